Background: an optimization exercise with open tools, aiming at small area and a short achievable clock period. Do not read the settings as production practice.
Where RTL was checked, it was by simulation tests only, not by an equivalence proof against the original.
Order is by start time. A run may have started before the one above it ended, and the first run may already hold edits.
Some runs may be left out. An edit can pass the tests and still lose a function that they never use.
The RTL of runs 2 to 5, 7 and 10 was laid out without a check of its function.
No activity file was given, so power comes from the tool's default toggle rates.

==> design/flow/design.v <==
package exu_pkg;
    localparam int xlen    = 64;
    localparam int aluop_w = 4;
    localparam int bcuop_w = 3;
    localparam logic [aluop_w-1:0] alu_add   = 4'd0;
    localparam logic [aluop_w-1:0] alu_sub   = 4'd1;
    localparam logic [aluop_w-1:0] alu_sll   = 4'd2;
    localparam logic [aluop_w-1:0] alu_slt   = 4'd3;
    localparam logic [aluop_w-1:0] alu_sltu  = 4'd4;
    localparam logic [aluop_w-1:0] alu_xor   = 4'd5;
    localparam logic [aluop_w-1:0] alu_srl   = 4'd6;
    localparam logic [aluop_w-1:0] alu_sra   = 4'd7;
    localparam logic [aluop_w-1:0] alu_or    = 4'd8;
    localparam logic [aluop_w-1:0] alu_and   = 4'd9;
    localparam logic [aluop_w-1:0] alu_auipc = 4'd10;
    localparam logic [aluop_w-1:0] alu_lui   = 4'd11;  
    localparam logic [aluop_w-1:0] alu_jalr  = 4'd12;
    localparam logic [bcuop_w-1:0] bcu_none = 3'd0;
    localparam logic [bcuop_w-1:0] bcu_beq  = 3'd1;
    localparam logic [bcuop_w-1:0] bcu_bne  = 3'd2;
    localparam logic [bcuop_w-1:0] bcu_blt  = 3'd3;
    localparam logic [bcuop_w-1:0] bcu_bge  = 3'd4;
    localparam logic [bcuop_w-1:0] bcu_bltu = 3'd5;
    localparam logic [bcuop_w-1:0] bcu_bgeu = 3'd6;
    localparam logic [bcuop_w-1:0] bcu_jal  = 3'd7;
    localparam logic [6:0] op_lui    = 7'b0110111;
    localparam logic [6:0] op_auipc  = 7'b0010111;
    localparam logic [6:0] op_jal    = 7'b1101111;
    localparam logic [6:0] op_jalr   = 7'b1100111;
    localparam logic [6:0] op_branch = 7'b1100011;
    localparam logic [6:0] op_load   = 7'b0000011;
    localparam logic [6:0] op_store  = 7'b0100011;
    localparam logic [6:0] op_imm    = 7'b0010011;
    localparam logic [6:0] op_imm32  = 7'b0011011;
    localparam logic [6:0] op_reg    = 7'b0110011;
    localparam logic [6:0] op_reg32  = 7'b0111011;
    localparam logic [1:0] sel_reg    = 2'd0;
    localparam logic [1:0] sel_offset = 2'd1;
    typedef struct packed {
        logic [6:0] funct7;
        logic [4:0] rs2;
        logic [4:0] rs1;
        logic [2:0] funct3;
        logic [4:0] rd;
        logic [6:0] opcode;
    } r_type_t;
    typedef struct packed {
        logic [11:0] imm;
        logic [4:0]  rs1;
        logic [2:0]  funct3;
        logic [4:0]  rd;
        logic [6:0]  opcode;
    } i_type_t;
    typedef struct packed {
        logic [6:0] imm_hi;
        logic [4:0] rs2;
        logic [4:0] rs1;
        logic [2:0] funct3;
        logic [4:0] imm_lo;
        logic [6:0] opcode;
    } s_type_t;
    typedef struct packed {
        logic       imm12;
        logic [5:0] imm10_5;
        logic [4:0] rs2;
        logic [4:0] rs1;
        logic [2:0] funct3;
        logic [3:0] imm4_1;
        logic       imm11;
        logic [6:0] opcode;
    } b_type_t;
    typedef struct packed {
        logic [19:0] imm;
        logic [4:0]  rd;
        logic [6:0]  opcode;
    } u_type_t;
    typedef struct packed {
        logic       imm20;
        logic [9:0] imm10_1;
        logic       imm11;
        logic [7:0] imm19_12;
        logic [4:0] rd;
        logic [6:0] opcode;
    } j_type_t;
    typedef union packed {
        r_type_t r;
        i_type_t i;
        s_type_t s;
        b_type_t b;
        u_type_t u;
        j_type_t j;
    } inst_t;
endpackage
import exu_pkg::*;
module idu (
    input  logic [31:0]        inst,
    output logic [aluop_w-1:0] aluop,
    output logic [bcuop_w-1:0] bcuop,
    output logic [xlen-1:0]    offset,
    output logic [1:0]         sl,
    output logic               wordop
);
    logic [xlen-1:0] imm_i;
    logic [xlen-1:0] imm_s;
    logic [xlen-1:0] imm_b;
    logic [xlen-1:0] imm_u;
    logic [xlen-1:0] imm_j;
    assign imm_i = {{52{inst[31]}}, inst[31:20]};
    assign imm_s = {{52{inst[31]}}, inst[31:25], inst[11:7]};
    assign imm_b = {{51{inst[31]}}, inst[31], inst[7], inst[30:25], inst[11:8], 1'b0};
    assign imm_u = {{44{inst[31]}}, inst[31:12]};  
    assign imm_j = {{43{inst[31]}}, inst[31], inst[19:12], inst[20], inst[30:21], 1'b0};
    always_comb begin
        aluop  = alu_add;
        bcuop  = bcu_none;
        offset = '0;
        sl     = sel_offset;
        wordop = 1'b0;
        case (inst[6:0])
            op_lui: begin
                aluop  = alu_lui;
                offset = imm_u;
            end
            op_auipc: begin
                aluop  = alu_auipc;
                offset = imm_u;
            end
            op_jal: begin
                bcuop  = bcu_jal;
                offset = imm_j;
            end
            op_jalr: begin
                aluop  = alu_jalr;
                offset = imm_i;
            end
            op_branch: begin
                aluop  = alu_sub;  
                sl     = sel_reg;
                offset = imm_b;
                case (inst[14:12])
                    3'b000:  bcuop = bcu_beq;
                    3'b001:  bcuop = bcu_bne;
                    3'b100:  bcuop = bcu_blt;
                    3'b101:  bcuop = bcu_bge;
                    3'b110:  bcuop = bcu_bltu;
                    3'b111:  bcuop = bcu_bgeu;
                    default: bcuop = bcu_none;
                endcase
            end
            op_load:  offset = imm_i;
            op_store: offset = imm_s;
            op_imm, op_reg: begin
                if (inst[6:0] == op_reg) begin
                    sl = sel_reg;
                end else begin
                    offset = imm_i;
                end
                case (inst[14:12])
                    3'b000: begin
                        aluop = (inst[6:0] == op_reg && inst[30]) ? alu_sub : alu_add;
                    end
                    3'b001:  aluop = alu_sll;
                    3'b010:  aluop = alu_slt;
                    3'b011:  aluop = alu_sltu;
                    3'b100:  aluop = alu_xor;
                    3'b101:  aluop = inst[30] ? alu_sra : alu_srl;
                    3'b110:  aluop = alu_or;
                    default: aluop = alu_and;
                endcase
            end
            op_imm32: begin
                if (inst[14:12] == 3'b000) begin  
                    offset = imm_i;
                    wordop = 1'b1;
                end
            end
            op_reg32: begin
                if (inst[14:12] == 3'b000) begin  
                    aluop  = inst[30] ? alu_sub : alu_add;
                    sl     = sel_reg;
                    wordop = 1'b1;
                end
            end
            default: ;
        endcase
    end
endmodule
import exu_pkg::*;
module alu (
    input  logic [aluop_w-1:0] aluop,
    input  logic [xlen-1:0]    op1,
    input  logic [xlen-1:0]    op2,
    output logic [xlen-1:0]    result,
    output logic               lt,
    output logic               ltu,
    output logic               zero
);
    logic [xlen-1:0] diff;
    logic            borrow;
    logic [5:0]      shamt;
    assign {borrow, diff} = {1'b0, op1} - {1'b0, op2};
    assign zero = (diff == '0);
    assign ltu  = borrow;
    assign lt   = (op1[xlen-1] != op2[xlen-1]) ? op1[xlen-1] : diff[xlen-1];
    assign shamt = op2[5:0];
    always_comb begin
        case (aluop)
            alu_add:   result = op1 + op2;
            alu_sub:   result = diff;
            alu_sll:   result = op1 << shamt;
            alu_slt:   result = {{(xlen-1){1'b0}}, lt};
            alu_sltu:  result = {{(xlen-1){1'b0}}, ltu};
            alu_xor:   result = op1 ^ op2;
            alu_srl:   result = op1 >> shamt;
            alu_sra:   result = $unsigned($signed(op1) >>> shamt);
            alu_or:    result = op1 | op2;
            alu_and:   result = op1 & op2;
            alu_auipc,
            alu_lui:   result = op2;
            alu_jalr:  result = op1 + op2;  
            default:   result = op1 + op2;
        endcase
    end
endmodule
import exu_pkg::*;
module bcu (
    input  logic               lt,
    input  logic               ltu,
    input  logic               zero,
    input  logic [bcuop_w-1:0] bcuop,
    input  logic [xlen-1:0]    pc,
    input  logic [xlen-1:0]    offset,
    output logic               jump_branch,
    output logic [xlen-1:0]    dnpc
);
    logic taken;
    always_comb begin
        case (bcuop)
            bcu_beq:  taken = zero;
            bcu_bne:  taken = ~zero;
            bcu_blt:  taken = lt;
            bcu_bge:  taken = ~lt;
            bcu_bltu: taken = ltu;
            bcu_bgeu: taken = ~ltu;
            bcu_jal:  taken = 1'b1;
            default:  taken = 1'b0;
        endcase
    end
    assign jump_branch = taken;
    assign dnpc = taken ? (pc + offset) : (pc + 64'd4);
endmodule
import exu_pkg::*;
module exu (
    input  logic [aluop_w-1:0] aluop,
    input  logic [bcuop_w-1:0] bcuop,
    input  logic [xlen-1:0]    op1,
    input  logic [xlen-1:0]    op2,
    input  logic [xlen-1:0]    pc,
    input  logic [xlen-1:0]    offset,
    input  logic [1:0]         sl,
    input  logic               wordop,
    output logic               jump_branch,
    output logic [xlen-1:0]    result,
    output logic [xlen-1:0]    dnpc,
    output logic [xlen-1:0]    mdata
);
    logic            lt;
    logic            ltu;
    logic            zero;
    logic            bcu_taken;
    logic [xlen-1:0] alu_op2;
    logic [xlen-1:0] alu_result;
    logic [xlen-1:0] bcu_dnpc;
    logic [xlen-1:0] adder_op1;
    logic [xlen-1:0] adder_op2;
    logic [xlen-1:0] adder_result;
    logic            auipc_op;
    logic            lui_op;
    logic            jal_op;
    logic            jalr_op;
    assign alu_op2 = (sl == sel_offset) ? offset : op2;
    alu u_alu (
        .aluop  (aluop),
        .op1    (op1),
        .op2    (alu_op2),
        .result (alu_result),
        .lt     (lt),
        .ltu    (ltu),
        .zero   (zero)
    );
    bcu u_bcu (
        .lt          (lt),
        .ltu         (ltu),
        .zero        (zero),
        .bcuop       (bcuop),
        .pc          (pc),
        .offset      (offset),
        .jump_branch (bcu_taken),
        .dnpc        (bcu_dnpc)
    );
    assign auipc_op = (aluop == alu_auipc);
    assign lui_op   = (aluop == alu_lui);
    assign jal_op   = (bcuop == bcu_jal);
    assign jalr_op  = (aluop == alu_jalr);
    assign adder_op1    = lui_op ? '0 : pc;
    assign adder_op2    = (auipc_op | lui_op) ? (alu_result << 12) :
                          (jal_op | jalr_op)  ? 64'd4 : '0;
    assign adder_result = adder_op1 + adder_op2;
    assign jump_branch = bcu_taken | jalr_op;
    assign dnpc        = jalr_op ? {alu_result[xlen-1:1], 1'b0} : bcu_dnpc;
    assign result      = (auipc_op | lui_op | jal_op | jalr_op) ? adder_result :
                         wordop ? {{32{alu_result[31]}}, alu_result[31:0]} : alu_result;
    assign mdata       = op2;  
endmodule
import exu_pkg::*;
module ex_top (
    input  logic            clk,
    input  logic            rst_n,
    input  logic            in_valid,
    input  logic [31:0]     inst,
    input  logic [xlen-1:0] pc,
    input  logic [xlen-1:0] rs1_data,
    input  logic [xlen-1:0] rs2_data,
    output logic            out_valid,
    output logic            jump_branch,
    output logic [xlen-1:0] result,
    output logic [xlen-1:0] dnpc,
    output logic [xlen-1:0] mdata
);
    logic [aluop_w-1:0] aluop;
    logic [bcuop_w-1:0] bcuop;
    logic [xlen-1:0]    offset;
    logic [1:0]         sl;
    logic               wordop;
    logic               ex_jump_branch;
    logic [xlen-1:0]    ex_result;
    logic [xlen-1:0]    ex_dnpc;
    logic [xlen-1:0]    ex_mdata;
    idu u_idu (
        .inst   (inst),
        .aluop  (aluop),
        .bcuop  (bcuop),
        .offset (offset),
        .sl     (sl),
        .wordop (wordop)
    );
    exu u_exu (
        .aluop       (aluop),
        .bcuop       (bcuop),
        .op1         (rs1_data),
        .op2         (rs2_data),
        .pc          (pc),
        .offset      (offset),
        .sl          (sl),
        .wordop      (wordop),
        .jump_branch (ex_jump_branch),
        .result      (ex_result),
        .dnpc        (ex_dnpc),
        .mdata       (ex_mdata)
    );
    always_ff @(posedge clk or negedge rst_n) begin
        if (!rst_n) begin
            out_valid   <= 1'b0;
            jump_branch <= 1'b0;
            result      <= '0;
            dnpc        <= '0;
            mdata       <= '0;
        end else begin
            out_valid <= in_valid;
            if (in_valid) begin  
                jump_branch <= ex_jump_branch;
                result      <= ex_result;
                dnpc        <= ex_dnpc;
                mdata       <= ex_mdata;
            end
        end
    end
endmodule
==> design/flow/run.sh <==
#!/bin/bash
# synth_recipe.tcl (not shown) runs the flow's synth.tcl, then flattens the netlist and writes it again
# the make line also repeats each setting of config.mk as NAME=value (left out here)
make -C /OpenROAD-flow-scripts/flow DESIGN_CONFIG=/design/flow/config.mk WORK_HOME=/design/flow/orfs CLKGATE_MAP_FILE= SYNTH_SCRIPT=/design/flow/synth_recipe.tcl finish
==> design/flow/config.mk <==
export PLATFORM = sky130hd
export DESIGN_NAME = ex_top
export DESIGN_NICKNAME = ex_top
export VERILOG_FILES = /design/flow/design.v
export SDC_FILE = /design/flow/constraint.sdc
export NUM_CORES = 4
export LEC_CHECK = 0
export CAP_MARGIN = 20
export CORE_MARGIN = 2
export CORE_UTILIZATION = 22
export PLACE_DENSITY = 0.4
export SLEW_MARGIN = 20
==> design/flow/constraint.sdc <==
create_clock -name core_clock -period 13.0 [get_ports {clk}]
set_input_delay 2.6000 -clock core_clock [delete_from_list [all_inputs] [get_ports {clk}]]
set_output_delay 2.6000 -clock core_clock [all_outputs]
set_load 0.01 [all_outputs]
==> impl_metrics.tcl, run 1 <==
set metrics [dict create \
    cp_max_fo 36 \
    hold_depth 1 \
    die_area_mm2 0.180 \
    async_flop_share 1.00 \
    drt_iter0_drc 5691 \
    ir_worst_vdd_mv 0.125 \
    worstMarginPinSlew_ns 1.36 \
    ios 421 \
    io_buffer_count 420 \
    synth_edf_count 0 \
    fin_crit_ns 12.23 \
    synthTopCellsByCount "708 x nor2_1, 525 x a21oi_1, 487 x nand2_1" \
    drt_wl_total_um 273000 \
    synth_nets 6196 \
    hpwlAfterDp_um 223000 \
    met2_length_um 114000 \
    ys.flop_type "dfrtp_1" \
    dr.pass1.iters 8 \
    p_comb_frac 0.548 \
    synthCells 5666 \
    skew_ns 0 \
    cp_data_arrival_time_ns 12.67 \
    antenna_found_initial 30 \
    hold_path.class "reg -> reg" \
    crit_type "in -> reg" \
    p_leak_nw 21.1 \
    cts.root.buffer_cell "clkbuf_16" \
    max-slew-margin-rel 0.0706 \
    gr-total-overflow 0 \
    grt_max_degree 141 \
    ys_seq_elements 194 \
    grt_pass1_wl_um 372000 \
    cp_slowest_cell "nor4_1" \
    die_w_um 424 \
    cp.required_ns 13.43 \
    synth.distinct_cells 102 \
    p_int_w 0.00150 \
    avgViaCountPerCell 5.68 \
    cpMostUsedCell "nor4_1" \
    numCtsBuffers 17 \
    slew_viol_final 0 \
    vias 47300 \
    outcome "finished clean" \
    min_from "result[24]" \
    clock_latency_ns 0.58 \
    fill_cells 19600 \
    nets 6488 \
    seqPwrFrac 0.248 \
    rr_worst_depth 2 \
    final_hold_viol_count 0 \
    pwr-share-clk 0.204 \
    synth_top_area_frac 0.125 \
    postLayoutCellArea_mm2 0.0473 \
    rrSetupSlack_ns 11.98 \
    core_mm2 0.176 \
    fin_crit_sh 0.941 \
    clockBufferDepth 2 \
    synth.area.top_cells "dfrtp_1 12%, ha_1 9.7%, mux2i_1 8.2%" \
    start_util 0.221 \
    swShare 0.496 \
    wire_per_inst_um 32.8 \
    num_rows 154 \
    cts_tree "built" \
    synth_area_mm2 0.0389 \
    r2r-start "result[59]" \
    place_ws_ns 0.0694 \
    dpl_cell_area_mm2 0.0466 \
    htreeDepth 4 \
    dieHeight_um 424 \
    rsz0062_at_grt "no" \
    highest_layer "met5" \
    synth.avg_cell_area_um2 6.86 \
    ant_nets 0 \
    globalplace.congestion 1.06 \
    yosysTopAreaCell "dfrtp_1" \
    wl_met1_um 118000 \
    min_to "result[24]" \
    worstReg2RegEnd "result[59]" \
    yosys_warnings 4 \
    p_total_w 0.00298 \
    start_kind "input port" \
    p_sw_w 0.00148 \
    area.growth.synth_to_final_pct 21.7 \
    ys_seq_area_frac 0.125 \
    cts_hold_buffers 0 \
    yosysMostFrequentCell "nor2_1" \
    fmax_mhz 81.7 \
    drc 0 \
    grt_usage 0.291 \
    finalSetupTns_ns 0 \
    numClockSinks 194 \
    finalSetupViolCount 0 \
    dr_wl_met3_um 24400 \
    end_kind "flop" \
    cp_slowest_stage_delay_ns 0.74 \
    drive_above_1_share 0.0807 \
    maxCapViolCount 0 \
    grt_pass1_vias 45200 \
    setup_ws_ns 0.766 \
    post-route-util 0.269 \
    powerDensity_mw_per_mm2 63.1 \
    clkSlewWorstSetupHoldPaths_ns 0.09 \
]
-- worst max-delay path, delay by kind of cell --
family                   cells  cell delay [ns]
XOR/XNOR                     1             0.13
AO/OA/AOI/OAI               12             2.85
AND/OR/NAND/NOR             14             4.24
adder cells (fa/ha/maj)      2             0.84
buffers and inverters        7             1.91
-- state kept, by name (all words and copies together) (netlist names) --
name         flops
jump_branch      1
dnpc            64
result          64
mdata           64
out_valid        1
-- per-stage QoR --
stage          hold slack, ns  instances
4_1_cts                 0.505       8308
6_report                0.495       8324
5_1_grt                 0.528       8316
3_5_place_dp            0.482       8276
3_3_place_gp            0.470       8274
2_1_floorplan           0.516       5666
-- final cells by class --
class                      count  area [µm²]  share of cell area
multi-input combinational   4739       31400               0.664
timing repair buffer         666        6190               0.131
sequential                   194        4850               0.103
tap                         2340        2930              0.0619
inverter                     340        1280              0.0271
clock buffer                  17         425             0.00899
clock inverter                15         176             0.00373
antenna                       13        32.5            0.000688
-- per-layer routing --
metal / vias to the layer above / GRT usage
li1: 21100 / -
met1: 23500 / 0.394
met2: 2195 / 0.427
met3: 416 / 0.0670
met4: 18 / 0.155
met5: - / 0
-- worst max-delay path by stage --
stage | to | slack [ns] | depth (start not counted) | from
finish | dnpc[28] | 0.77 | 36 | inst[12]
floorplan | dnpc[47] | 1.68 | 37 | inst[13]
global placement | dnpc[17] | 0.25 | 35 | inst[12]
detailed placement | dnpc[32] | 0.07 | 35 | inst[12]
global route | dnpc[36] | 0.06 | 39 | inst[12]
CTS | dnpc[32] | 0.65 | 35 | inst[12]
-- power groups by stage --
stage | sequential, W | clock [W] | combinational (W)
after floorplan | 0.000750 | 0 | 0.000726
after global placement | 0.000753 | 0 | 0.00159
after detailed placement | 0.000753 | 0 | 0.00158
after CTS | 0.000742 | 0.000639 | 0.00159
after global routing | 0.000744 | 0.000653 | 0.00170
final | 0.000740 | 0.000609 | 0.00163
-- cell usage in the layout (no fill, tap or decap), types with 135 or more instances in the layout --
| cell type | instances |
|---|---|
| dfrtp_1 | 194 |
| inv_1 | 326 |
| clkdlybuf4s50_1 | 418 |
| xnor2_1 | 167 |
| a21oi_1 | 522 |
| nand2_1 | 482 |
| buf_4 | 235 |
| mux2i_1 | 318 |
| o21ai_0 | 382 |
| nand3_1 | 135 |
| ha_1 | 300 |
| nor2_1 | 702 |
| a21o_1 | 182 |
-- timing repair --
item                                   in CTS  in global routing
setup buffers                               0                  2
resized for setup                           0                  2
setup endpoints to repair                   0                 61
endpoints found under the hold margin       0                  0
-- logic make-up (layout without fill, tap and decap cells) --
family,count (synthesis),after routing,share of synthesized area
AO/OA/AOI/OAI,1891,1891,0.316
AND/OR/NAND/NOR,1882,1882,0.221
buffers and inverters,733,1038,0.0725
multiplexers,422,422,0.113
adder cells (fa/ha/maj),305,305,0.0986
XOR/XNOR,239,239,0.0539
flip-flops,194,194,0.125
other,0,13,0
==> run 2: changes to the inputs <==
==> design/flow/design.v (replaced) <==
package exu_pkg;
    localparam int xlen = 64;
    localparam logic [6:0] op_lui    = 7'b0110111;
    localparam logic [6:0] op_auipc  = 7'b0010111;
    localparam logic [6:0] op_jal    = 7'b1101111;
    localparam logic [6:0] op_jalr   = 7'b1100111;
    localparam logic [6:0] op_branch = 7'b1100011;
    localparam logic [6:0] op_load   = 7'b0000011;
    localparam logic [6:0] op_store  = 7'b0100011;
    localparam logic [6:0] op_imm    = 7'b0010011;
    localparam logic [6:0] op_imm32  = 7'b0011011;
    localparam logic [6:0] op_reg    = 7'b0110011;
    localparam logic [6:0] op_reg32  = 7'b0111011;
endpackage
module pfx_add #(
    parameter int N = 64
) (
    input  logic [N-1:0] x,
    input  logic [N-1:0] y,
    input  logic         cin,
    output logic [N-1:0] s,
    output logic         cout
);
    localparam int L = $clog2(N);
    logic [(L+1)*N-1:0] g;
    logic [(L+1)*N-1:0] p;
    logic [N-1:0]       hp;
    assign hp = x ^ y;
    assign g[N-1:0] = {x[N-1:1] & y[N-1:1], (x[0] & y[0]) | (hp[0] & cin)};
    assign p[N-1:0] = hp;
    for (genvar l = 0; l < L; l++) begin : lvl
        for (genvar i = 0; i < N; i++) begin : bit_
            if ((i >> l) & 1) begin : op
                localparam int j = ((i >> l) << l) - 1;
                assign g[(l+1)*N+i] = g[l*N+i] | (p[l*N+i] & g[l*N+j]);
                assign p[(l+1)*N+i] = p[l*N+i] & p[l*N+j];
            end else begin : pass
                assign g[(l+1)*N+i] = g[l*N+i];
                assign p[(l+1)*N+i] = p[l*N+i];
            end
        end
    end
    assign s    = hp ^ {g[L*N +: N-1], cin};
    assign cout = g[L*N+N-1];
endmodule
module pfx_and #(
    parameter int N = 32
) (
    input  logic [N-1:0] x,
    output logic [N-1:0] o
);
    localparam int L = $clog2(N);
    logic [(L+1)*N-1:0] a;
    assign a[N-1:0] = x;
    for (genvar l = 0; l < L; l++) begin : lvl
        for (genvar i = 0; i < N; i++) begin : bit_
            if ((i >> l) & 1) begin : op
                localparam int j = ((i >> l) << l) - 1;
                assign a[(l+1)*N+i] = a[l*N+i] & a[l*N+j];
            end else begin : pass
                assign a[(l+1)*N+i] = a[l*N+i];
            end
        end
    end
    assign o = a[L*N +: N];
endmodule
module shr64 (
    input  logic [63:0] x,
    input  logic        fill,
    input  logic [5:0]  sh,
    output logic [63:0] r
);
    logic [7*64-1:0] st;
    assign st[63:0] = x;
    for (genvar l = 0; l < 6; l++) begin : lvl
        assign st[(l+1)*64 +: 64] = sh[l] ? {{(1 << l){fill}}, st[l*64+63 : l*64+(1 << l)]}
                                          : st[l*64 +: 64];
    end
    assign r = st[6*64 +: 64];
endmodule
import exu_pkg::*;
module ex_top (
    input  logic            clk,
    input  logic            rst_n,
    input  logic            in_valid,
    input  logic [31:0]     inst,
    input  logic [xlen-1:0] pc,
    input  logic [xlen-1:0] rs1_data,
    input  logic [xlen-1:0] rs2_data,
    output logic            out_valid,
    output logic            jump_branch,
    output logic [xlen-1:0] result,
    output logic [xlen-1:0] dnpc,
    output logic [xlen-1:0] mdata
);
    logic [6:0] opc;
    logic [2:0] f3;
    logic       f7b5;
    assign opc  = inst[6:0];
    assign f3   = inst[14:12];
    assign f7b5 = inst[30];
    logic is_lui, is_auipc, is_jal, is_jalr, is_br, is_load, is_store;
    logic is_opi, is_op, is_opi32, is_op32, is_alu, is_w;
    assign is_lui   = (opc == op_lui);
    assign is_auipc = (opc == op_auipc);
    assign is_jal   = (opc == op_jal);
    assign is_jalr  = (opc == op_jalr);
    assign is_br    = (opc == op_branch);
    assign is_load  = (opc == op_load);
    assign is_store = (opc == op_store);
    assign is_opi   = (opc == op_imm);
    assign is_op    = (opc == op_reg);
    assign is_opi32 = (opc == op_imm32);
    assign is_op32  = (opc == op_reg32);
    assign is_alu   = is_opi | is_op;
    assign is_w     = (is_opi32 | is_op32) & (f3 == 3'b000);
    logic [63:0] a, b, p;
    assign a = rs1_data;
    assign b = rs2_data;
    assign p = pc;
    logic use_b, use_i, use_s, sub;
    assign use_b = is_op | is_br | (is_op32 & (f3 == 3'b000));
    assign use_i = is_opi | is_load | is_jalr | (is_opi32 & (f3 == 3'b000));
    assign use_s = is_store;
    assign sub   = is_br
                 | ((is_op | is_op32) & (f3 == 3'b000) & f7b5)
                 | (is_alu & (f3[2:1] == 2'b01));
    logic [11:0] imm_lo;
    logic        imm_sg;
    assign imm_lo = use_s ? {inst[31:25], inst[11:7]} : inst[31:20];
    assign imm_sg = (use_i | use_s) & inst[31];
    logic [63:0] y, yx, s;
    logic        c64, ltu, lt, eq;
    assign y[11:0]  = use_b ? b[11:0] : ({12{use_i | use_s}} & imm_lo);
    assign y[63:12] = use_b ? b[63:12] : {52{imm_sg}};
    assign yx = y ^ {64{sub}};
    pfx_add #(.N(64)) u_add (.x(a), .y(yx), .cin(sub), .s(s), .cout(c64));
    assign ltu = ~c64;
    assign lt  = a[63] ^ yx[63] ^ c64;
    assign eq  = &(a ~^ b);
    logic [5:0]  sh;
    logic        shl, fill;
    logic [63:0] shx, shr, a_rev;
    assign sh   = inst[5] ? b[5:0] : inst[25:20];
    assign shl  = ~f3[2];
    assign fill = f3[2] & f7b5 & a[63];
    for (genvar i = 0; i < 64; i++) begin : rev_a
        assign a_rev[i] = a[63-i];
    end
    assign shx = shl ? a_rev : a;
    shr64 u_shr (.x(shx), .fill(fill), .sh(sh), .r(shr));
    logic [63:0] shr_rev;
    for (genvar i = 0; i < 64; i++) begin : rev_r
        assign shr_rev[i] = shr[63-i];
    end
    logic [31:0] off;
    logic [31:0] imm_b, imm_j, imm_u;
    assign imm_b = {{20{inst[31]}}, inst[7], inst[30:25], inst[11:8], 1'b0};
    assign imm_j = {{12{inst[31]}}, inst[19:12], inst[20], inst[30:21], 1'b0};
    assign imm_u = {inst[31:12], 12'b0};
    assign off   = ~inst[2] ? imm_b : inst[3] ? imm_j : imm_u;
    logic [31:0] t_lo;
    logic        c32;
    pfx_add #(.N(32)) u_tadd (.x(p[31:0]), .y(off), .cin(1'b0), .s(t_lo), .cout(c32));
    logic [31:0] p_hi, inc_hi, dec_hi, all1, all0;
    assign p_hi = p[63:32];
    pfx_and #(.N(32)) u_and1 (.x(p_hi),  .o(all1));
    pfx_and #(.N(32)) u_and0 (.x(~p_hi), .o(all0));
    assign inc_hi = p_hi ^ {all1[30:0], 1'b1};
    assign dec_hi = p_hi ^ {all0[30:0], 1'b1};
    logic [63:0] t;
    assign t[31:0]  = t_lo;
    assign t[63:32] = (c32 & ~inst[31]) ? inc_hi :
                      (~c32 & inst[31]) ? dec_hi : p_hi;
    logic [29:0] lo1;
    logic [63:0] p4;
    pfx_and #(.N(30)) u_and4 (.x(p[31:2]), .o(lo1));
    assign p4[1:0]   = p[1:0];
    assign p4[31:2]  = p[31:2] ^ {lo1[28:0], 1'b1};
    assign p4[63:32] = lo1[29] ? inc_hi : p_hi;
    logic taken, jb;
    assign taken = is_br & (f3[2] ? ((f3[1] ? ltu : lt) ^ f3[0])
                                  : (~f3[1] & (eq ^ f3[0])));
    assign jb = is_jal | is_jalr | taken;
    logic [63:0] npc;
    assign npc = is_jalr ? {s[63:1], 1'b0} : (is_jal | taken) ? t : p4;
    logic sel_s, sel_w, sel_sll, sel_sr, sel_slt, sel_x, sel_a, sel_lui, sel_t, sel_p4;
    assign sel_lui = is_lui;
    assign sel_t   = is_auipc;
    assign sel_p4  = is_jal | is_jalr;
    assign sel_w   = is_w;
    assign sel_sll = is_alu & (f3 == 3'b001);
    assign sel_sr  = is_alu & (f3 == 3'b101);
    assign sel_slt = is_alu & (f3[2:1] == 2'b01);
    assign sel_x   = is_alu & ((f3 == 3'b100) | (f3 == 3'b110));
    assign sel_a   = is_alu & f3[2] & f3[1];
    assign sel_s   = ~(sel_lui | sel_t | sel_p4 | sel_w | sel_sll | sel_sr | sel_slt | sel_x | sel_a);
    logic [63:0] res, luv;
    assign luv = {{32{inst[31]}}, imm_u};
    assign res = ({64{sel_s}}   & s)
               | ({64{sel_w}}   & {{32{s[31]}}, s[31:0]})
               | ({64{sel_sll}} & shr_rev)
               | ({64{sel_sr}}  & shr)
               | {63'd0, sel_slt & (f3[0] ? ltu : lt)}
               | ({64{sel_x}}   & (a ^ y))
               | ({64{sel_a}}   & (a & y))
               | ({64{sel_lui}} & luv)
               | ({64{sel_t}}   & t)
               | ({64{sel_p4}}  & p4);
    always_ff @(posedge clk or negedge rst_n) begin
        if (!rst_n) begin
            out_valid   <= 1'b0;
            jump_branch <= 1'b0;
            result      <= '0;
            dnpc        <= '0;
            mdata       <= '0;
        end else begin
            out_valid <= in_valid;
            if (in_valid) begin
                jump_branch <= jb;
                result      <= res;
                dnpc        <= npc;
                mdata       <= b;
            end
        end
    end
endmodule
==> impl_metrics.tcl, run 2 <==
set metrics [dict create \
    start_util 0.221 \
    cp.required_ns 13.39 \
    regArea_mm2 0.00485 \
    cts_hold_buffers 0 \
    clkSlewWorstSetupHoldPaths_ns 0.09 \
    gr-total-overflow 0 \
    dp_cells 4855 \
    clock_latency_ns 0.53 \
    synth.area.top_cells "dfrtp_1 20%, ha_1 8.7%, mux2i_1 7.4%" \
    area.growth.synth_to_final_pct 27.0 \
    skew_ns 0 \
    grt_pass1_vias 27100 \
    grt_max_degree 84 \
    grt_pass1_wl_um 220000 \
    place_ws_ns 2.28 \
    min_from "result[22]" \
    ios 421 \
    post_cts_buffers 0 \
    ys_seq_elements 194 \
    p_sw_w 0.00119 \
    worstReg2RegEnd "dnpc[23]" \
    cts.root.buffer_cell "clkbuf_16" \
    core_mm2 0.112 \
    synthCells 3067 \
    finalSetupViolCount 0 \
    fill_cells 12400 \
    rrSetupSlack_ns 12.07 \
    numCtsBuffers 17 \
    start_kind "input port" \
    finalNonFillerCells 4890 \
    hold_path.class "reg -> reg" \
    synth.avg_cell_area_um2 8.07 \
    htreeDepth 4 \
    end_kind "flop" \
    slew_viol_final 0 \
    p_leak_nw 13.1 \
    vias 27200 \
    cts_tree "built" \
    p_comb_frac 0.486 \
    maxCapViolCount 0 \
    worstMarginPinSlew_ns 1.31 \
    synth_comb_area_leader "compound AO/OA/AOI/OAI gates" \
    synth_area_mm2 0.0247 \
    ant_nets 0 \
    nets 3783 \
    crit_type "in -> reg" \
    yosysTopAreaCell "dfrtp_1" \
    fin_crit_sh 0.801 \
    yosys_warnings 1 \
    multi_input_area_mm2 0.0189 \
    synth.distinct_cells 77 \
    async_flop_share 1.00 \
    ys_seq_area_frac 0.196 \
    drive_above_1_share 0.0912 \
    r2r-start "dnpc[23]" \
    setup_ws_ns 2.59 \
    antenna_found_initial 18 \
    hold_depth 1 \
    avgViaCountPerCell 5.57 \
    finalSetupTns_ns 0 \
    dieHeight_um 339 \
    ys.flop_type "dfrtp_1" \
    die_w_um 339 \
    ir_worst_vdd_mv 0.115 \
    yosys.area_share.xor_xnor 0.103 \
    reg.largest.list "dnpc (64), mdata (64), result (64)" \
    yosysMostFrequentCell "nand2_1" \
    drt_wl_total_um 161000 \
    muxShareOfSynthArea 0.153 \
    cts_resized 0 \
    num_rows 123 \
    drt_iter0_drc 2819 \
    seqPwrFrac 0.279 \
    pwr-share-clk 0.235 \
    drc 0 \
    max-slew-margin-rel 0.124 \
    rsz0062_at_grt "no" \
    synth_edf_count 0 \
    synthTopCellsByCount "334 x nand2_1, 259 x nor2_1, 227 x a21oi_1" \
    final_common_cell "clkdlybuf4s50_1" \
    outcome "finished clean" \
    synth_top_area_frac 0.196 \
    p_int_w 0.00147 \
    min_to "result[22]" \
    final_hold_viol_count 0 \
    synthAdderAreaFrac 0.0951 \
    synth_nets 3476 \
    globalplace.congestion 0.984 \
    clockBufferDepth 2 \
    fin_crit_ns 10.41 \
    grt_usage 0.272 \
    wire_per_inst_um 32.9 \
    powerDensity_mw_per_mm2 84.7 \
    cp_max_fo 27 \
    layout_common_cells "416 x clkdlybuf4s50_1, 333 x nand2_1, 256 x nor2_1" \
    dr.pass1.iters 6 \
    io_buffer_count 420 \
    synthSimpleGateAreaFrac 0.156 \
    fmax_mhz 96.0 \
    cp_data_arrival_time_ns 10.80 \
    die_area_mm2 0.115 \
    numClockSinks 194 \
    synth_compound_area_frac 0.251 \
    rr_worst_depth 2 \
    hpwlAfterDp_um 128000 \
    swShare 0.448 \
]
[run 2: cell families (layout without fill, tap and decap cells)]
group	count (synthesis)	in the layout
flip-flops	194	194
multiplexers	324	324
buffers and inverters	295	615
AO/OA/AOI/OAI	917	917
adder cells (fa/ha/maj)	182	182
other	0	3
XOR/XNOR	290	290
AND/OR/NAND/NOR	865	865
[run 2: layout make-up]
cell class              count  area share
clock inverters            11     0.00490
multi-input cells        2578       0.601
clock buffers              21      0.0150
well taps                1500      0.0597
repair buffers            520       0.158
inverters                  63     0.00752
flip-flops and latches    194       0.154
diodes                      3    0.000239
[run 2: metal layers]
layer  GRT usage  up-vias  routed length, µm
li1            -    12000                  -
met1       0.319    13600              62100
met2       0.460     1315              76700
met3      0.0556      345              12000
met4       0.153        6              10200
met5           0        -                 40
[run 2: stage by stage]
step            util  area (µm²)  hold WS, ns  total power [W]
2_1_floorplan      -       24700        0.516          0.00133
3_3_place_gp   0.275       30800        0.464          0.00202
3_5_place_dp   0.275       30800        0.466          0.00202
4_1_cts        0.281       31400        0.488          0.00266
5_1_grt        0.281       31400        0.506          0.00276
6_report       0.281       31400        0.481          0.00266
[run 2: power groups by stage]
stage,combinational [W],clock (W),sequential [W]
finish,0.00129,0.000626,0.000744
global route,0.00135,0.000660,0.000749
CTS,0.00127,0.000648,0.000744
detailed placement,0.00126,0,0.000755
global placement,0.00127,0,0.000755
floorplan,0.000578,0,0.000752
[run 2: worst max-delay path by stage]
stage	start	end	slack (ns)	depth (start not counted)
after floorplan	inst[14]	dnpc[10]	4.49	26
after global placement	inst[3]	dnpc[50]	2.46	21
after detailed placement	inst[3]	dnpc[56]	2.28	20
after CTS	inst[3]	dnpc[46]	2.89	21
after global routing	inst[3]	dnpc[46]	2.22	20
final	inst[3]	dnpc[46]	2.59	20
[run 2: worst max-delay path, cell delays in order]
cell,delay [ns]
clkdlybuf4s50_1,0.74
nor4_1,0.76
nand2_1,0.30
o22ai_4,0.67
buf_4,0.56
xor2_1,0.14
ha_1,0.37
a21oi_1,0.09
o21ai_0,0.48
a211oi_1,0.12
o31ai_1,0.58
a32oi_1,0.34
o21ai_1,0.56
a31oi_1,0.26
a21oi_2,0.40
and2_1,0.92
buf_4,0.41
mux2i_1,0.25
xnor2_1,0.13
o21ai_0,0.09
==> run 3: changes to the inputs <==
--- a/design/flow/design.v
+++ b/design/flow/design.v
@@ -21,5 +21,9 @@
     output logic [N-1:0] s,
-    output logic         cout
+    output logic         cout,
+    output logic [N-1:0] bp,
+    output logic [N-1:0] bg
 );
     localparam int L = $clog2(N);
+    assign bp = x ^ y;
+    assign bg = x & y;
     logic [(L+1)*N-1:0] g;
@@ -66,2 +70,27 @@
 endmodule
+module cmp64 (
+    input  logic [63:0] x,
+    input  logic [63:0] y,
+    output logic        eq,
+    output logic        ltu,
+    output logic        lt
+);
+    logic [127:0] g;
+    logic [127:0] p;
+    assign g[63:0] = x & ~y;
+    assign p[63:0] = x ~^ y;
+    for (genvar l = 0; l < 6; l++) begin : lvl
+        localparam int B = 128 - (128 >> l);    
+        localparam int M = 64 >> (l + 1);       
+        for (genvar k = 0; k < M; k++) begin : grp
+            assign g[B + (64 >> l) + k] = g[B + 2*k + 1] | (p[B + 2*k + 1] & g[B + 2*k]);
+            assign p[B + (64 >> l) + k] = p[B + 2*k + 1] & p[B + 2*k];
+        end
+    end
+    logic c;
+    assign eq  = p[126];
+    assign c   = g[126] | p[126];
+    assign ltu = ~c;
+    assign lt  = x[63] ^ ~y[63] ^ c;
+endmodule
 module shr64 (
@@ -97,3 +126,3 @@
     logic [2:0] f3;
-    logic       f7b5;
+    logic       f7b5, v;
     assign opc  = inst[6:0];
@@ -101,2 +130,3 @@
     assign f7b5 = inst[30];
+    assign v    = in_valid;
     logic is_lui, is_auipc, is_jal, is_jalr, is_br, is_load, is_store;
@@ -120,28 +150,27 @@
     assign p = pc;
-    logic use_b, use_i, use_s, sub;
-    assign use_b = is_op | is_br | (is_op32 & (f3 == 3'b000));
-    assign use_i = is_opi | is_load | is_jalr | (is_opi32 & (f3 == 3'b000));
-    assign use_s = is_store;
-    assign sub   = is_br
-                 | ((is_op | is_op32) & (f3 == 3'b000) & f7b5)
-                 | (is_alu & (f3[2:1] == 2'b01));
-    logic [11:0] imm_lo;
-    logic        imm_sg;
-    assign imm_lo = use_s ? {inst[31:25], inst[11:7]} : inst[31:20];
-    assign imm_sg = (use_i | use_s) & inst[31];
-    logic [63:0] y, yx, s;
-    logic        c64, ltu, lt, eq;
-    assign y[11:0]  = use_b ? b[11:0] : ({12{use_i | use_s}} & imm_lo);
-    assign y[63:12] = use_b ? b[63:12] : {52{imm_sg}};
-    assign yx = y ^ {64{sub}};
-    pfx_add #(.N(64)) u_add (.x(a), .y(yx), .cin(sub), .s(s), .cout(c64));
-    assign ltu = ~c64;
-    assign lt  = a[63] ^ yx[63] ^ c64;
-    assign eq  = &(a ~^ b);
+    logic use_b, use_s, sub;
+    assign use_b = inst[5] & inst[4];
+    assign use_s = inst[5] & ~inst[6];
+    assign sub   = use_b & f7b5 & (f3 == 3'b000);
+    logic [63:0] imm_x, yx, s, bp, bg;
+    assign imm_x = {{52{inst[31]}}, inst[31:25], use_s ? inst[11:7] : inst[24:20]};
+    logic [63:0] ky;
+    assign ky    = use_b ? {64{sub}} : imm_x;
+    assign yx    = (b & {64{use_b}}) ^ ky;
+    logic c64_unused;
+    pfx_add #(.N(64)) u_add (.x(a), .y(yx), .cin(sub), .s(s), .cout(c64_unused), .bp(bp), .bg(bg));
+    logic eq, ltu, lt;
+    cmp64 u_cmp (.x(a), .y(b), .eq(eq), .ltu(ltu), .lt(lt));
+    logic hi_z, hi_o, ltu11, lti, ltui;
+    assign hi_z  = ~|a[63:11];
+    assign hi_o  = &a[63:11];
+    assign ltu11 = a[10:0] < inst[30:20];
+    assign lti   = (hi_z | hi_o) ? ((a[11] != inst[31]) ? a[11] : ltu11) : a[63];
+    assign ltui  = inst[31] ? (~hi_o | ltu11) : (hi_z & ltu11);
+    logic        shl, fill;
     logic [5:0]  sh;
-    logic        shl, fill;
-    logic [63:0] shx, shr, a_rev;
-    assign sh   = inst[5] ? b[5:0] : inst[25:20];
-    assign shl  = ~f3[2];
+    logic [63:0] shx, shr, a_rev, shr_rev;
+    assign shl  = is_alu & ~f3[2];
     assign fill = f3[2] & f7b5 & a[63];
+    assign sh   = {6{is_alu}} & (inst[5] ? b[5:0] : inst[25:20]);
     for (genvar i = 0; i < 64; i++) begin : rev_a
@@ -151,3 +180,2 @@
     shr64 u_shr (.x(shx), .fill(fill), .sh(sh), .r(shr));
-    logic [63:0] shr_rev;
     for (genvar i = 0; i < 64; i++) begin : rev_r
@@ -155,4 +183,3 @@
     end
-    logic [31:0] off;
-    logic [31:0] imm_b, imm_j, imm_u;
+    logic [31:0] off, imm_b, imm_j, imm_u;
     assign imm_b = {{20{inst[31]}}, inst[7], inst[30:25], inst[11:8], 1'b0};
@@ -161,6 +188,7 @@
     assign off   = ~inst[2] ? imm_b : inst[3] ? imm_j : imm_u;
-    logic [31:0] t_lo;
+    logic [31:0] t_lo, tbp_unused, tbg_unused;
     logic        c32;
-    pfx_add #(.N(32)) u_tadd (.x(p[31:0]), .y(off), .cin(1'b0), .s(t_lo), .cout(c32));
-    logic [31:0] p_hi, inc_hi, dec_hi, all1, all0;
+    pfx_add #(.N(32)) u_tadd (.x(p[31:0]), .y(off), .cin(1'b0), .s(t_lo), .cout(c32),
+                              .bp(tbp_unused), .bg(tbg_unused));
+    logic [31:0] p_hi, all1, all0, m1, m0;
     assign p_hi = p[63:32];
@@ -168,43 +196,65 @@
     pfx_and #(.N(32)) u_and0 (.x(~p_hi), .o(all0));
-    assign inc_hi = p_hi ^ {all1[30:0], 1'b1};
-    assign dec_hi = p_hi ^ {all0[30:0], 1'b1};
-    logic [63:0] t;
-    assign t[31:0]  = t_lo;
-    assign t[63:32] = (c32 & ~inst[31]) ? inc_hi :
-                      (~c32 & inst[31]) ? dec_hi : p_hi;
+    assign m1 = {all1[30:0], 1'b1};
+    assign m0 = {all0[30:0], 1'b1};
     logic [29:0] lo1;
-    logic [63:0] p4;
+    logic [31:0] p4_lo;
+    logic        k32;
     pfx_and #(.N(30)) u_and4 (.x(p[31:2]), .o(lo1));
-    assign p4[1:0]   = p[1:0];
-    assign p4[31:2]  = p[31:2] ^ {lo1[28:0], 1'b1};
-    assign p4[63:32] = lo1[29] ? inc_hi : p_hi;
-    logic taken, jb;
+    assign p4_lo[1:0]  = p[1:0];
+    assign p4_lo[31:2] = p[31:2] ^ {lo1[28:0], 1'b1};
+    assign k32         = lo1[29];
+    logic t_inc, t_dec;
+    assign t_inc = c32 & ~inst[31];
+    assign t_dec = ~c32 & inst[31];
+    logic taken, jb, tsel;
     assign taken = is_br & (f3[2] ? ((f3[1] ? ltu : lt) ^ f3[0])
                                   : (~f3[1] & (eq ^ f3[0])));
-    assign jb = is_jal | is_jalr | taken;
+    assign jb   = is_jal | is_jalr | taken;
+    assign tsel = is_jal | taken;
+    logic        n_inc, n_dec;
+    logic [63:0] npc_pc;
+    assign n_inc = tsel ? t_inc : k32;
+    assign n_dec = tsel & t_dec;
+    assign npc_pc[31:0]  = tsel ? t_lo : p4_lo;
+    assign npc_pc[63:32] = p_hi ^ (({32{n_inc}} & m1) | ({32{n_dec}} & m0));
+    logic d_jalr, d_pc;
+    assign d_jalr = v & is_jalr;
+    assign d_pc   = v & ~is_jalr;
     logic [63:0] npc;
-    assign npc = is_jalr ? {s[63:1], 1'b0} : (is_jal | taken) ? t : p4;
-    logic sel_s, sel_w, sel_sll, sel_sr, sel_slt, sel_x, sel_a, sel_lui, sel_t, sel_p4;
-    assign sel_lui = is_lui;
-    assign sel_t   = is_auipc;
-    assign sel_p4  = is_jal | is_jalr;
-    assign sel_w   = is_w;
-    assign sel_sll = is_alu & (f3 == 3'b001);
-    assign sel_sr  = is_alu & (f3 == 3'b101);
-    assign sel_slt = is_alu & (f3[2:1] == 2'b01);
-    assign sel_x   = is_alu & ((f3 == 3'b100) | (f3 == 3'b110));
-    assign sel_a   = is_alu & f3[2] & f3[1];
-    assign sel_s   = ~(sel_lui | sel_t | sel_p4 | sel_w | sel_sll | sel_sr | sel_slt | sel_x | sel_a);
+    assign npc = ({64{d_jalr}} & {s[63:1], 1'b0})
+               | ({64{d_pc}}   & npc_pc)
+               | ({64{~v}}     & dnpc);
+    logic        r_inc, r_dec;
+    logic [63:0] res_pc;
+    assign r_inc = is_auipc ? t_inc : k32;
+    assign r_dec = is_auipc & t_dec;
+    assign res_pc[31:0]  = is_auipc ? t_lo : p4_lo;
+    assign res_pc[63:32] = p_hi ^ (({32{r_inc}} & m1) | ({32{r_dec}} & m0));
+    logic is_other;
+    assign is_other = ~(is_lui | is_auipc | is_jal | is_jalr | is_w | is_alu | is_load | is_store);
+    logic sel_s, sel_w, sel_sll, sel_sr, sel_p, sel_g, sel_lui, sel_pc, slt_bit;
+    assign sel_lui = v & is_lui;
+    assign sel_pc  = v & (is_auipc | is_jal | is_jalr);
+    assign sel_w   = v & is_w;
+    assign sel_s   = v & ((is_alu & (f3 == 3'b000)) | is_load | is_store);
+    assign sel_sll = v & is_alu & (f3 == 3'b001);
+    assign sel_sr  = v & ((is_alu & (f3 == 3'b101)) | is_other);
+    assign sel_p   = v & is_alu & f3[2] & ~f3[0];
+    assign sel_g   = v & is_alu & f3[2] & f3[1];
+    assign slt_bit = v & is_alu & ~f3[2] & f3[1] &
+                     (inst[5] ? (f3[0] ? ltu : lt) : (f3[0] ? ltui : lti));
     logic [63:0] res, luv;
     assign luv = {{32{inst[31]}}, imm_u};
-    assign res = ({64{sel_s}}   & s)
-               | ({64{sel_w}}   & {{32{s[31]}}, s[31:0]})
+    assign res = ({64{sel_s | sel_w}} & {s[63:32] & {32{sel_s}}, s[31:0]})
+               | ({{32{sel_w & s[31]}}, 32'd0})
                | ({64{sel_sll}} & shr_rev)
                | ({64{sel_sr}}  & shr)
-               | {63'd0, sel_slt & (f3[0] ? ltu : lt)}
-               | ({64{sel_x}}   & (a ^ y))
-               | ({64{sel_a}}   & (a & y))
+               | {63'd0, slt_bit}
+               | ({64{sel_p}}   & bp)
+               | ({64{sel_g}}   & bg)
                | ({64{sel_lui}} & luv)
-               | ({64{sel_t}}   & t)
-               | ({64{sel_p4}}  & p4);
+               | ({64{sel_pc}}  & res_pc)
+               | ({64{~v}}      & result);
+    logic [63:0] md;
+    assign md = v ? b : mdata;
     always_ff @(posedge clk or negedge rst_n) begin
@@ -217,11 +267,9 @@
         end else begin
-            out_valid <= in_valid;
-            if (in_valid) begin
-                jump_branch <= jb;
-                result      <= res;
-                dnpc        <= npc;
-                mdata       <= b;
-            end
-        end
-    end
-endmodule
+            out_valid   <= in_valid;
+            jump_branch <= v ? jb : jump_branch;
+            result      <= res;
+            dnpc        <= npc;
+            mdata       <= md;
+        end
+    end
+endmodule
--- a/design/flow/config.mk
+++ b/design/flow/config.mk
@@ -9,4 +9,6 @@
 export CORE_MARGIN = 2
-export CORE_UTILIZATION = 22
-export PLACE_DENSITY = 0.4
+export CORE_UTILIZATION = 45
+export PLACE_DENSITY = 0.65
+export SETUP_SLACK_MARGIN = 3
 export SLEW_MARGIN = 20
+export TNS_END_PERCENT = 100
==> impl_metrics.tcl, run 3 <==
set metrics [dict create \
    nets 4026 \
    synth.avg_cell_area_um2 7.87 \
    gr-total-overflow 0 \
    async_flop_share 1.00 \
    cts_resized 0 \
    hpwlAfterDp_um 114000 \
    fill_cells 5454 \
    globalplace.congestion 1.12 \
    start_kind "input port" \
    synth.distinct_cells 99 \
    skew_ns 0 \
    yosysTopAreaCell "dfrtp_1" \
    drt_wl_total_um 149000 \
    ios 421 \
    final_common_cell "clkdlybuf4s50_1" \
    ys.flop_type "dfrtp_1" \
    area.growth.synth_to_final_pct 20.2 \
    cp_max_fo 51 \
    synth_edf_count 0 \
    antenna_found_initial 10 \
    synth_top_area_frac 0.184 \
    dieHeight_um 246 \
    slew_viol_final 0 \
    worstMarginPinSlew_ns 1.25 \
    ir_worst_vdd_mv 0.118 \
    avgViaCountPerCell 7.11 \
    fmax_mhz 111 \
    ant_nets 0 \
    crit_type "in -> reg" \
    synth_nets 3770 \
    drt_iter0_drc 4402 \
    core_mm2 0.0579 \
    clockBufferDepth 2 \
    start_util 0.456 \
    grt_pass1_wl_um 210000 \
    ys_seq_elements 194 \
    fin_crit_sh 0.692 \
    end_kind "flop" \
    grt_max_degree 89 \
    p_total_w 0.00257 \
    yosys_warnings 1 \
    drive_above_1_share 0.0863 \
    die_w_um 246 \
    fin_crit_ns 9.00 \
    yosysMostFrequentCell "nand2_1" \
    cts.root.buffer_cell "clkbuf_16" \
    cts_tree "built" \
    timing.hold.ws_ns 0.495 \
    wire_per_inst_um 33.8 \
    cts_hold_buffers 0 \
    cp_data_arrival_time_ns 9.39 \
    rsz0062_at_grt "no" \
    numClockSinks 194 \
    drc 0 \
    vias 31200 \
    finalSetupTns_ns 0 \
    grt_pass1_vias 30300 \
    post_cts_buffers 0 \
    layout_common_cells "418 x clkdlybuf4s50_1, 291 x nand2_1, 259 x mux2i_1" \
    p_leak_nw 13.5 \
    cp.required_ns 13.39 \
    grt_usage 0.477 \
    outcome "finished clean" \
    synthCells 3358 \
    hold_path.class "reg -> reg" \
    die_area_mm2 0.0607 \
    synth_area_mm2 0.0264 \
    numCtsBuffers 17 \
    ys_seq_area_frac 0.184 \
    powerDensity_mw_per_mm2 80.8 \
    max-slew-margin-rel 0.156 \
    clock_latency_ns 0.52 \
    synthTopCellsByCount "294 x nand2_1, 259 x mux2i_1, 251 x a21oi_1" \
    io_buffer_count 420 \
    finalSetupViolCount 0 \
    reg.largest.list "dnpc (64), mdata (64), result (64)" \
    maxCapViolCount 0 \
    dr.pass1.iters 8 \
    htreeDepth 4 \
    final_hold_viol_count 0 \
    num_rows 88 \
    synth.area.top_cells "dfrtp_1 18%, mux2i_1 9.8%, ha_1 8.2%" \
    clkSlewWorstSetupHoldPaths_ns 0.08 \
]
## run 3: cell count changes after synthesis, sizes merged, moves of 26 or more
| cell | change |
|---|---|
| xor2 | -132 |
| inv | +86 |
| mux2i | +79 |
| nor3 | +60 |
| o21a | -52 |
| xnor2 | +47 |
| nand2 | -40 |
| o21ai | +30 |
| o211ai | +27 |
| a21oi | +26 |
## run 3: path summary, 6_finish.rpt
check	start	slack [ns]	endpoint	depth (start not counted)
max	inst[12]	4.00	result[34]	20
min	dnpc[8]	0.49	dnpc[8]	1
max reg2reg	result[19]	10.41	result[19]	6
min reg2reg	dnpc[8]	0.49	dnpc[8]	1
max in group asynchronous	rst_n	9.41	dnpc[18]	2
min in group asynchronous	rst_n	2.12	mdata[49]	1
## run 3: layout make-up
type	count	area [µm²]	area share
Antenna cell	5	12.5	0.000394
Clock buffer	20	447	0.0141
Clock inverter	12	148	0.00465
Inverter	148	557	0.0175
Multi-Input combinational cell	2771	20100	0.633
Sequential cell	194	4850	0.153
Tap cell	765	957	0.0301
Timing Repair Buffer	482	4670	0.147
## run 3: kinds of logic after synthesis
family	count (synthesis)	synth area share
flops	194	0.184
compound gates	995	0.254
xor+xnor	205	0.0679
mux	407	0.167
simple gates	978	0.176
fa+ha+maj	186	0.0911
buf+inv	393	0.0599
## run 3: layer usage
layer	wire length (µm)	vias to the layer above	part of all wire	GRT usage
met4	13200	10	0.088	0.352
met3	16800	676	0.11	0.125
met2	65200	2451	0.44	0.744
met1	53600	15000	0.36	0.566
met5	66	-	0.00044	0
li1	-	13100	-	-
## run 3: power breakdown
part	internal (W)	total, W	leakage, nW	switching (W)
clock	0.000294	0.000609	0.283	0.000316
sequential	0.000668	0.000733	2.30	0.0000651
combinational	0.000482	0.00123	10.9	0.000744
## run 3: through the flow
stage	setup slack [ns]	instance area [µm²]	cells	utilization
floorplan	5.54	26400	3358	-
global placement	3.71	31200	4360	0.538
detailed placement	3.63	31200	4360	0.538
CTS	4.17	31800	4392	0.548
global route	3.69	31800	4392	0.548
finish	4.00	31800	4397	0.549
## run 3: worst max-delay path, cell delays in order
cell	delay, ns
clkdlybuf4s50_1	0.71
nor3_1	0.58
nand2_4	0.27
buf_4	0.49
xnor2_1	0.24
nand2_1	0.10
o21ai_0	0.16
fa_1	0.47
fa_1	0.47
a211oi_1	0.27
o21ai_0	0.18
nand3_1	0.26
a21oi_1	0.15
or3_1	0.50
a21o_1	0.25
a21oi_2	0.20
xnor2_1	0.22
a21oi_2	0.47
o21ai_0	0.22
or4_1	0.55
==> run 4: changes to the inputs <==
--- a/design/flow/config.mk
+++ b/design/flow/config.mk
@@ -7,2 +7,3 @@
 export LEC_CHECK = 0
+export ABC_CLOCK_PERIOD_IN_PS = 4000
 export CAP_MARGIN = 20
@@ -11,3 +12,3 @@
 export PLACE_DENSITY = 0.65
-export SETUP_SLACK_MARGIN = 3
+export SETUP_SLACK_MARGIN = 5
 export SLEW_MARGIN = 20
==> impl_metrics.tcl, run 4 <==
set metrics [dict create \
    avgViaCountPerCell 7.14 \
    seqPwrFrac 0.285 \
    hpwlAfterDp_um 114000 \
    cts_hold_buffers 0 \
    postLayoutCellArea_mm2 0.0320 \
    core_mm2 0.0579 \
    dpl_cell_area_mm2 0.0312 \
    hold_path.class "reg -> reg" \
    drt_iter0_drc 4662 \
    rrSetupSlack_ns 10.36 \
    post-route-util 0.552 \
    antenna_found_initial 10 \
    async_flop_share 1.00 \
    ys_seq_area_frac 0.184 \
    yosysTopAreaCell "dfrtp_1" \
    outcome "finished clean" \
    maxCapViolCount 0 \
    ios 421 \
    powerDensity_mw_per_mm2 80.5 \
    p_comb_frac 0.479 \
    final_common_cell "clkdlybuf4s50_1" \
    cp.required_ns 13.36 \
    clockBufferDepth 2 \
    end_kind "flop" \
    final_hold_viol_count 0 \
    ys_seq_elements 194 \
    p_leak_nw 13.6 \
    synth.area.top_cells "dfrtp_1 18%, mux2i_1 9.8%, ha_1 8.2%" \
    hold_depth 1 \
    min_to "dnpc[8]" \
    layout_common_cells "415 x clkdlybuf4s50_1, 291 x nand2_1, 259 x mux2i_1" \
    slew_viol_final 0 \
    num_rows 88 \
    grt_pass1_vias 30300 \
    drt_wl_total_um 150000 \
    clock_latency_ns 0.52 \
    grt_pass1_wl_um 210000 \
    gr-total-overflow 0 \
    yosysMostFrequentCell "nand2_1" \
    crit_type "in -> reg" \
    synthCells 3358 \
    swShare 0.438 \
    synth.distinct_cells 99 \
    grt_max_degree 89 \
    synth.avg_cell_area_um2 7.87 \
    synth_area_mm2 0.0264 \
    dr.pass1.iters 9 \
    r2r-start "result[19]" \
    clkSlewWorstSetupHoldPaths_ns 0.08 \
    p_int_w 0.00145 \
    grt_usage 0.478 \
    skew_ns 0 \
    cp_data_arrival_time_ns 8.27 \
    max-slew-margin-rel 0.112 \
    yosys_warnings 1 \
    die_w_um 246 \
    pwr-share-clk 0.236 \
    numClockSinks 194 \
    start_util 0.456 \
    finalSetupTns_ns 0 \
    dieHeight_um 246 \
    fin_crit_ns 7.91 \
    cts.root.buffer_cell "clkbuf_16" \
    nets 4038 \
    cts_tree "built" \
    synthTopCellsByCount "294 x nand2_1, 259 x mux2i_1, 251 x a21oi_1" \
    start_kind "input port" \
    rr_worst_depth 6 \
    area.growth.synth_to_final_pct 21.0 \
    synth_nets 3770 \
    numCtsBuffers 17 \
    fmax_mhz 126 \
    worstReg2RegEnd "result[19]" \
    drive_above_1_share 0.0915 \
    worstMarginPinSlew_ns 1.32 \
    reg.largest.list "dnpc (64), mdata (64), result (64)" \
    ant_nets 0 \
    synth_top_area_frac 0.184 \
    ir_worst_vdd_mv 0.116 \
    vias 31500 \
    drc 0 \
    cp_max_fo 26 \
    fin_crit_sh 0.609 \
    finalSetupViolCount 0 \
    synth_edf_count 0 \
    rsz0062_at_grt "no" \
    p_sw_w 0.00113 \
    min_from "dnpc[8]" \
    die_area_mm2 0.0607 \
    ys.flop_type "dfrtp_1" \
    wire_per_inst_um 33.9 \
    globalplace.congestion 1.12 \
    htreeDepth 4 \
    io_buffer_count 420 \
]
run 4: cell counts after synthesis:
Identical to the previous run, type by type.
run 4: cell type report:
class / instances / area [µm²]
inverter: 148 / 557
sequential: 194 / 4850
antenna: 6 / 15.0
clock buffer: 20 / 447
fill: 5446 / 25900
multi-input combinational: 2771 / 20200
tap: 765 / 957
timing repair buffer: 494 / 4820
clock inverter: 12 / 148
run 4: through the flow:
stage | total power [W] | cells | setup slack [ns] | hold slack (ns)
2_1_floorplan | 0.00132 | 3358 | 5.54 | 0.513
3_3_place_gp | 0.00189 | 4360 | 3.71 | 0.469
3_5_place_dp | 0.00191 | 4360 | 3.63 | 0.475
4_1_cts | 0.00251 | 4394 | 5.02 | 0.498
5_1_grt | 0.00264 | 4404 | 5.00 | 0.515
6_report | 0.00257 | 4410 | 5.09 | 0.493
run 4: logic make-up (layout without fill, tap and decap cells):
group / count (synthesis) / count (layout) / synth area share
buffers and inverters: 393 / 674 / 0.0599
adder cells (fa/ha/maj): 186 / 186 / 0.0911
AO/OA/AOI/OAI: 995 / 995 / 0.254
XOR/XNOR: 205 / 205 / 0.0679
other: 0 / 6 / 0
flip-flops: 194 / 194 / 0.184
AND/OR/NAND/NOR: 978 / 978 / 0.176
multiplexers: 407 / 407 / 0.167
run 4: critical path, cell delays in order:
cell and delay, ns:
clkdlybuf4s50_1 0.46, buf_4 0.31, and2_0 0.61, nand2_1 0.10
o21ai_0 0.34, ha_1 0.41, and2_1 0.18, a221o_1 0.32
a221o_1 0.31, a31o_2 0.26, o21a_1 0.24, o211a_2 0.33
o221ai_1 0.37, and2_1 0.68, o32ai_1 0.23, mux2i_1 0.30
o221ai_1 0.19
run 4: how the worst max path moves through the flow:
stage	to	from	cells after the start	slack, ns
finish	dnpc[46]	inst[2]	17	5.09
global route	result[49]	inst[4]	18	5.00
CTS	result[35]	inst[5]	17	5.02
detailed placement	result[34]	inst[12]	20	3.63
global placement	result[34]	inst[12]	20	3.71
floorplan	result[34]	inst[14]	19	5.54
run 4: power by group through the flow:
stage | registers [W] | logic [W] | clock network [W]
2_1_floorplan | 0.000743 | 0.000575 | 0
3_3_place_gp | 0.000738 | 0.00115 | 0
3_5_place_dp | 0.000737 | 0.00117 | 0
4_1_cts | 0.000728 | 0.00118 | 0.000605
5_1_grt | 0.000734 | 0.00128 | 0.000626
6_report | 0.000733 | 0.00123 | 0.000607
run 4: metal layers:
layer | up-vias | share of wire | track usage
met5 | - | 0.00028 | 0
met4 | 6 | 0.090 | 0.357
met3 | 693 | 0.12 | 0.121
met2 | 2579 | 0.44 | 0.742
met1 | 15100 | 0.36 | 0.568
li1 | 13100 | - | -
run 4: repair_timing:
action,CTS,global route
hold endpoints to repair,0,0
setup buffers,2,8
endpoints found under the setup margin,77,55
resized for setup,9,13
gates cloned,0,2
pin swaps,2,2
==> run 5: changes to the inputs <==
==> design/flow/flow/run.sh (new file) <==
#!/bin/bash
set -euo pipefail
export BUFFER_PORTS_ARGS="-buffer_cell sky130_fd_sc_hd__buf_1"
if [[ -f flow/extra.env ]]; then
  set -a; source flow/extra.env; set +a
fi
bash standard.sh synth > synth.log 2>&1
bash standard.sh finish > layout.log 2>&1
==> design/flow/flow/extra.env (new file) <==
SETUP_SLACK_MARGIN=7.5
==> design/flow/standard.sh (new file) <==
#!/bin/bash
# synth_recipe.tcl (not shown) runs the flow's synth.tcl, then flattens the netlist and writes it again
# the make line also repeats each setting of config.mk as NAME=value (left out here)
make -C /OpenROAD-flow-scripts/flow DESIGN_CONFIG=/design/flow/config.mk WORK_HOME=/design/flow/orfs CLKGATE_MAP_FILE= SYNTH_SCRIPT=/design/flow/synth_recipe.tcl "${@:-finish}"
==> design/flow/config.mk (replaced) <==
export PLATFORM = sky130hd
export DESIGN_NAME = ex_top
export DESIGN_NICKNAME = ex_top
export VERILOG_FILES = /design/flow/design.v
export SDC_FILE = /design/flow/constraint.sdc
export NUM_CORES = 4
export LEC_CHECK = 0
export ABC_CLOCK_PERIOD_IN_PS = 3000
export CAP_MARGIN = 20
export CORE_MARGIN = 2
export CORE_UTILIZATION = 35
export PLACE_DENSITY = 0.55
export SLEW_MARGIN = 20
export TNS_END_PERCENT = 10
removed: design/flow/run.sh
==> impl_metrics.tcl, run 5 <==
set metrics [dict create \
    ant_nets 0 \
    p_leak_nw 13.2 \
    nets 4152 \
    slew_viol_final 0 \
    wire_per_inst_um 32.6 \
    dp_cells 4588 \
    powerDensity_mw_per_mm2 81.6 \
    vias 31000 \
    io_buffer_count 420 \
    synth_edf_count 0 \
    fin_crit_ns 6.44 \
    finalSetupViolCount 0 \
    gr-total-overflow 0 \
    start_kind "input port" \
    synth.avg_cell_area_um2 7.87 \
    drt_iter0_drc 3912 \
    htreeDepth 4 \
    final_hold_viol_count 0 \
    async_flop_share 1.00 \
    maxCapViolCount 0 \
    dr.pass1.iters 8 \
    core_mm2 0.0746 \
    dpl_cell_area_mm2 0.0291 \
    ys_seq_elements 194 \
    avgViaCountPerCell 6.57 \
    cp_data_arrival_time_ns 6.88 \
    rsz0062_at_grt "yes" \
    numClockSinks 194 \
    p_total_w 0.00260 \
    drt_wl_total_um 154000 \
    reg.largest.list "dnpc (64), mdata (64), result (64)" \
    dieHeight_um 279 \
    globalplace.congestion 1.06 \
    drc 0 \
    synthTopCellsByCount "294 x nand2_1, 259 x mux2i_1, 251 x a21oi_1" \
    cts.root.buffer_cell "clkbuf_16" \
    hpwlAfterDp_um 117000 \
    hold_path.class "reg -> reg" \
    die_w_um 279 \
    cp_max_fo 38 \
    crit_type "in -> reg" \
    cts_tree "built" \
    clockBufferDepth 2 \
    final_common_cell "buf_1" \
    yosys_warnings 1 \
    grt_pass1_wl_um 215000 \
    area.growth.synth_to_final_pct 20.7 \
    fin_crit_sh 0.495 \
    end_kind "flop" \
    synth_area_mm2 0.0264 \
    synth.distinct_cells 99 \
    numCtsBuffers 17 \
    finalNonFillerCells 4725 \
    postLayoutCellArea_mm2 0.0319 \
    grt_pass1_vias 29500 \
    ir_worst_vdd_mv 0.0618 \
    worstMarginPinSlew_ns 1.11 \
    grt_max_degree 66 \
    yosysTopAreaCell "dfrtp_1" \
    synth.area.top_cells "dfrtp_1 18%, mux2i_1 9.8%, ha_1 8.2%" \
    grt_usage 0.382 \
    outcome "finished clean" \
    post-route-util 0.428 \
    clock_latency_ns 0.54 \
    ys.flop_type "dfrtp_1" \
    start_util 0.354 \
    synth_top_area_frac 0.184 \
    fmax_mhz 155 \
    cp.required_ns 13.44 \
    cts_hold_buffers 0 \
    num_rows 100 \
    layout_common_cells "401 x buf_1, 286 x nand2_1, 240 x a21oi_1" \
    synthCells 3358 \
    rrSetupSlack_ns 10.54 \
    max-slew-margin-rel 0.258 \
    yosysMostFrequentCell "nand2_1" \
    ios 421 \
    drive_above_1_share 0.161 \
    skew_ns 0 \
    fill_cells 7766 \
    clkSlewWorstSetupHoldPaths_ns 0.10 \
    synth_nets 3770 \
    ys_seq_area_frac 0.184 \
    die_area_mm2 0.0777 \
    antenna_found_initial 7 \
    finalSetupTns_ns 0 \
]
[run 5: path summary, 6_finish.rpt]
path / from / endpoint / cells past startpoint
min in group asynchronous: rst_n / mdata[13] / 1
max: inst[2] / result[28] / 14
max in group asynchronous: rst_n / dnpc[46] / 3
min reg2reg: dnpc[18] / dnpc[18] / 1
max reg2reg: result[19] / result[19] / 6
min: dnpc[18] / dnpc[18] / 1
[run 5: through the flow]
step	hold slack, ns	setup slack, ns
detailed placement	0.468	4.80
finish	0.490	6.56
floorplan	0.513	6.26
global route	0.515	6.56
CTS	0.492	6.76
global placement	0.465	4.90
[run 5: report_power, final]
part	total [W]	internal, W	switching, W	leakage (nW)
combinational	0.00121	0.000426	0.000787	10.6
clock	0.000652	0.000302	0.000350	0.317
sequential	0.000735	0.000667	0.0000681	2.30
[run 5: cells by family after synthesis]
family / Yosys count / share of synthesized area
compound gates: 995 / 0.254
mux: 407 / 0.167
buf+inv: 393 / 0.0599
fa+ha+maj: 186 / 0.0911
flops: 194 / 0.184
simple gates: 978 / 0.176
xor+xnor: 205 / 0.0679
[run 5: metal layers]
metal / share of wire / vias up / track usage
met5: 0.00032 / - / 0
met4: 0.081 / 4 / 0.272
met2: 0.44 / 2097 / 0.600
met3: 0.10 / 536 / 0.0903
li1: - / 13400 / -
met1: 0.37 / 15000 / 0.460
[run 5: area by class of cell]
class                   count  area, µm²  area share
diodes                      3       7.51    0.000235
clock buffers              17        425      0.0133
clock inverters            15        231     0.00726
inverters                 148        558      0.0175
multi-input cells        2776      21300       0.667
flip-flops and latches    194       4850       0.152
well taps                 969       1210      0.0380
repair buffers            603       3330       0.104
[run 5: what timing repair did]
item,in CTS,in global routing
gates resized for setup,190,92
endpoints found under the setup margin,128,128
pin swaps,58,20
setup buffers,73,18
gates cloned,9,2
[run 5: worst max-delay path, stage by stage]
cell,delay [ns]
buf_4,0.15
buf_12,0.14
or2_4,0.27
or3_2,0.47
buf_8,0.25
mux2i_2,0.22
a211oi_1,0.61
a21o_1,0.25
mux2i_1,0.10
mux2i_1,0.71
o221ai_1,0.46
o221ai_1,0.41
a21oi_1,0.09
o21ai_0,0.12
==> run 6: changes to the inputs <==
--- a/design/flow/design.v
+++ b/design/flow/design.v
@@ -25,3 +25,9 @@
 );
-    localparam int L = $clog2(N);
+    function automatic int lg2(input int n);
+        int k;
+        k = 0;
+        while ((1 << k) < n) k++;
+        lg2 = k;
+    endfunction
+    localparam int L = lg2(N);
     assign bp = x ^ y;
@@ -55,3 +61,9 @@
 );
-    localparam int L = $clog2(N);
+    function automatic int lg2(input int n);
+        int k;
+        k = 0;
+        while ((1 << k) < n) k++;
+        lg2 = k;
+    endfunction
+    localparam int L = lg2(N);
     logic [(L+1)*N-1:0] a;
==> impl_metrics.tcl, run 6 <==
set metrics [dict create \
    outcome "finished clean" \
    rrSetupSlack_ns 10.54 \
    grt_max_degree 66 \
    drt_wl_total_um 154000 \
    core_mm2 0.0746 \
    die_area_mm2 0.0777 \
    nets 4152 \
    slew_viol_final 0 \
    crit_chain "buf_4 > buf_12 > or2_4 > or3_2 > buf_8 > mux2i_2 > a211oi_1 > a21o_1 > mux2i_1 > mux2i_1 > o221ai_1 > o221ai_1 > a21oi_1 > o21ai_0" \
    wire_per_inst_um 32.6 \
    finalSetupTns_ns 0 \
    clkSlewWorstSetupHoldPaths_ns 0.10 \
    grt_usage 0.382 \
    drive_above_1_share 0.161 \
    synth.area.top_cells "dfrtp_1 18%, mux2i_1 9.8%, ha_1 8.2%" \
    rr_worst_depth 6 \
    timing.hold.ws_ns 0.490 \
    hpwlAfterDp_um 117000 \
    crit_type "in -> reg" \
    numClockSinks 194 \
    synth_area_mm2 0.0264 \
    grt_pass1_vias 29500 \
    clockBufferDepth 2 \
    yosys_warnings 1 \
    crit_cells 14 \
    hold_path.class "reg -> reg" \
    numCtsBuffers 17 \
    final_hold_viol_count 0 \
    synth_nets 3770 \
    fin_crit_ns 6.44 \
    die_w_um 279 \
    dieHeight_um 279 \
    dp_cells 4588 \
    crit_path_end "result[28]" \
    powerDensity_mw_per_mm2 81.6 \
    ios 421 \
    post-route-util 0.428 \
    synthTopCellsByCount "294 x nand2_1, 259 x mux2i_1, 251 x a21oi_1" \
    avgViaCountPerCell 6.57 \
    cp.required_ns 13.44 \
    globalplace.congestion 1.06 \
    synth_top_area_frac 0.184 \
    num_rows 100 \
    grt_pass1_wl_um 215000 \
    ir_worst_vdd_mv 0.0618 \
    cp_max_fo 38 \
    ys.flop_type "dfrtp_1" \
    cp_data_arrival_time_ns 6.88 \
    io_buffer_count 420 \
    p_total_w 0.00260 \
    cp_slowest_stage_delay_ns 0.71 \
    area.growth.synth_to_final_pct 20.7 \
    async_flop_share 1.00 \
    final_common_cell "buf_1" \
    ant_nets 0 \
    crit_start "inst[2]" \
    ys_seq_elements 194 \
    rsz0062_at_grt "yes" \
    yosysTopAreaCell "dfrtp_1" \
    path_buf_inv 3 \
    synthCells 3358 \
    synth.avg_cell_area_um2 7.87 \
    skew_ns 0 \
    ys_seq_area_frac 0.184 \
    end_kind "flop" \
    fmax_mhz 155 \
    drt_iter0_drc 3912 \
    worstReg2RegEnd "result[19]" \
    synth_edf_count 0 \
    r2r-start "result[19]" \
    synth.distinct_cells 99 \
    finalSetupViolCount 0 \
    finalNonFillerCells 4725 \
    fin_crit_sh 0.495 \
    drc 0 \
    max-slew-margin-rel 0.258 \
    clock_latency_ns 0.54 \
    htreeDepth 4 \
    cts_hold_buffers 0 \
    worstMarginPinSlew_ns 1.11 \
    gr-total-overflow 0 \
    start_kind "input port" \
    cp_slowest_cell "mux2i_1" \
    cp_top_family "compound AO/OA/AOI/OAI gates" \
    p_leak_nw 13.2 \
    start_util 0.354 \
    dr.pass1.iters 8 \
    cts_tree "built" \
    maxCapViolCount 0 \
    reg.largest.list "dnpc (64), mdata (64), result (64)" \
    fill_cells 7766 \
    antenna_found_initial 7 \
    vias 31000 \
    cts.root.buffer_cell "clkbuf_16" \
    layout_common_cells "401 x buf_1, 286 x nand2_1, 240 x a21oi_1" \
    yosysMostFrequentCell "nand2_1" \
]
-- run 6: cell counts after synthesis --
No cell type changed its count.
-- run 6: final cells by class --
type                       count  area [µm²]  share of cell area
clock buffer                  17         425              0.0133
inverter                     148         558              0.0175
multi-input combinational   2776       21300               0.667
timing repair buffer         603        3330               0.104
sequential                   194        4850               0.152
antenna                        3        7.51            0.000235
clock inverter                15         231             0.00726
tap                          969        1210              0.0380
-- run 6: cell families (layout without fill, tap and decap cells) --
| kind of cell | after synthesis | in the layout | share of synthesized area |
|---|---|---|---|
| AOI/OAI and AO/OA | 995 | 995 | 0.254 |
| and+or+nand+nor | 978 | 983 | 0.176 |
| muxes | 407 | 407 | 0.167 |
| buffers and inverters | 393 | 783 | 0.0599 |
| xor gates and xnor gates | 205 | 205 | 0.0679 |
| DFF | 194 | 194 | 0.184 |
| adders and majority gates | 186 | 186 | 0.0911 |
| other | 0 | 3 | 0 |
-- run 6: worst min path at each step --
stage,start,to,depth (start not counted)
5_1_grt,dnpc[18],dnpc[18],1
2_1_floorplan,dnpc[36],dnpc[36],2
6_report,dnpc[18],dnpc[18],1
4_1_cts,dnpc[18],dnpc[18],1
3_3_place_gp,dnpc[18],dnpc[18],1
3_5_place_dp,dnpc[18],dnpc[18],1
-- run 6: what timing repair did --
item,4_1_cts,5_1_grt
setup buffers,73,18
resized for setup,190,92
setup endpoints to repair,128,128
gates cloned,9,2
pin swaps,58,20
-- run 6: stage by stage --
stage	worst slack, ns	instance area [µm²]
detailed placement	4.80	29100
floorplan	6.26	26600
CTS	6.76	31300
global placement	4.90	29100
finish	6.56	31900
global route	6.56	31900
-- run 6: worst reg2reg max path, cell delays in order, from the launching register on --
cell,delay (ns)
dfrtp_1,0.44
a22o_1,0.28
a221oi_1,0.60
o31ai_1,0.18
a31oi_1,0.38
o21ai_0,0.17
a221o_1,0.30
-- run 6: layer usage --
| metal | track usage | vias to the layer above | share of wire |
|---|---|---|---|
| li1 | - | 13400 | - |
| met1 | 0.460 | 15000 | 0.37 |
| met2 | 0.600 | 2097 | 0.44 |
| met3 | 0.0903 | 536 | 0.10 |
| met4 | 0.272 | 4 | 0.081 |
| met5 | 0 | - | 0.00032 |
-- run 6: power breakdown --
group	internal [W]	total (W)	switching, W	leakage, nW
clock	0.000302	0.000652	0.000350	0.317
combinational	0.000426	0.00121	0.000787	10.6
sequential	0.000667	0.000735	0.0000681	2.30
==> run 7: changes to the inputs <==
--- a/design/flow/design.v
+++ b/design/flow/design.v
@@ -107,2 +107,43 @@
 endmodule
+module bk_add #(
+    parameter int N = 32
+) (
+    input  logic [N-1:0] x,
+    input  logic [N-1:0] y,
+    input  logic         cin,
+    output logic [N-1:0] s,
+    output logic         cout
+);
+    function automatic int lg2(input int n);
+        int k;
+        k = 0;
+        while ((1 << k) < n) k++;
+        lg2 = k;
+    endfunction
+    localparam int L = lg2(N);
+    localparam int S = 2 * L - 1;
+    logic [(S+1)*N-1:0] g;
+    logic [(S+1)*N-1:0] p;
+    logic [N-1:0]       hp;
+    assign hp = x ^ y;
+    assign g[N-1:0] = {x[N-1:1] & y[N-1:1], (x[0] & y[0]) | (hp[0] & cin)};
+    assign p[N-1:0] = hp;
+    for (genvar k = 0; k < S; k++) begin : stp
+        localparam int D = (k < L) ? k : (2 * L - 2 - k);
+        for (genvar i = 0; i < N; i++) begin : bit_
+            localparam bit UP = (k < L) && (((i + 1) % (2 << D)) == 0);
+            localparam bit DN = (k >= L) && (i >= 3 * (1 << D) - 1) &&
+                                (((i + 1 - (1 << D)) % (2 << D)) == 0);
+            if (UP || DN) begin : op
+                assign g[(k+1)*N+i] = g[k*N+i] | (p[k*N+i] & g[k*N+i-(1 << D)]);
+                assign p[(k+1)*N+i] = p[k*N+i] & p[k*N+i-(1 << D)];
+            end else begin : pass
+                assign g[(k+1)*N+i] = g[k*N+i];
+                assign p[(k+1)*N+i] = p[k*N+i];
+            end
+        end
+    end
+    assign s    = hp ^ {g[S*N +: N-1], cin};
+    assign cout = g[S*N+N-1];
+endmodule
 module shr64 (
@@ -163,5 +204,5 @@
     logic use_b, use_s, sub;
-    assign use_b = inst[5] & inst[4];
+    assign use_b = inst[5] & (inst[4] | (inst[6] & ~inst[2]));
     assign use_s = inst[5] & ~inst[6];
-    assign sub   = use_b & f7b5 & (f3 == 3'b000);
+    assign sub   = inst[6] | (~f3[2] & (f3[1] | f3[0] | f7b5));
     logic [63:0] imm_x, yx, s, bp, bg;
@@ -171,6 +212,8 @@
     assign yx    = (b & {64{use_b}}) ^ ky;
-    logic c64_unused;
-    pfx_add #(.N(64)) u_add (.x(a), .y(yx), .cin(sub), .s(s), .cout(c64_unused), .bp(bp), .bg(bg));
+    logic c64;
+    pfx_add #(.N(64)) u_add (.x(a), .y(yx), .cin(use_b & sub), .s(s), .cout(c64), .bp(bp), .bg(bg));
     logic eq, ltu, lt;
-    cmp64 u_cmp (.x(a), .y(b), .eq(eq), .ltu(ltu), .lt(lt));
+    assign eq  = &bp;
+    assign ltu = ~c64;
+    assign lt  = a[63] ^ yx[63] ^ c64;
     logic hi_z, hi_o, ltu11, lti, ltui;
@@ -184,5 +227,5 @@
     logic [63:0] shx, shr, a_rev, shr_rev;
-    assign shl  = is_alu & ~f3[2];
+    assign shl  = ~f3[2];
     assign fill = f3[2] & f7b5 & a[63];
-    assign sh   = {6{is_alu}} & (inst[5] ? b[5:0] : inst[25:20]);
+    assign sh   = inst[5] ? b[5:0] : inst[25:20];
     for (genvar i = 0; i < 64; i++) begin : rev_a
@@ -246,3 +289,3 @@
     assign is_other = ~(is_lui | is_auipc | is_jal | is_jalr | is_w | is_alu | is_load | is_store);
-    logic sel_s, sel_w, sel_sll, sel_sr, sel_p, sel_g, sel_lui, sel_pc, slt_bit;
+    logic sel_s, sel_w, sel_sll, sel_sr, sel_p, sel_g, sel_lui, sel_pc, sel_a, slt_bit;
     assign sel_lui = v & is_lui;
@@ -252,3 +295,4 @@
     assign sel_sll = v & is_alu & (f3 == 3'b001);
-    assign sel_sr  = v & ((is_alu & (f3 == 3'b101)) | is_other);
+    assign sel_sr  = v & is_alu & (f3 == 3'b101);
+    assign sel_a   = v & is_other;
     assign sel_p   = v & is_alu & f3[2] & ~f3[0];
@@ -268,2 +312,3 @@
                | ({64{sel_pc}}  & res_pc)
+               | ({64{sel_a}}   & a)
                | ({64{~v}}      & result);
--- a/design/flow/config.mk
+++ b/design/flow/config.mk
@@ -7,7 +7,6 @@
 export LEC_CHECK = 0
-export ABC_CLOCK_PERIOD_IN_PS = 3000
 export CAP_MARGIN = 20
 export CORE_MARGIN = 2
-export CORE_UTILIZATION = 35
-export PLACE_DENSITY = 0.55
+export CORE_UTILIZATION = 30
+export PLACE_DENSITY = 0.5
 export SLEW_MARGIN = 20
==> impl_metrics.tcl, run 7 <==
set metrics [dict create \
    outcome "finished clean" \
    synth_area_mm2 0.0245 \
    antenna_found_initial 8 \
    async_flop_share 1.00 \
    fin_crit_sh 0.515 \
    worstMarginPinSlew_ns 1.21 \
    area.growth.synth_to_final_pct 25.0 \
    fmax_mhz 149 \
    cp_max_fo 6 \
    grt.met3_usage 0.0767 \
    final_common_cell "buf_1" \
    drive_above_1_share 0.176 \
    vias 29300 \
    setup_ws_ns 6.31 \
    synthCells 3124 \
    yosysTopAreaCell "dfrtp_1" \
    fin_crit_ns 6.69 \
    cts_hold_buffers 0 \
    place_ws_ns 3.72 \
    start_util 0.303 \
    ir_worst_vdd_mv 0.121 \
    yosysMostFrequentCell "nand2_1" \
    dieHeight_um 290 \
    synth_top_area_frac 0.198 \
    layout_common_cells "410 x buf_1, 334 x nand2_1, 219 x nor2_1" \
    io_buffer_count 420 \
    hold_path.class "reg -> reg" \
    synth.area.top_cells "dfrtp_1 20%, mux2i_1 7.4%, ha_1 5.6%" \
    skew_ns 0 \
    globalplace.congestion 1.05 \
    finalSetupViolCount 0 \
    p_leak_nw 12.2 \
    ys_seq_elements 194 \
    reg.largest.list "dnpc (64), mdata (64), result (64)" \
    grt_use_met1 0.447 \
    cp_data_arrival_time_ns 7.11 \
    grt_usage 0.339 \
    clock_latency_ns 0.53 \
    nets 3907 \
    clkSlewWorstSetupHoldPaths_ns 0.08 \
    synthTopCellsByCount "340 x nand2_1, 245 x o21ai_0, 233 x nor2_1" \
    synth_nets 3472 \
    maxCapViolCount 0 \
    fill_cells 8571 \
    core_mm2 0.0807 \
    yosys_warnings 1 \
    end_kind "flop" \
    hpwlAfterDp_um 110000 \
    drt_iter0_drc 4063 \
    ant_nets 0 \
    grt_pass1_wl_um 203000 \
    finalNonFillerCells 4634 \
    synth.distinct_cells 93 \
    grt_max_degree 152 \
    final_hold_viol_count 0 \
    wire_per_inst_um 31.8 \
    htreeDepth 4 \
    met2_usage 0.510 \
    gr-total-overflow 0 \
    avgViaCountPerCell 6.32 \
    numClockSinks 194 \
    crit_type "in -> reg" \
    die_area_mm2 0.0839 \
    drt_wl_total_um 148000 \
    ios 421 \
    synth.avg_cell_area_um2 7.83 \
    dp_cells 4460 \
    die_w_um 290 \
    slew_viol_final 0 \
    cts.root.buffer_cell "clkbuf_16" \
    cp.required_ns 13.42 \
    drc 0 \
    rsz0062_at_grt "yes" \
    cts_tree "built" \
    num_rows 104 \
    start_kind "input port" \
    ys_seq_area_frac 0.198 \
    clockBufferDepth 2 \
    grt_pass1_vias 27300 \
    p_total_w 0.00283 \
    powerDensity_mw_per_mm2 92.6 \
    dr.pass1.iters 6 \
    finalSetupTns_ns 0 \
    grt.busiest_layer "met2" \
    numCtsBuffers 17 \
    max-slew-margin-rel 0.185 \
    synth_edf_count 0 \
    ys.flop_type "dfrtp_1" \
]
==> run 7: cell count changes in the layout (fill, tap and decap cells not counted), moves of 18 or more <==
cell      change
a21oi_1      -22
a221oi_1     +18
a22oi_1      +18
buf_4        +35
ha_1         -57
inv_1        -67
mux2_2       -22
mux2i_1      -60
mux4_2       +22
nand2_1      +48
nor3_1       -29
o21ai_0      +66
o22ai_1      -23
xnor2_1      -24
==> run 7: layout make-up <==
cell class / count / area (µm²) / area share
well taps: 1060 / 1330 / 0.0433
inverters: 84 / 319 / 0.0104
clock inverters: 15 / 243 / 0.00793
clock buffers: 17 / 425 / 0.0139
flip-flops and latches: 194 / 4850 / 0.159
diodes: 2 / 5.00 / 0.000164
repair buffers: 651 / 3930 / 0.128
multi-input cells: 2611 / 19500 / 0.637
==> run 7: logic make-up after synthesis <==
family,share of synthesized area
DFF,0.198
xor gates and xnor gates,0.0727
muxes,0.157
and+or+nand+nor,0.184
adders and majority gates,0.0657
AOI/OAI and AO/OA,0.268
buffers and inverters,0.0546
==> run 7: metal layers <==
metal / up-vias / part of all wire
li1: 12600 / -
met1: 14300 / 0.39
met2: 1975 / 0.43
met3: 434 / 0.11
met4: 2 / 0.069
met5: - / 0.000095
==> run 7: path summary, 6_finish.rpt <==
kind                         endpoint  cells past startpoint  slack (ns)  startpoint
setup / recovery             dnpc[50]                     22        6.31    inst[12]
hold / removal               dnpc[18]                      1        0.49    dnpc[18]
setup reg to reg           result[47]                      5       10.92  result[47]
hold reg to reg              dnpc[18]                      1        0.49    dnpc[18]
max in group asynchronous    dnpc[15]                      3        8.98       rst_n
min in group asynchronous   mdata[46]                      1        1.99       rst_n
==> run 7: repair_timing <==
action	in CTS	in global routing
setup endpoints to repair	128	128
setup buffers	101	18
gates resized for setup	152	95
gates cloned	17	4
pin swaps	67	51
==> run 7: worst max-delay path: stages <==
cell and delay [ns]:
buf_6 0.09, buf_8 0.13, nor3_4 0.27, buf_6 0.14
buf_12 0.10, o21bai_4 0.10, clkbuf_16 0.18, xnor2_2 0.14
o21ai_0 0.19, ha_1 0.34, a21oi_2 0.17, o21ai_2 0.09
a221oi_1 0.29, buf_4 0.24, a211oi_4 0.12, nor4_4 0.33
inv_1 0.16, a31o_2 0.29, xnor2_1 0.37, o21ai_0 0.36
a31oi_1 0.32, nor2_1 0.06
==> run 7: power by group <==
group          internal (W)  leakage [nW]  switching (W)
sequential         0.000665          2.29      0.0000569
clock              0.000316         0.323       0.000317
combinational      0.000510          9.61       0.000967
==> run 7: stage by stage <==
stage,utilization,hold WS (ns),cell area (µm²)
after floorplan,-,0.516,24700
after global placement,0.339,0.466,27400
after detailed placement,0.339,0.471,27400
after CTS,0.371,0.495,29900
after global routing,0.379,0.504,30600
final,0.379,0.495,30600
==> run 8: changes to the inputs <==
--- a/design/flow/design.v
+++ b/design/flow/design.v
@@ -206,3 +206,4 @@
     assign use_s = inst[5] & ~inst[6];
-    assign sub   = inst[6] | (~f3[2] & (f3[1] | f3[0] | f7b5));
+    assign sub   = (inst[6] & ~inst[2])
+                 | (inst[4] & ~f3[2] & (f3[1] | (~f3[0] & f7b5)));
     logic [63:0] imm_x, yx, s, bp, bg;
==> impl_metrics.tcl, run 8 <==
set metrics [dict create \
    outcome "finished clean" \
    num_rows 103 \
    synth_area_mm2 0.0238 \
    async_flop_share 1.00 \
    cts.root.buffer_cell "clkbuf_16" \
    worstMarginPinSlew_ns 1.33 \
    ir_worst_vdd_mv 0.117 \
    grt_pass1_vias 25800 \
    layout_common_cells "410 x buf_1, 296 x nand2_1, 213 x a21oi_1" \
    die_w_um 286 \
    maxCapViolCount 0 \
    ys_seq_area_frac 0.204 \
    ant_nets 0 \
    cp_top_family "compound AO/OA/AOI/OAI gates" \
    core_mm2 0.0789 \
    final_common_cell "buf_1" \
    io_buffer_count 420 \
    cp_slowest_cell "or4_4" \
    postLayoutCellArea_mm2 0.0293 \
    reg.largest.list "dnpc (64), mdata (64), result (64)" \
    powerDensity_mw_per_mm2 93.4 \
    rsz0062_at_grt "yes" \
    ios 421 \
    clock_latency_ns 0.53 \
    hpwlAfterDp_um 106000 \
    p_leak_nw 11.4 \
    avgViaCountPerCell 6.28 \
    grt_pass1_wl_um 192000 \
    finalSetupTns_ns 0 \
    vias 28100 \
    htreeDepth 4 \
    cp_slowest_stage_delay_ns 0.61 \
    synth_edf_count 0 \
    dr.pass1.iters 6 \
    skew_ns 0 \
    synth.avg_cell_area_um2 7.96 \
    dieHeight_um 286 \
    numCtsBuffers 17 \
    antenna_found_initial 5 \
    drt_wl_total_um 141000 \
    nets 3751 \
    yosysMostFrequentCell "nand2_1" \
    end_kind "flop" \
    cpMostUsedCell "buf_6" \
    final_hold_viol_count 0 \
    gr-total-overflow 0 \
    fmax_mhz 151 \
    slew_viol_final 0 \
    yosys_warnings 1 \
    clockBufferDepth 2 \
    grt_usage 0.324 \
    drt_iter0_drc 3760 \
    path_buf_inv 9 \
    cts_tree "built" \
    synth.area.top_cells "dfrtp_1 20%, mux2i_1 8.3%, ha_1 5.8%" \
    fin_crit_sh 0.509 \
    numClockSinks 194 \
    cp.required_ns 13.43 \
    ys_seq_elements 194 \
    start_kind "input port" \
    cp_max_fo 7 \
    synth_top_area_frac 0.204 \
    rr_worst_depth 5 \
    synthCells 2996 \
    max-slew-margin-rel 0.101 \
    clkSlewWorstSetupHoldPaths_ns 0.09 \
    grt_max_degree 74 \
    start_util 0.302 \
    die_area_mm2 0.0817 \
    crit_chain "buf_6 > buf_6 > clkinvlp_4 > a21oi_4 > o32ai_4 > buf_6 > buf_8 > buf_12 > xnor2_1 > o21ai_0 > ha_1 > nand4_1 > or4_4 > nor4_4 > xnor2_1 > a2bb2oi_1 > o211ai_1 > buf_6 > mux2i_4 > buf_6 > buf_12 > o32ai_2 > mux2i_1 > a221o_1" \
    synth_nets 3344 \
    drive_above_1_share 0.150 \
    hold_depth 1 \
    drc 0 \
    synthTopCellsByCount "304 x nand2_1, 227 x a21oi_1, 218 x o21ai_0" \
    yosysTopAreaCell "dfrtp_1" \
    ys.flop_type "dfrtp_1" \
    globalplace.congestion 1.07 \
    fin_crit_ns 6.61 \
    finalSetupViolCount 0 \
    crit_type "in -> reg" \
    synth.distinct_cells 82 \
    cp_data_arrival_time_ns 7.04 \
    dpl_cell_area_mm2 0.0268 \
    timing.hold.ws_ns 0.484 \
    wire_per_inst_um 31.5 \
    crit_cells 24 \
    hold_path.class "reg -> reg" \
    area.growth.synth_to_final_pct 22.8 \
]
run 8: per-stage QoR:
| step | cells | setup WS (ns) | power, W | utilization |
|---|---|---|---|---|
| floorplan | 2996 | 6.13 | 0.00147 | - |
| global placement | 4325 | 3.90 | 0.00199 | 0.339 |
| detailed placement | 4325 | 3.83 | 0.00199 | 0.339 |
| CTS | 4392 | 6.42 | 0.00262 | 0.355 |
| global route | 4466 | 6.26 | 0.00283 | 0.371 |
| finish | 4472 | 6.39 | 0.00273 | 0.371 |
run 8: layout make-up:
class	instances	area, µm²
fillers	8451	49600
multi-input cells	2487	18500
inverters	78	302
clock buffers	18	429
well taps	1050	1310
repair buffers	625	3660
flip-flops and latches	194	4850
diodes	6	15.0
clock inverters	14	168
run 8: what timing repair did:
action                     4_1_cts  5_1_grt
gates resized for setup         82      114
hold buffers                     0        0
gates cloned                     3       15
setup endpoints to repair      128      128
pin swaps                       19       33
setup buffers                   32       59
run 8: path summary, 6_finish.rpt:
path	start	endpoint	slack (ns)
setup / recovery	inst[12]	dnpc[42]	6.39
min in group asynchronous	rst_n	mdata[36]	1.92
hold reg to reg	dnpc[10]	dnpc[10]	0.48
setup reg to reg	result[22]	result[22]	10.78
max in group asynchronous	rst_n	dnpc[17]	8.88
hold / removal	dnpc[10]	dnpc[10]	0.48
run 8: cells by family (layout without fill, tap and decap cells):
logic type,Yosys count,in the layout,share of synthesized area
adder cells (fa/ha/maj),121,121,0.0670
flip-flops,194,194,0.204
AND/OR/NAND/NOR,859,860,0.169
XOR/XNOR,218,218,0.0801
other,0,6,0
multiplexers,318,318,0.157
buffers and inverters,316,735,0.0514
AO/OA/AOI/OAI,970,970,0.271
run 8: report_power, final:
group	leakage, nW	switching (W)	internal, W	total [W]
combinational	8.86	0.000915	0.000498	0.00141
clock	0.286	0.000323	0.000275	0.000598
sequential	2.30	0.0000582	0.000665	0.000723
run 8: per-layer routing:
| layer | vias to the layer above | GRT usage | wire (µm) |
|---|---|---|---|
| li1 | 12100 | - | - |
| met1 | 13800 | 0.432 | 56800 |
| met2 | 1745 | 0.499 | 60800 |
| met3 | 351 | 0.0734 | 15500 |
| met4 | 10 | 0.145 | 7850 |
| met5 | - | 0 | 75 |
==> run 9: changes to the inputs <==
==> design/flow/flow/extra.env (replaced) <==
SETUP_SLACK_MARGIN=9
==> impl_metrics.tcl, run 9 <==
set metrics [dict create \
    outcome "finished clean" \
    die_w_um 286 \
    start_kind "input port" \
    worstMarginPinSlew_ns 1.24 \
    core_mm2 0.0789 \
    final_common_cell "buf_1" \
    setup_ws_ns 6.40 \
    drc 0 \
    avgViaCountPerCell 6.26 \
    die_area_mm2 0.0817 \
    io_buffer_count 420 \
    ys_seq_area_frac 0.204 \
    drt_wl_total_um 140000 \
    fmax_mhz 152 \
    drive_above_1_share 0.156 \
    end_kind "flop" \
    grt_max_degree 73 \
    synth.area.top_cells "dfrtp_1 20%, mux2i_1 8.3%, ha_1 5.8%" \
    powerDensity_mw_per_mm2 93.3 \
    async_flop_share 1.00 \
    clkSlewWorstSetupHoldPaths_ns 0.09 \
    wire_per_inst_um 31.2 \
    postLayoutCellArea_mm2 0.0293 \
    globalplace.congestion 1.07 \
    cp.required_ns 13.44 \
    synth_edf_count 0 \
    dp_cells 4325 \
    num_rows 103 \
    gr-total-overflow 0 \
    p_total_w 0.00274 \
    cts_tree "built" \
    grt_pass1_vias 26100 \
    ios 421 \
    yosys_warnings 1 \
    path_buf_inv 10 \
    htreeDepth 4 \
    yosysMostFrequentCell "nand2_1" \
    crit_type "in -> reg" \
    synth_top_area_frac 0.204 \
    ant_nets 0 \
    finalSetupViolCount 0 \
    dpl_cell_area_mm2 0.0268 \
    dieHeight_um 286 \
    numCtsBuffers 17 \
    ir_worst_vdd_mv 0.114 \
    clockBufferDepth 2 \
    start_util 0.302 \
    synth.avg_cell_area_um2 7.96 \
    grt_pass1_wl_um 194000 \
    cp_data_arrival_time_ns 7.04 \
    skew_ns 0 \
    synth.distinct_cells 82 \
    synth_area_mm2 0.0238 \
    max-slew-margin-rel 0.165 \
    numClockSinks 194 \
    fin_crit_sh 0.508 \
    synth_nets 3344 \
    reg.largest.list "dnpc (64), mdata (64), result (64)" \
    cts.root.buffer_cell "clkbuf_16" \
    yosysTopAreaCell "dfrtp_1" \
    hpwlAfterDp_um 106000 \
    area.growth.synth_to_final_pct 23.0 \
    cp_max_fo 17 \
    vias 28000 \
    rsz0062_at_grt "yes" \
    slew_viol_final 0 \
    ys.flop_type "dfrtp_1" \
    cts_hold_buffers 0 \
    dr.pass1.iters 6 \
    place_ws_ns 3.83 \
    grt_usage 0.328 \
    p_leak_nw 11.5 \
    finalNonFillerCells 4476 \
    cp_slowest_stage_delay_ns 0.35 \
    cp_slowest_cell "ha_1" \
    nets 3756 \
    drt_iter0_drc 3804 \
    cp_top_family "buffers and inverters" \
    layout_common_cells "410 x buf_1, 295 x nand2_1, 210 x a21oi_1" \
    synthTopCellsByCount "304 x nand2_1, 227 x a21oi_1, 218 x o21ai_0" \
    fin_crit_ns 6.60 \
    antenna_found_initial 5 \
    synthCells 2996 \
    hold_path.class "reg -> reg" \
    clock_latency_ns 0.53 \
    final_hold_viol_count 0 \
    finalSetupTns_ns 0 \
    maxCapViolCount 0 \
    ys_seq_elements 194 \
]
## run 9: cell counts after synthesis
No cell type changed its count.
## run 9: repair_timing
action                                  4_1_cts  5_1_grt
resized for setup                           106      113
gates cloned                                  7        6
endpoints found under the setup margin      197      197
pin swaps                                    22       41
setup buffers                                59       42
## run 9: worst register-to-register path: stages (launching register included)
cell,delay (ns)
dfrtp_1,0.46
a22o_1,0.26
a221oi_1,0.23
nand2_1,0.15
a221oi_1,0.63
o221ai_1,0.26
## run 9: cell families after synthesis
group                    after synthesis  synth area share
flip-flops                           194             0.204
adder cells (fa/ha/maj)              121            0.0670
XOR/XNOR                             218            0.0801
AND/OR/NAND/NOR                      859             0.169
AO/OA/AOI/OAI                        970             0.271
buffers and inverters                316            0.0514
multiplexers                         318             0.157
## run 9: metrics by stage
stage               hold slack, ns  utilization
floorplan                    0.521            -
global route                 0.513        0.372
detailed placement           0.467        0.339
finish                       0.483        0.372
CTS                          0.486        0.360
global placement             0.464        0.339
## run 9: power breakdown
part	internal, W	leakage [nW]	switching (W)
sequential	0.000665	2.30	0.0000582
clock	0.000275	0.286	0.000321
combinational	0.000502	8.87	0.000916
total	0.00144	11.5	0.00129
## run 9: cell type report
cell class	instances	area, µm²
Fill cell	8467	49600
Clock inverter	14	168
Clock buffer	18	429
Multi-Input combinational cell	2488	18700
Tap cell	1050	1310
Inverter	78	302
Antenna cell	5	12.5
Sequential cell	194	4850
Timing Repair Buffer	629	3590
## run 9: layer usage
metal / vias up / part of all wire / global-route usage
met4: 6 / 0.056 / 0.153
li1: 12100 / - / -
met3: 343 / 0.10 / 0.0781
met1: 13900 / 0.40 / 0.434
met5: - / 0.00031 / 0
met2: 1667 / 0.44 / 0.502
## run 9: path summary, 6_finish.rpt
path | from | end | slack [ns] | cells after the start
setup reg to reg | result[22] | result[22] | 10.84 | 5
setup / recovery | inst[12] | dnpc[57] | 6.40 | 26
hold reg to reg | dnpc[10] | dnpc[10] | 0.48 | 1
min in group asynchronous | rst_n | mdata[36] | 1.93 | 1
hold / removal | dnpc[10] | dnpc[10] | 0.48 | 1
max in group asynchronous | rst_n | dnpc[17] | 8.91 | 3
==> run 10: changes to the inputs <==
--- a/design/flow/design.v
+++ b/design/flow/design.v
@@ -204,6 +204,5 @@
     logic use_b, use_s, sub;
-    assign use_b = inst[5] & (inst[4] | (inst[6] & ~inst[2]));
+    assign use_b = inst[5] & inst[4];
     assign use_s = inst[5] & ~inst[6];
-    assign sub   = (inst[6] & ~inst[2])
-                 | (inst[4] & ~f3[2] & (f3[1] | (~f3[0] & f7b5)));
+    assign sub   = use_b & f7b5 & (f3 == 3'b000);
     logic [63:0] imm_x, yx, s, bp, bg;
@@ -213,8 +212,6 @@
     assign yx    = (b & {64{use_b}}) ^ ky;
-    logic c64;
-    pfx_add #(.N(64)) u_add (.x(a), .y(yx), .cin(use_b & sub), .s(s), .cout(c64), .bp(bp), .bg(bg));
+    logic c64_unused;
+    pfx_add #(.N(64)) u_add (.x(a), .y(yx), .cin(sub), .s(s), .cout(c64_unused), .bp(bp), .bg(bg));
     logic eq, ltu, lt;
-    assign eq  = &bp;
-    assign ltu = ~c64;
-    assign lt  = a[63] ^ yx[63] ^ c64;
+    cmp64 u_cmp (.x(a), .y(b), .eq(eq), .ltu(ltu), .lt(lt));
     logic hi_z, hi_o, ltu11, lti, ltui;
==> design/flow/flow/extra.env (replaced) <==
SETUP_SLACK_MARGIN=7.5
==> impl_metrics.tcl, run 10 <==
set metrics [dict create \
    synthTopCellsByCount "341 x nand2_1, 266 x a21oi_1, 265 x nor2_1" \
    wire_per_inst_um 32.6 \
    met2_usage 0.540 \
    ys.flop_type "dfrtp_1" \
    drt_wl_total_um 158000 \
    async_flop_share 1.00 \
    nets 4092 \
    r2r-start "result[0]" \
    post-route-util 0.365 \
    synth_top_area_frac 0.187 \
    outcome "finished clean" \
    grt_max_degree 72 \
    slew_viol_final 0 \
    cp_max_fo 5 \
    yosys_warnings 1 \
    numCtsBuffers 17 \
    clockBufferDepth 2 \
    dr.pass1.iters 10 \
    layout_common_cells "383 x buf_1, 337 x nand2_1, 252 x nor2_1" \
    finalSetupViolCount 0 \
    cts_hold_buffers 0 \
    cts_tree "built" \
    postLayoutCellArea_mm2 0.0312 \
    maxCapViolCount 0 \
    final_common_cell "buf_1" \
    clkSlewWorstSetupHoldPaths_ns 0.08 \
    hpwlAfterDp_um 121000 \
    min_from "dnpc[6]" \
    start_util 0.304 \
    swShare 0.480 \
    finalSetupTns_ns 0 \
    avgViaCountPerCell 6.35 \
    antenna_found_initial 16 \
    numClockSinks 194 \
    synth.distinct_cells 80 \
    start_kind "input port" \
    die_area_mm2 0.0890 \
    dieHeight_um 298 \
    cts.root.buffer_cell "clkbuf_16" \
    synthCells 3309 \
    clock_latency_ns 0.52 \
    fin_crit_ns 6.70 \
    grt_use_met1 0.413 \
    core_mm2 0.0855 \
    synth.area.top_cells "dfrtp_1 19%, ha_1 8.4%, mux4_2 5.8%" \
    skew_ns 0 \
    gr-total-overflow 0 \
    rsz0062_at_grt "yes" \
    p_leak_nw 12.5 \
    p_comb_frac 0.521 \
    crit_type "in -> reg" \
    grt_pass1_vias 29500 \
    grt.met3_usage 0.0757 \
    drc 0 \
    yosysMostFrequentCell "nand2_1" \
    drive_above_1_share 0.156 \
    ys_seq_elements 194 \
    cp.required_ns 13.38 \
    die_w_um 298 \
    io_buffer_count 420 \
    end_kind "flop" \
    synth_nets 3721 \
    hold_path.class "reg -> reg" \
    area.growth.synth_to_final_pct 20.0 \
    synth.avg_cell_area_um2 7.86 \
    reg.largest.list "dnpc (64), mdata (64), result (64)" \
    powerDensity_mw_per_mm2 89.6 \
    globalplace.congestion 1.06 \
    dpl_cell_area_mm2 0.0291 \
    grt_pass1_wl_um 221000 \
    grt_usage 0.344 \
    worstMarginPinSlew_ns 1.23 \
    timing.hold.ws_ns 0.501 \
    seqPwrFrac 0.262 \
    synth_area_mm2 0.0260 \
    fmax_mhz 149 \
    p_sw_w 0.00134 \
    ir_worst_vdd_mv 0.120 \
    grt.busiest_layer "met2" \
    ios 421 \
    max-slew-margin-rel 0.173 \
    htreeDepth 4 \
    ys_seq_area_frac 0.187 \
    p_int_w 0.00146 \
    vias 30700 \
    drt_iter0_drc 3850 \
    pwr-share-clk 0.217 \
    cp_data_arrival_time_ns 7.08 \
    num_rows 107 \
    final_hold_viol_count 0 \
    ant_nets 0 \
    yosysTopAreaCell "dfrtp_1" \
    fin_crit_sh 0.515 \
    synth_edf_count 0 \
    crit_start "inst[12]" \
]
[run 10: worst max-delay path, cell delays in order]
cell	delay, ns
buf_1	0.08
buf_6	0.13
or3_4	0.41
nor2_4	0.17
buf_12	0.16
buf_16	0.13
xnor2_2	0.10
a21oi_1	0.08
ha_1	0.33
a21o_1	0.19
a221o_1	0.33
a221o_1	0.37
a221o_2	0.48
o2111ai_4	0.27
a21oi_4	0.10
a211o_4	0.36
a21o_1	0.22
a311o_1	0.34
a21oi_1	0.12
o21ai_1	0.08
[run 10: what timing repair did]
action                                  4_1_cts  5_1_grt
pin swaps                                    62       18
setup buffers                                55        8
endpoints found under the setup margin      128      128
gates resized for setup                     160       57
gates cloned                                  8        0
[run 10: area by class of cell]
type	instances	area (µm²)
Clock inverter	14	173
Timing Repair Buffer	591	3210
Antenna cell	6	15.0
Tap cell	1144	1430
Clock buffer	18	429
Sequential cell	194	4850
Inverter	131	494
Fill cell	9143	54300
Multi-Input combinational cell	2745	20600
[run 10: through the flow]
stage               worst slack (ns)  cells  power, W
CTS                             6.39   4829   0.00275
global route                    6.17   4837   0.00290
detailed placement              4.13   4734   0.00206
global placement                4.20   4733   0.00206
finish                          6.30   4843   0.00280
floorplan                       6.08   3309   0.00148
[run 10: metal layers]
metal | wire length (µm) | vias to the layer above
met5 | 17 | -
met4 | 13900 | 4
met3 | 13900 | 466
met2 | 70600 | 1908
met1 | 59500 | 15200
li1 | - | 13200
[run 10: worst paths after layout]
path / endpoint / cells after the start / slack [ns]
setup reg to reg: result[0] / 7 / 10.82
min in group asynchronous: dnpc[39] / 1 / 2.06
setup / recovery: result[63] / 20 / 6.30
hold / removal: dnpc[6] / 1 / 0.50
hold reg to reg: dnpc[6] / 1 / 0.50
max in group asynchronous: dnpc[60] / 3 / 8.93
[run 10: logic make-up (layout without fill, tap and decap cells)]
family                   after synthesis  count (layout)  share of synthesized area
other                                  0               6                          0
adder cells (fa/ha/maj)              185             185                     0.0922
flip-flops                           194             194                      0.187
AO/OA/AOI/OAI                       1039            1040                      0.263
AND/OR/NAND/NOR                     1008            1008                      0.181
XOR/XNOR                             211             211                     0.0711
buffers and inverters                371             754                     0.0537
multiplexers                         301             301                      0.153
[run 10: power groups by stage]
stage               Clock [W]  Combinational, W  Sequential [W]
floorplan                   0          0.000740        0.000738
global placement            0           0.00132        0.000742
detailed placement          0           0.00132        0.000740
CTS                  0.000623           0.00139        0.000729
global route         0.000640           0.00152        0.000735
finish               0.000608           0.00146        0.000732
==> run 11: changes to the inputs <==
--- a/design/flow/design.v
+++ b/design/flow/design.v
@@ -204,5 +204,6 @@
     logic use_b, use_s, sub;
-    assign use_b = inst[5] & inst[4];
+    assign use_b = inst[5] & (inst[4] | (inst[6] & ~inst[2]));
     assign use_s = inst[5] & ~inst[6];
-    assign sub   = use_b & f7b5 & (f3 == 3'b000);
+    assign sub   = (inst[6] & ~inst[2])
+                 | (inst[4] & ~f3[2] & (f3[1] | (~f3[0] & f7b5)));
     logic [63:0] imm_x, yx, s, bp, bg;
@@ -212,6 +213,8 @@
     assign yx    = (b & {64{use_b}}) ^ ky;
-    logic c64_unused;
-    pfx_add #(.N(64)) u_add (.x(a), .y(yx), .cin(sub), .s(s), .cout(c64_unused), .bp(bp), .bg(bg));
+    logic c64;
+    pfx_add #(.N(64)) u_add (.x(a), .y(yx), .cin(use_b & sub), .s(s), .cout(c64), .bp(bp), .bg(bg));
     logic eq, ltu, lt;
-    cmp64 u_cmp (.x(a), .y(b), .eq(eq), .ltu(ltu), .lt(lt));
+    assign eq  = &bp;
+    assign ltu = ~c64;
+    assign lt  = a[63] ^ yx[63] ^ c64;
     logic hi_z, hi_o, ltu11, lti, ltui;
--- a/design/flow/config.mk
+++ b/design/flow/config.mk
@@ -9,4 +9,4 @@
 export CORE_MARGIN = 2
-export CORE_UTILIZATION = 30
-export PLACE_DENSITY = 0.5
+export CORE_UTILIZATION = 40
+export PLACE_DENSITY = 0.6
 export SLEW_MARGIN = 20
==> impl_metrics.tcl, run 11 <==
set metrics [dict create \
    async_flop_share 1.00 \
    ant_nets 0 \
    synth_top_area_frac 0.204 \
    cp_slowest_stage_delay_ns 0.62 \
    hpwlAfterDp_um 96800 \
    skew_ns 0 \
    area.growth.synth_to_final_pct 22.6 \
    final_common_cell "buf_1" \
    yosys_warnings 1 \
    globalplace.congestion 1.06 \
    ys_seq_elements 194 \
    slew_viol_final 0 \
    synth_edf_count 0 \
    clock_latency_ns 0.51 \
    gr-total-overflow 0 \
    outcome "finished clean" \
    fill_cells 5875 \
    fmax_mhz 148 \
    cts_hold_buffers 0 \
    yosys.area_share.xor_xnor 0.0801 \
    layout_common_cells "409 x buf_1, 297 x nand2_1, 215 x a21oi_1" \
    cts.root.buffer_cell "clkbuf_16" \
    grt_pass1_vias 26400 \
    finalNonFillerCells 4238 \
    reg.largest.list "dnpc (64), mdata (64), result (64)" \
    start_util 0.404 \
    dieHeight_um 248 \
    synth.area.top_cells "dfrtp_1 20%, mux2i_1 8.3%, ha_1 5.8%" \
    htreeDepth 4 \
    powerDensity_mw_per_mm2 92.3 \
    swShare 0.466 \
    cp_max_fo 7 \
    ys_seq_area_frac 0.204 \
    drt_wl_total_um 131000 \
    muxShareOfSynthArea 0.157 \
    pwr-share-clk 0.207 \
    cpMostUsedCell "buf_12" \
    p_int_w 0.00144 \
    p_comb_frac 0.526 \
    path_buf_inv 11 \
    hold_path.class "reg -> reg" \
    finalSetupTns_ns 0 \
    seqPwrFrac 0.267 \
    io_buffer_count 420 \
    grt_usage 0.409 \
    nets 3794 \
    synth_area_mm2 0.0238 \
    synth_comb_area_leader "compound AO/OA/AOI/OAI gates" \
    wire_per_inst_um 30.9 \
    p_total_w 0.00270 \
    drive_above_1_share 0.160 \
    ys.flop_type "dfrtp_1" \
    synth_nets 3344 \
    cp.required_ns 13.41 \
    dp_cells 4058 \
    synth.distinct_cells 82 \
    end_kind "flop" \
    clkSlewWorstSetupHoldPaths_ns 0.09 \
    maxCapViolCount 0 \
    synth.avg_cell_area_um2 7.96 \
    core_mm2 0.0590 \
    max-slew-margin-rel 0.160 \
    grt_max_degree 72 \
    cp_slowest_cell "or4_4" \
    p_leak_nw 11.7 \
    dr.pass1.iters 6 \
    num_rows 89 \
    crit_type "in -> reg" \
    clockBufferDepth 2 \
    cts_tree "built" \
    synth_compound_area_frac 0.271 \
    final_hold_viol_count 0 \
    numCtsBuffers 17 \
    synthSimpleGateAreaFrac 0.169 \
    cp_top_family "buffers and inverters" \
    rsz0062_at_grt "yes" \
    vias 28600 \
    ios 421 \
    yosysMostFrequentCell "nand2_1" \
    die_area_mm2 0.0616 \
    cp_data_arrival_time_ns 7.18 \
    drt_iter0_drc 3936 \
    avgViaCountPerCell 6.75 \
    grt_pass1_wl_um 183000 \
    fin_crit_sh 0.521 \
    finalSetupViolCount 0 \
    synthCells 2996 \
    ir_worst_vdd_mv 0.0965 \
    yosysTopAreaCell "dfrtp_1" \
    p_sw_w 0.00126 \
    numClockSinks 194 \
    start_kind "input port" \
    synthTopCellsByCount "304 x nand2_1, 227 x a21oi_1, 218 x o21ai_0" \
    die_w_um 248 \
    drc 0 \
    antenna_found_initial 9 \
    worstMarginPinSlew_ns 1.25 \
    synthAdderAreaFrac 0.0670 \
    fin_crit_ns 6.77 \
]
run 11: cell count changes after synthesis, sizes merged, moves of 30 or more:
| cell | before | now |
|---|---|---|
| mux4 | 67 | 37 |
| nand2 | 341 | 304 |
| a22oi | 68 | 31 |
| ha | 174 | 110 |
| inv | 129 | 78 |
| a21oi | 266 | 227 |
| mux2i | 138 | 198 |
| nor2 | 265 | 212 |
run 11: timing repair:
action / in CTS / in global routing
resized for setup: 129 / 81
pin swaps: 67 / 55
setup endpoints to repair: 128 / 128
setup buffers: 96 / 31
cloned: 11 / 4
hold endpoints to repair: 0 / 0
run 11: path summary, 6_finish.rpt:
check | startpoint | endpoint | slack, ns | depth (start not counted)
min in group asynchronous | rst_n | dnpc[19] | 2.32 | 2
min reg2reg | dnpc[3] | dnpc[3] | 0.50 | 1
min | dnpc[3] | dnpc[3] | 0.50 | 1
max reg2reg | result[22] | result[22] | 10.63 | 5
max | inst[12] | dnpc[46] | 6.23 | 27
max in group asynchronous | rst_n | mdata[36] | 9.27 | 3
run 11: worst reg2reg max path: cells and delay by family, from the launching register on:
family	cells	cell delay, ns
flip-flops	1	0.43
AND/OR/NAND/NOR	1	0.20
AO/OA/AOI/OAI	4	1.56
run 11: area by class of cell:
type / instances / area [µm²] / share of cell area
Clock inverter: 12 / 113 / 0.00385
Clock buffer: 20 / 447 / 0.0153
Antenna cell: 6 / 15.0 / 0.000514
Multi-Input combinational cell: 2489 / 18500 / 0.634
Inverter: 78 / 298 / 0.0102
Tap cell: 773 / 967 / 0.0331
Sequential cell: 194 / 4850 / 0.166
Timing Repair Buffer: 666 / 3990 / 0.137
run 11: power by group through the flow:
| stage | Sequential, W | Combinational [W] | Clock (W) |
|---|---|---|---|
| after global placement | 0.000728 | 0.00123 | 0 |
| after global routing | 0.000723 | 0.00148 | 0.000584 |
| after detailed placement | 0.000729 | 0.00123 | 0 |
| after floorplan | 0.000738 | 0.000736 | 0 |
| final | 0.000720 | 0.00142 | 0.000559 |
| after CTS | 0.000717 | 0.00132 | 0.000564 |
run 11: per-layer routing:
| metal | global-route usage | up-vias | share of wire |
|---|---|---|---|
| li1 | - | 12200 | - |
| met1 | 0.535 | 13700 | 0.38 |
| met2 | 0.598 | 2158 | 0.42 |
| met3 | 0.137 | 483 | 0.14 |
| met4 | 0.212 | 8 | 0.061 |
| met5 | 0 | - | 0.00041 |
run 11: kinds of logic after synthesis:
logic type | after synthesis
AOI/OAI and AO/OA | 970
xor gates and xnor gates | 218
adders and majority gates | 121
buffers and inverters | 316
DFF | 194
muxes | 318
and+or+nand+nor | 859
run 11: stage by stage:
stage	setup slack [ns]	util	hold slack (ns)	cell area [µm²]
3_5_place_dp	3.75	0.449	0.472	26500
6_report	6.23	0.495	0.496	29200
2_1_floorplan	6.13	-	0.521	24100
3_3_place_gp	3.87	0.449	0.464	26500
4_1_cts	6.43	0.484	0.500	28600
5_1_grt	6.11	0.495	0.519	29200

[afterwards: timing with drivers on the ports]
The results above use ideal ports. As a check the final layouts listed here were re-extracted and re-timed, cells and wires unchanged.
Step 1 (the two cells are an assumption about what drives the block):
set clk [get_ports {clk}]
set_driving_cell -lib_cell sky130_fd_sc_hd__clkbuf_16 $clk
set_driving_cell -lib_cell sky130_fd_sc_hd__buf_2 [delete_from_list [all_inputs] $clk]
Step 2 moves the port delays by t, midway between the first and last clock arrival at a register: inputs arrive t later, outputs are due t later. That takes back most of the time a late clock gives input paths.
Three values: ideal, step 1, step 2; two values: the first two.
| run | shift t [ns] | setup WS [ns] | worst setup path after step 2 | worst register clock-pin slew, ns |
|---|---|---|---|---|
| run 1 | 0.637 | 0.766 / 0.815 / 0.178 | input to register | 0.11 / 0.11 |
| run 2 | 0.603 | 2.587 / 2.609 / 2.006 | input to register | 0.10 / 0.10 |
| run 3 | 0.593 | 4.000 / 4.008 / 3.414 | input to register | 0.09 / 0.09 |
| run 4 | 0.589 | 5.085 / 5.106 / 4.517 | input to register | 0.09 / 0.09 |
| run 5 | 0.609 | 6.559 / 6.606 / 5.997 | input to register | 0.11 / 0.11 |
| run 6 | 0.609 | 6.559 / 6.606 / 5.997 | input to register | 0.11 / 0.11 |
| run 7 | 0.600 | 6.307 / 6.335 / 5.735 | input to register | 0.09 / 0.09 |
| run 8 | 0.597 | 6.385 / 6.324 / 5.727 | input to register | 0.10 / 0.10 |
| run 9 | 0.596 | 6.401 / 6.345 / 5.749 | input to register | 0.10 / 0.10 |
| run 10 | 0.605 | 6.302 / 6.233 / 5.627 | input to register | 0.11 / 0.11 |
| run 11 | 0.579 | 6.233 / 6.214 / 5.635 | input to register | 0.09 / 0.09 |
After both steps every run listed still meets setup and hold. The setup slack of run 10, which loses most, moves by -0.069 ns with the drivers and by -0.675 ns with both steps.
